Source: an optimization exercise on an open RTL-to-GDS flow (aim: small area, a short achievable clock period and few clock cycles per item). Production flows keep margins and buffers that such runs may drop.
Function was checked by simulation only, so behaviour that the tests miss may differ from the original.
Order is by start time. A run may have started before the one above it ended, and the first run may already hold edits.
Some runs may be left out. An edit can pass the tests and still lose a function that they never use.
No activity file was given, so power comes from the tool's default toggle rates.

File: flow/run.sh
#!/bin/bash
# synth_recipe.tcl (not shown) runs the flow's synth.tcl, then flattens the netlist and writes it again
# the make line also repeats each setting of config.mk as NAME=value (left out here)
make -C /OpenROAD-flow-scripts/flow DESIGN_CONFIG=/design/flow/config.mk WORK_HOME=/design/flow/orfs CLKGATE_MAP_FILE= SYNTH_SCRIPT=/design/flow/synth_recipe.tcl finish
File: flow/design.v
package dwtad_pkg;
  localparam int WINDOW_DEPTH = 16;
  localparam int SAMPLE_W = 12;
  localparam int DELTA_W = SAMPLE_W + 1;
  localparam int CNT_W = $clog2(WINDOW_DEPTH + 1);
  localparam int MIN_W = 5;
  localparam int CMP_W = (CNT_W > MIN_W) ? CNT_W : MIN_W;
  localparam int IVL_W = 8;
  localparam int THR_W = 16;
  localparam int DUR_OUT_W = 12;
  localparam int DUR_W = ((CNT_W + IVL_W) > DUR_OUT_W) ? (CNT_W + IVL_W) : DUR_OUT_W;
  localparam int PROD1_W = THR_W + CNT_W;
  localparam int RHS_W = PROD1_W + IVL_W;
  localparam int LHS_W = SAMPLE_W + 6;
  localparam int CFG_IDX_W = 3;
  localparam int CFG_DATA_W = 16;
  typedef enum logic [1:0] {
    OP_PRIMARY   = 2'd0,
    OP_SECONDARY = 2'd1,
    OP_CLEAR     = 2'd2,
    OP_NONE      = 2'd3
  } op_t;
  typedef enum logic [1:0] {
    ST_NORMAL    = 2'd0,
    ST_WARM_LOAD = 2'd1,
    ST_FRIDGE    = 2'd2,
    ST_FREEZER   = 2'd3
  } anomaly_t;
  typedef enum logic [CFG_IDX_W-1:0] {
    REG_MIN_SAMPLES  = 3'd0,
    REG_POLL_IVL     = 3'd1,
    REG_SLOPE_THR    = 3'd2,
    REG_FRIDGE_LIM   = 3'd3,
    REG_FREEZER_LIM  = 3'd4
  } cfg_reg_t;
  typedef enum logic [1:0] {
    SEQ_IDLE,
    SEQ_MUL1,
    SEQ_MUL2,
    SEQ_DECIDE
  } seq_state_t;
  typedef struct packed {
    logic [CNT_W-1:0]          count;
    logic                      ready;
    logic                      over;
    logic signed [SAMPLE_W-1:0] newest;
    logic signed [DELTA_W-1:0]  delta;
  } win_status_t;
endpackage
module dwtad_cell (
  input  logic                                  clk,
  input  logic                                  shift,
  input  logic signed [dwtad_pkg::SAMPLE_W-1:0] din,
  output logic signed [dwtad_pkg::SAMPLE_W-1:0] dout
);
  logic signed [dwtad_pkg::SAMPLE_W-1:0] value;
  always_ff @(posedge clk) begin
    if (shift) begin
      value <= din;
    end
  end
  assign dout = value;
endmodule
module dwtad_window (
  input  logic                                  clk,
  input  logic                                  rst,
  input  logic                                  push,
  input  logic                                  clear,
  input  logic signed [dwtad_pkg::SAMPLE_W-1:0] sample,
  input  logic [dwtad_pkg::MIN_W-1:0]           min_samples,
  input  logic signed [dwtad_pkg::SAMPLE_W-1:0] limit,
  output dwtad_pkg::win_status_t                status
);
  localparam int DEPTH = dwtad_pkg::WINDOW_DEPTH;
  logic signed [dwtad_pkg::SAMPLE_W-1:0] tap [DEPTH];
  logic [dwtad_pkg::CNT_W-1:0]           count;
  logic [dwtad_pkg::CNT_W-1:0]           count_next;
  logic signed [dwtad_pkg::SAMPLE_W-1:0] first;
  logic signed [dwtad_pkg::SAMPLE_W-1:0] oldest;
  logic [dwtad_pkg::CMP_W-1:0]           need;
  logic                                  full;
  for (genvar k = 0; k < DEPTH; k++) begin : g_cell
    if (k == 0) begin : g_head
      dwtad_cell u_cell (.clk(clk), .shift(push), .din(sample), .dout(tap[k]));
    end else begin : g_body
      dwtad_cell u_cell (.clk(clk), .shift(push), .din(tap[k-1]), .dout(tap[k]));
    end
  end
  assign full = (count == dwtad_pkg::CNT_W'(DEPTH));
  always_comb begin
    count_next = count;
    if (clear) begin
      count_next = '0;
    end else if (push && !full) begin
      count_next = count + 1'b1;
    end
  end
  always_ff @(posedge clk) begin
    if (rst) begin
      count <= '0;
    end else begin
      count <= count_next;
    end
  end
  always_ff @(posedge clk) begin
    if (push && (count == '0)) begin
      first <= sample;
    end
  end
  assign oldest = full ? tap[DEPTH-1] : first;
  assign need = (min_samples == '0) ? dwtad_pkg::CMP_W'(1)
                                    : dwtad_pkg::CMP_W'(min_samples);
  always_comb begin
    status.count  = count;
    status.ready  = (dwtad_pkg::CMP_W'(count) >= need);
    status.newest = tap[0];
    status.delta  = {tap[0][dwtad_pkg::SAMPLE_W-1], tap[0]}
                  - {oldest[dwtad_pkg::SAMPLE_W-1], oldest};
    status.over   = (tap[0] > limit)
                 && ((count < dwtad_pkg::CNT_W'(2)) || (tap[1] > limit))
                 && ((count < dwtad_pkg::CNT_W'(3)) || (tap[2] > limit));
  end
endmodule
module dual_window_temperature_anomaly_detector (
  input  logic                                  clk,
  input  logic                                  rst,
  input  logic                                  cfg_we,
  input  logic [dwtad_pkg::CFG_IDX_W-1:0]       cfg_index,
  input  logic [dwtad_pkg::CFG_DATA_W-1:0]      cfg_data,
  input  logic                                  s_tvalid,
  output logic                                  s_tready,
  input  logic [15:0]                           s_tdata,   
  input  logic [1:0]                            s_tuser,   
  output logic                                  m_tvalid,
  input  logic                                  m_tready,
  output logic [47:0]                           m_tdata
);
  localparam int SW = dwtad_pkg::SAMPLE_W;
  logic [dwtad_pkg::MIN_W-1:0]  min_samples;
  logic [dwtad_pkg::IVL_W-1:0]  poll_interval_s;
  logic [dwtad_pkg::THR_W-1:0]  slope_threshold;
  logic signed [SW-1:0]         fridge_limit;
  logic signed [SW-1:0]         freezer_limit;
  always_ff @(posedge clk) begin
    if (rst) begin
      min_samples     <= dwtad_pkg::MIN_W'(3);
      poll_interval_s <= dwtad_pkg::IVL_W'(1);
      slope_threshold <= dwtad_pkg::THR_W'(52);
      fridge_limit    <= SW'(128);
      freezer_limit   <= SW'(-160);
    end else if (cfg_we) begin
      case (cfg_index)
        dwtad_pkg::REG_MIN_SAMPLES: min_samples     <= cfg_data[dwtad_pkg::MIN_W-1:0];
        dwtad_pkg::REG_POLL_IVL:    poll_interval_s <= cfg_data[dwtad_pkg::IVL_W-1:0];
        dwtad_pkg::REG_SLOPE_THR:   slope_threshold <= cfg_data[dwtad_pkg::THR_W-1:0];
        dwtad_pkg::REG_FRIDGE_LIM:  fridge_limit    <= cfg_data[SW-1:0];
        dwtad_pkg::REG_FREEZER_LIM: freezer_limit   <= cfg_data[SW-1:0];
        default: ;
      endcase
    end
  end
  dwtad_pkg::seq_state_t state;
  dwtad_pkg::seq_state_t state_next;
  logic                  accept;
  logic                  out_free;
  logic                  load_out;
  assign accept   = s_tvalid && s_tready;
  assign out_free = !m_tvalid || m_tready;
  always_comb begin
    state_next = state;
    case (state)
      dwtad_pkg::SEQ_IDLE:   if (s_tvalid) state_next = dwtad_pkg::SEQ_MUL1;
      dwtad_pkg::SEQ_MUL1:   state_next = dwtad_pkg::SEQ_MUL2;
      dwtad_pkg::SEQ_MUL2:   state_next = dwtad_pkg::SEQ_DECIDE;
      dwtad_pkg::SEQ_DECIDE: if (out_free) state_next = dwtad_pkg::SEQ_IDLE;
      default:               state_next = dwtad_pkg::SEQ_IDLE;
    endcase
  end
  always_comb begin
    s_tready = (state == dwtad_pkg::SEQ_IDLE);
    load_out = (state == dwtad_pkg::SEQ_DECIDE) && out_free;
  end
  always_ff @(posedge clk) begin
    if (rst) begin
      state <= dwtad_pkg::SEQ_IDLE;
    end else begin
      state <= state_next;
    end
  end
  dwtad_pkg::op_t        op;
  dwtad_pkg::op_t        in_op;
  logic signed [SW-1:0]  in_sample;
  assign in_op     = dwtad_pkg::op_t'(s_tuser);
  assign in_sample = s_tdata[SW-1:0];
  always_ff @(posedge clk) begin
    if (accept) begin
      op <= in_op;
    end
  end
  dwtad_pkg::win_status_t pst;
  dwtad_pkg::win_status_t sst;
  dwtad_window u_primary (
    .clk(clk), .rst(rst),
    .push(accept && (in_op == dwtad_pkg::OP_PRIMARY)),
    .clear(accept && (in_op == dwtad_pkg::OP_CLEAR)),
    .sample(in_sample), .min_samples(min_samples), .limit(fridge_limit),
    .status(pst)
  );
  dwtad_window u_secondary (
    .clk(clk), .rst(rst),
    .push(accept && (in_op == dwtad_pkg::OP_SECONDARY)),
    .clear(accept && (in_op == dwtad_pkg::OP_CLEAR)),
    .sample(in_sample), .min_samples(min_samples), .limit(freezer_limit),
    .status(sst)
  );
  logic [dwtad_pkg::PROD1_W-1:0] thr_cnt;
  logic [dwtad_pkg::RHS_W-1:0]   rhs;
  logic [dwtad_pkg::DUR_W-1:0]   pdur;
  logic [dwtad_pkg::DUR_W-1:0]   sdur;
  always_ff @(posedge clk) begin
    if (state == dwtad_pkg::SEQ_MUL1) begin
      thr_cnt <= dwtad_pkg::PROD1_W'(slope_threshold) * dwtad_pkg::PROD1_W'(pst.count);
      pdur    <= dwtad_pkg::DUR_W'(pst.count) * dwtad_pkg::DUR_W'(poll_interval_s);
    end
    if (state == dwtad_pkg::SEQ_MUL2) begin
      rhs  <= dwtad_pkg::RHS_W'(thr_cnt) * dwtad_pkg::RHS_W'(poll_interval_s);
      sdur <= dwtad_pkg::DUR_W'(sst.count) * dwtad_pkg::DUR_W'(poll_interval_s);
    end
  end
  dwtad_pkg::anomaly_t                anomaly;
  dwtad_pkg::anomaly_t                nxt;
  dwtad_pkg::anomaly_t                cur;
  logic                               slope_hit;
  logic                               ev_valid;
  logic                               ev_sec;
  logic signed [SW-1:0]               ev_temp;
  logic signed [dwtad_pkg::DELTA_W-1:0] ev_delta;
  logic [dwtad_pkg::DUR_OUT_W-1:0]    ev_dur;
  logic [dwtad_pkg::LHS_W-1:0]        lhs;
  assign lhs = {pst.delta[SW-1:0], 6'b0};
  assign slope_hit = !pst.delta[dwtad_pkg::DELTA_W-1] && (pst.delta != '0)
                  && (dwtad_pkg::RHS_W'(lhs) > rhs);
  always_comb begin
    nxt      = dwtad_pkg::ST_NORMAL;
    ev_temp  = '0;
    ev_delta = '0;
    ev_dur   = '0;
    ev_sec   = 1'b0;
    ev_valid = 1'b0;
    cur      = anomaly;
    if (op == dwtad_pkg::OP_CLEAR) begin
      cur = dwtad_pkg::ST_NORMAL;
    end else if (op == dwtad_pkg::OP_PRIMARY || op == dwtad_pkg::OP_SECONDARY) begin
      if (pst.ready) begin
        if (slope_hit) begin
          nxt = dwtad_pkg::ST_WARM_LOAD;
        end else if (pst.over) begin
          nxt = dwtad_pkg::ST_FRIDGE;
        end
        if (nxt != dwtad_pkg::ST_NORMAL) begin
          ev_temp  = pst.newest;
          ev_delta = pst.delta;
          ev_dur   = pdur[dwtad_pkg::DUR_OUT_W-1:0];
        end
      end
      if (nxt == dwtad_pkg::ST_NORMAL && sst.ready && sst.over) begin
        nxt     = dwtad_pkg::ST_FREEZER;
        ev_temp = sst.newest;
        ev_dur  = sdur[dwtad_pkg::DUR_OUT_W-1:0];
        ev_sec  = 1'b1;
      end
      ev_valid = (nxt != anomaly);
      cur      = nxt;
    end
    if (!ev_valid) begin
      nxt      = dwtad_pkg::ST_NORMAL;
      ev_temp  = '0;
      ev_delta = '0;
      ev_dur   = '0;
      ev_sec   = 1'b0;
    end
  end
  always_ff @(posedge clk) begin
    if (rst) begin
      anomaly <= dwtad_pkg::ST_NORMAL;
    end else if (load_out) begin
      anomaly <= cur;
    end
  end
  always_ff @(posedge clk) begin
    if (rst) begin
      m_tvalid <= 1'b0;
    end else if (load_out) begin
      m_tvalid <= 1'b1;
    end else if (m_tready) begin
      m_tvalid <= 1'b0;
    end
  end
  always_ff @(posedge clk) begin
    if (load_out) begin
      m_tdata <= {5'b0, ev_sec, ev_dur, ev_delta, ev_temp, nxt, ev_valid, cur};
    end
  end
endmodule
File: flow/config.mk
export PLATFORM = sky130hd
export DESIGN_NAME = dual_window_temperature_anomaly_detector
export DESIGN_NICKNAME = dual_window_temperature_anomaly_detector
export VERILOG_FILES = /design/flow/design.v
export SDC_FILE = /design/flow/constraint.sdc
export NUM_CORES = 4
export LEC_CHECK = 0
export CAP_MARGIN = 20
export CORE_MARGIN = 2
export CORE_UTILIZATION = 40
export SLEW_MARGIN = 20
File: flow/constraint.sdc
create_clock -name core_clock -period 12.0 [get_ports {clk}]
set_input_delay 2.4000 -clock core_clock [delete_from_list [all_inputs] [get_ports {clk}]]
set_output_delay 2.4000 -clock core_clock [all_outputs]
set_load 0.01 [all_outputs]
==> impl_metrics.json, run 1 <==
{
  "gr-usage-met1_pct": 26.1,
  "use_met3_pct": 2.60,
  "cts.repair.resized": 0,
  "htree_levels": 2,
  "synth_warnings": 4,
  "cts_setup_buffers": 0,
  "clock_skew_ns": 0.0469,
  "drc": 0,
  "cts_buffers": 45,
  "antenna_found_initial": 2,
  "hold_buffers": 0,
  "design_area_um2": 29800,
  "clk_path_buf_depth": 3,
  "final_antenna_net_count": 0,
  "setup_violations": 0,
  "track_usage_pct": 17.7,
  "powerDensity_nw_per_um2": 132,
  "synth_top_area_share_pct": 40.6,
  "drt-wirelength-per-cell_um": 18.1,
  "drt_first_pass_iters": 6,
  "core_um2": 65700,
  "layout_min_cycle_time_ns": 6.56,
  "holdCritPathClass": "reg2reg",
  "combPwrFrac_pct": 16.3,
  "internal_power_mw": 2.82,
  "worst-setup-path-type": "reg2reg",
  "setup_tns_ns": 0,
  "worst_setup_path_start_kind": "flip-flop",
  "dp_hpwl_mm": 43.3,
  "routed_wl_mm": 59.2,
  "cts-root-buf": "clkbuf_16",
  "synth-seq-area-share_pct": 45.8,
  "cpPeakStageDelay_ns": 0.60,
  "async_flop_share_pct": 0,
  "cp_common_cell": "buf_4",
  "worst_pin_slew_ns": 1.10,
  "grt_max_degree": 197,
  "ioPinCount": 92,
  "rows": 94,
  "totalPowerFinal_mw": 3.94,
  "hold_violations": 0,
  "clock-sinks": 427,
  "overflow": 0,
  "vias_per_cell": 5.17,
  "peakVddDrop_mv": 0.0844,
  "cts_tree": "done",
  "status": "no timing/DRC/antenna violations",
  "synth_ff_type": "edfxtp_1",
  "ys_ff_latch": 427,
  "maxCapViolCount": 0,
  "p_leak_nw": 12.7,
  "synth_cell_types": 74,
  "swShare_pct": 28.5,
  "crit_path_end_kind": "flip-flop",
  "die-area_um2": 68400,
  "netlist_area_um2": 26500,
  "portBuffers": 82,
  "die_w_um": 262,
  "postSynthAreaPerCell_um2": 11.6,
  "drtIter0Drc": 1261,
  "layout-drive-gt1-share_pct": 4.58,
  "dpl_cell_area_um2": 28300,
  "cp_slowest_cell": "nor4_4",
  "die_h_um": 262,
  "max_freq_mhz": 153,
  "slew-limit-headroom_pct": 26.6,
  "clkPwrFrac_pct": 34.4,
  "yosysTopAreaCell": "edfxtp_1",
  "met2_usage_pct": 27.6,
  "cp_max_fo": 30,
  "synth_area_leaders": "edfxtp_1, fa_1, ha_1",
  "start_util_pct": 40.4,
  "p_sw_mw": 1.12,
  "grt_busiest_layer": "met2",
  "synth_edf_count": 359,
  "syn2layout_area_growth_pct": 12.3,
  "clock_latency_ns": 0.60,
  "final.period_utilization_pct": 54.6,
  "required_ns": 12.45,
  "crit_arrival_ns": 7.01,
  "layout.nets": 2832,
  "insertedDiodeCount": 0,
  "place_congestion": 0.864,
  "seq_power_share_pct": 49.3,
  "detailroute.via_count": 16900,
  "path_clk_slew_ns": 0.06,
  "crit_chain": "buf_4, nor2_1, and3_1, buf_4, mux2_2, ha_1, fa_1, nor2b_1, o2111ai_1, and3b_1, nor2_1, ha_1, a21o_1, a21o_1, a221oi_1, o211ai_1, and3_4, o311a_1, a311o_1, nor4_4, buf_4, a22o_1",
  "slew_viol_final": 0,
  "rsz0062_at_grt": "false",
  "fin_util_pct": 45.3,
  "first_global_vias": 17300,
  "syn_inst": 2285,
  "grt_pass1_wl_mm": 94.9
}
-- synth_stat cells, types with 3 or more instances --
library cell / n
inv_1: 261
a211o_1: 7
o41ai_1: 5
nand4_1: 25
nand2b_1: 10
nand3_1: 22
and3b_1: 3
dfxtp_1: 68
nor3_1: 22
clkbuf_1: 60
buf_1: 4
o211ai_1: 11
a31oi_1: 5
o21a_1: 12
a2111o_1: 3
ha_1: 232
a311o_1: 4
xor2_1: 17
a221oi_1: 4
o21ai_0: 26
mux2i_1: 13
a21boi_0: 4
buf_4: 5
edfxtp_1: 359
nand3b_1: 15
nor3b_1: 4
a21o_1: 41
fa_1: 191
a21oi_1: 113
nor2_1: 65
a22o_1: 24
nand2_1: 304
or3_1: 5
and3_1: 10
nor2b_1: 17
and2_1: 179
o31ai_1: 5
o2111ai_1: 4
o311ai_0: 3
xnor2_1: 56
buf_2: 3
nor4_1: 7
or2_2: 4
o21bai_1: 13
a211oi_1: 5
-- cell type report --
class	count	area [um2]
Clock buffer	60	1230
Multi-Input combinational cell	1527	13100
Inverter	261	980
Clock inverter	24	221
Timing Repair Buffer	105	1000
Tap cell	864	1080
Fill cell	6021	35900
Sequential cell	427	12100
-- cells by family after synthesis --
logic type                 Yosys count  synth area share [%]
AOI/OAI and AO/OA                  308                  7.82
adders and majority gates          423                  25.4
DFF                                427                  45.8
and+or+nand+nor                    703                  13.2
xor gates and xnor gates            73                  2.41
buffers and inverters              335                  4.88
muxes                               15                 0.575
other                                1                0.0141
-- power by group through the flow --
stage / clock network [mW] / logic, mW / registers [mW]
3_3_place_gp: 0 / 0.626 / 1.97
5_1_grt: 1.45 / 0.733 / 1.96
2_1_floorplan: 0 / 0.435 / 1.93
6_report: 1.36 / 0.644 / 1.94
4_1_cts: 1.40 / 0.648 / 1.94
3_5_place_dp: 0 / 0.644 / 1.97
-- path summary, 6_finish.rpt --
check	startpoint	endpoint	slack [ns]	cells after the start
worst max-delay path	u_primary.count[2]	m_tdata[31]	5.44	22
worst min-delay path	u_primary.g_cell[13].g_body.u_cell.value[11]	u_primary.g_cell[14].g_body.u_cell.value[11]	0.40	0
worst max register to register	u_primary.count[2]	m_tdata[31]	5.44	22
worst min register to register	u_primary.g_cell[13].g_body.u_cell.value[11]	u_primary.g_cell[14].g_body.u_cell.value[11]	0.40	0
-- worst max-delay path: cells and delay by family (launching register included) --
| kind | cells | cell delay [ns] |
|---|---|---|
| compound gates | 8 | 1.85 |
| fa+ha+maj | 3 | 0.96 |
| buf+inv | 3 | 0.89 |
| flops | 1 | 0.29 |
| mux | 1 | 0.38 |
| simple gates | 7 | 2.01 |
-- layer usage --
metal / vias up / share of wire (%)
met5: - / 0
met4: 0 / 1.8
met3: 66 / 5.5
met2: 364 / 45
met1: 8471 / 48
li1: 7981 / -
-- sequential cells by signal, indices dropped and copies added, names as in the netlist, 5 cells and up --
name                                    cells
u_secondary.count                           5
u_primary.g_cell.g_head.u_cell.value       12
u_primary.g_cell.g_body.u_cell.value      180
min_samples                                 5
sdur                                       12
u_secondary.g_cell.g_body.u_cell.value     24
m_tdata                                    43
freezer_limit                              12
poll_interval_s                             8
rhs                                        29
u_primary.first                            12
u_primary.count                             5
fridge_limit                               12
pdur                                       12
u_secondary.g_cell.g_head.u_cell.value     12
slope_threshold                            16
thr_cnt                                    21
-- through the flow --
stage               hold slack [ns]  worst slack [ns]  std cells
finish                        0.399              5.44       3268
global route                  0.401              5.13       3268
CTS                           0.394              5.48       3268
detailed placement            0.405              5.53       3184
global placement              0.400              5.62       3184
floorplan                     0.400             0.531       2289
-- cells in the final DEF, fill, tap and decap left out, drive strengths merged, types with 5 or more instances in the layout --
cell           instances
nand3                 22
a211o                  7
or3                    5
and2                 179
nand4                 25
conb                   5
a22o                  24
o21ai                 26
mux2i                 13
nand3b                15
a221oi                 5
nor2                  65
a21oi                113
clkbuf                60
a21boi                 5
buf                   24
o211ai                11
a211oi                 5
xnor2                 56
and3                  11
xor2                  17
o21a                  12
nand2b                10
a21o                  41
nand2                304
dfxtp                 68
o21bai                13
fa                   191
or2                    5
nor4                   9
a31oi                  5
nor3                  22
o31ai                  5
edfxtp               359
ha                   232
nor2b                 17
o41ai                  5
inv                  264
clkdlybuf4s50         81
clkinv                18
Testbench counts, summed over its fixed seeds: cycles 51,232, items 12,800.
==> run 2, diff against run 1 <==
==> flow/design.v (replaced) <==
package dwtad_pkg;
  localparam int WINDOW_DEPTH = 16;
  localparam int SAMPLE_W = 12;
  localparam int DELTA_W = SAMPLE_W + 1;
  localparam int CNT_W = $clog2(WINDOW_DEPTH + 1);
  localparam int MIN_W = 5;
  localparam int CMP_W = (CNT_W > MIN_W) ? CNT_W : MIN_W;
  localparam int IVL_W = 8;
  localparam int THR_W = 16;
  localparam int DUR_OUT_W = 12;
  localparam int DUR_W = ((CNT_W + IVL_W) > DUR_OUT_W) ? (CNT_W + IVL_W) : DUR_OUT_W;
  localparam int PROD1_W = THR_W + CNT_W;
  localparam int RHS_W = PROD1_W + IVL_W;
  localparam int LHS_W = SAMPLE_W + 6;
  localparam int CFG_IDX_W = 3;
  localparam int CFG_DATA_W = 16;
  typedef enum logic [1:0] {
    OP_PRIMARY   = 2'd0,
    OP_SECONDARY = 2'd1,
    OP_CLEAR     = 2'd2,
    OP_NONE      = 2'd3
  } op_t;
  typedef enum logic [1:0] {
    ST_NORMAL    = 2'd0,
    ST_WARM_LOAD = 2'd1,
    ST_FRIDGE    = 2'd2,
    ST_FREEZER   = 2'd3
  } anomaly_t;
  typedef enum logic [CFG_IDX_W-1:0] {
    REG_MIN_SAMPLES  = 3'd0,
    REG_POLL_IVL     = 3'd1,
    REG_SLOPE_THR    = 3'd2,
    REG_FRIDGE_LIM   = 3'd3,
    REG_FREEZER_LIM  = 3'd4
  } cfg_reg_t;
  typedef enum logic [1:0] {
    SEQ_IDLE,
    SEQ_MUL1,
    SEQ_MUL2,
    SEQ_DECIDE
  } seq_state_t;
  typedef struct packed {
    logic [CNT_W-1:0]          count;
    logic                      ready;
    logic                      over;
    logic signed [SAMPLE_W-1:0] newest;
    logic signed [DELTA_W-1:0]  delta;
  } win_status_t;
endpackage
module dwtad_cell (
  input  logic                                  clk,
  input  logic                                  shift,
  input  logic signed [dwtad_pkg::SAMPLE_W-1:0] din,
  output logic signed [dwtad_pkg::SAMPLE_W-1:0] dout
);
  logic signed [dwtad_pkg::SAMPLE_W-1:0] value;
  always_ff @(posedge clk) begin
    if (shift) begin
      value <= din;
    end
  end
  assign dout = value;
endmodule
module dwtad_window (
  input  logic                                  clk,
  input  logic                                  rst,
  input  logic                                  push,
  input  logic                                  clear,
  input  logic signed [dwtad_pkg::SAMPLE_W-1:0] sample,
  input  logic [dwtad_pkg::MIN_W-1:0]           min_samples,
  input  logic signed [dwtad_pkg::SAMPLE_W-1:0] limit,
  output dwtad_pkg::win_status_t                status
);
  localparam int DEPTH = dwtad_pkg::WINDOW_DEPTH;
  logic signed [dwtad_pkg::SAMPLE_W-1:0] tap [DEPTH];
  logic [dwtad_pkg::CNT_W-1:0]           count;
  logic [dwtad_pkg::CNT_W-1:0]           count_next;
  logic signed [dwtad_pkg::SAMPLE_W-1:0] first;
  logic signed [dwtad_pkg::SAMPLE_W-1:0] oldest;
  logic [dwtad_pkg::CMP_W-1:0]           need;
  logic                                  full;
  for (genvar k = 0; k < DEPTH; k++) begin : g_cell
    if (k == 0) begin : g_head
      dwtad_cell u_cell (.clk(clk), .shift(push), .din(sample), .dout(tap[k]));
    end else begin : g_body
      dwtad_cell u_cell (.clk(clk), .shift(push), .din(tap[k-1]), .dout(tap[k]));
    end
  end
  assign full = (count == dwtad_pkg::CNT_W'(DEPTH));
  always_comb begin
    count_next = count;
    if (clear) begin
      count_next = '0;
    end else if (push && !full) begin
      count_next = count + 1'b1;
    end
  end
  always_ff @(posedge clk) begin
    if (rst) begin
      count <= '0;
    end else begin
      count <= count_next;
    end
  end
  always_ff @(posedge clk) begin
    if (push && (count == '0)) begin
      first <= sample;
    end
  end
  assign oldest = full ? tap[DEPTH-1] : first;
  assign need = (min_samples == '0) ? dwtad_pkg::CMP_W'(1)
                                    : dwtad_pkg::CMP_W'(min_samples);
  always_comb begin
    status.count  = count;
    status.ready  = (dwtad_pkg::CMP_W'(count) >= need);
    status.newest = tap[0];
    status.delta  = {tap[0][dwtad_pkg::SAMPLE_W-1], tap[0]}
                  - {oldest[dwtad_pkg::SAMPLE_W-1], oldest};
    status.over   = (tap[0] > limit)
                 && ((count < dwtad_pkg::CNT_W'(2)) || (tap[1] > limit))
                 && ((count < dwtad_pkg::CNT_W'(3)) || (tap[2] > limit));
  end
endmodule
module dual_window_temperature_anomaly_detector (
  input  logic                                  clk,
  input  logic                                  rst,
  input  logic                                  cfg_we,
  input  logic [dwtad_pkg::CFG_IDX_W-1:0]       cfg_index,
  input  logic [dwtad_pkg::CFG_DATA_W-1:0]      cfg_data,
  input  logic                                  s_tvalid,
  output logic                                  s_tready,
  input  logic [15:0]                           s_tdata,   
  input  logic [1:0]                            s_tuser,   
  output logic                                  m_tvalid,
  input  logic                                  m_tready,
  output logic [47:0]                           m_tdata
);
  localparam int SW = 12;
  localparam int RW = 19;   
  logic [4:0]           min_samples;
  logic [7:0]           poll;
  logic [15:0]          thr;
  logic signed [SW-1:0] fridge_limit;
  logic signed [SW-1:0] freezer_limit;
  always_ff @(posedge clk) begin
    if (rst) begin
      min_samples   <= 5'd3;
      poll          <= 8'd1;
      thr           <= 16'd52;
      fridge_limit  <= SW'(128);
      freezer_limit <= SW'(-160);
    end else if (cfg_we) begin
      case (cfg_index)
        3'd0: min_samples   <= cfg_data[4:0];
        3'd1: poll          <= cfg_data[7:0];
        3'd2: thr           <= cfg_data[15:0];
        3'd3: fridge_limit  <= cfg_data[SW-1:0];
        3'd4: freezer_limit <= cfg_data[SW-1:0];
        default: ;
      endcase
    end
  end
  logic          in_v, sk_v;
  logic [1:0]    in_op, sk_op;
  logic signed [SW-1:0] in_s, sk_s;
  logic          accept, go, busy, out_free;
  assign s_tready = !sk_v;
  assign accept   = s_tvalid && !sk_v;
  assign out_free = !m_tvalid || m_tready;
  assign go       = in_v && out_free && !busy;
  always_ff @(posedge clk) begin
    if (rst) begin
      in_v <= 1'b0;
      sk_v <= 1'b0;
    end else if (go || !in_v) begin
      in_v <= sk_v || accept;
      sk_v <= 1'b0;
    end else if (accept) begin
      sk_v <= 1'b1;
    end
  end
  always_ff @(posedge clk) begin
    if (go || !in_v) begin
      if (sk_v) begin
        in_op <= sk_op;
        in_s  <= sk_s;
      end else begin
        in_op <= s_tuser;
        in_s  <= s_tdata[SW-1:0];
      end
    end
    if (accept) begin
      sk_op <= s_tuser;
      sk_s  <= s_tdata[SW-1:0];
    end
  end
  logic signed [SW-1:0] tap [16];    
  logic signed [SW-1:0] first;       
  logic [4:0]           n0;
  logic signed [SW-1:0] sec [3];     
  logic [4:0]           n1;
  logic is_p, is_s, is_c, is_smp;
  assign is_p   = (in_op == 2'd0);
  assign is_s   = (in_op == 2'd1);
  assign is_c   = (in_op == 2'd2);
  assign is_smp = !in_op[1];
  logic full0;
  assign full0 = n0[4];
  always_ff @(posedge clk) begin
    if (go && is_p) begin
      tap[0] <= in_s;
      for (int k = 1; k < 16; k++) tap[k] <= tap[k-1];
      if (n0 == 5'd0) first <= in_s;
    end
    if (go && is_s) begin
      sec[0] <= in_s;
      sec[1] <= sec[0];
      sec[2] <= sec[1];
    end
  end
  logic [4:0] n0_a, n1_a;    
  always_comb begin
    n0_a = n0;
    n1_a = n1;
    if (is_c) begin
      n0_a = 5'd0;
      n1_a = 5'd0;
    end else begin
      if (is_p && !n0[4]) n0_a = n0 + 5'd1;
      if (is_s && !n1[4]) n1_a = n1 + 5'd1;
    end
  end
  always_ff @(posedge clk) begin
    if (rst) begin
      n0 <= '0;
      n1 <= '0;
    end else if (go) begin
      n0 <= n0_a;
      n1 <= n1_a;
    end
  end
  logic [RW-1:0] tp, r0;
  logic [3:0]    step;        
  logic          ph_r;        
  logic          start;
  assign start = cfg_we && (cfg_index == 3'd1 || cfg_index == 3'd2);
  function automatic logic [RW-1:0] sat_add(input logic [RW:0] a, input logic [RW-1:0] b);
    logic [RW+1:0] s;
    s = {1'b0, a} + {2'b0, b};
    sat_add = {|s[RW+1:RW-1], s[RW-2:0]};
  endfunction
  logic [RW-1:0] r0_inc;    
  logic [RW-1:0] r0_a;      
  assign r0_inc = sat_add({1'b0, r0}, tp);
  assign r0_a   = is_c ? '0 : (is_p && !n0[4]) ? r0_inc : r0;
  always_ff @(posedge clk) begin
    if (rst) begin
      busy <= 1'b0;
      tp   <= RW'(52);
      r0   <= '0;
      step <= '0;
      ph_r <= 1'b0;
    end else if (start) begin
      busy <= 1'b1;
      tp   <= '0;
      r0   <= '0;
      step <= 4'd7;
      ph_r <= 1'b0;
    end else if (busy) begin
      if (!ph_r) begin
        tp <= sat_add({tp, 1'b0}, poll[step[2:0]] ? RW'(thr) : '0);
        if (step == 4'd0) begin
          ph_r <= 1'b1;
          step <= 4'd4;
        end else begin
          step <= step - 4'd1;
        end
      end else begin
        r0 <= sat_add({r0, 1'b0}, n0[step[2:0]] ? tp : '0);
        if (step == 4'd0) busy <= 1'b0;
        else step <= step - 4'd1;
      end
    end else if (go) begin
      r0 <= r0_a;
    end
  end
  logic signed [SW-1:0] p_new, p_old;
  logic signed [SW:0]   delta;
  logic                 gx_f, g0_f, g1_f, g2_f, gx_z, g0_z, g1_z, g2_z;
  logic                 over0, over1, rdy0, rdy1, slope_hit;
  logic [4:0]           need;
  logic [11:0]          dur0, dur1;
  assign gx_f = in_s > fridge_limit;
  assign g0_f = tap[0] > fridge_limit;
  assign g1_f = tap[1] > fridge_limit;
  assign g2_f = tap[2] > fridge_limit;
  assign gx_z = in_s > freezer_limit;
  assign g0_z = sec[0] > freezer_limit;
  assign g1_z = sec[1] > freezer_limit;
  assign g2_z = sec[2] > freezer_limit;
  assign over0 = is_p ? (gx_f && (n0 < 5'd1 || g0_f) && (n0 < 5'd2 || g1_f))
                      : (g0_f && (n0 < 5'd2 || g1_f) && (n0 < 5'd3 || g2_f));
  assign over1 = is_s ? (gx_z && (n1 < 5'd1 || g0_z) && (n1 < 5'd2 || g1_z))
                      : (g0_z && (n1 < 5'd2 || g1_z) && (n1 < 5'd3 || g2_z));
  assign p_new = is_p ? in_s : tap[0];
  always_comb begin
    if (is_p && n0 == 5'd0) p_old = in_s;
    else if (full0)         p_old = is_p ? tap[14] : tap[15];
    else                    p_old = first;
  end
  assign delta = {p_new[SW-1], p_new} - {p_old[SW-1], p_old};
  assign slope_hit = !delta[SW] && ({1'b0, delta[SW-1:0]} > r0_a[RW-1:6]);
  assign need = (min_samples == 5'd0) ? 5'd1 : min_samples;
  assign rdy0 = n0_a >= need;
  assign rdy1 = n1_a >= need;
  assign dur0 = n0_a[4] ? {poll, 4'b0} : 12'(n0_a[3:0] * poll);
  assign dur1 = n1_a[4] ? {poll, 4'b0} : 12'(n1_a[3:0] * poll);
  logic [1:0]           alarm, nxt, cur;
  logic                 ev_valid;
  logic [41:0]          ev_rec;    
  always_comb begin
    nxt = 2'd0;
    if (rdy0 && slope_hit)  nxt = 2'd1;
    else if (rdy0 && over0) nxt = 2'd2;
    else if (rdy1 && over1) nxt = 2'd3;
    cur = is_smp ? nxt : is_c ? 2'd0 : alarm;
    ev_valid = is_smp && (nxt != alarm);
  end
  logic [47:0] res;
  always_comb begin
    res = '0;
    res[1:0] = cur;
    if (ev_valid) begin
      res[2]   = 1'b1;
      res[4:3] = nxt;
      case (nxt)
        2'd1, 2'd2: begin
          res[16:5]  = p_new;
          res[29:17] = delta;
          res[41:30] = dur0;
        end
        2'd3: begin
          res[16:5]  = is_s ? in_s : sec[0];
          res[41:30] = dur1;
          res[42]    = 1'b1;
        end
        default: ;
      endcase
    end
  end
  always_ff @(posedge clk) begin
    if (rst) begin
      alarm    <= 2'd0;
      m_tvalid <= 1'b0;
    end else begin
      if (go) alarm <= cur;
      if (go) m_tvalid <= 1'b1;
      else if (m_tready) m_tvalid <= 1'b0;
    end
  end
  logic [42:0] out_q;
  always_ff @(posedge clk) begin
    if (go) out_q <= res[42:0];
  end
  assign m_tdata = {5'b0, out_q};
endmodule
==> run 2 against run 1 <==
Still clean. Hold slack worse by 0.028 ns. Clock skew increased by 0.014 ns. Via count increased by 0.73%. Die area shrank 10%. Sequential power shrank 13%. Maximum frequency down 17%. Critical endpoint is now out_q[40]. Largest cell class is now sequential cells. Largest power group unchanged.
==> impl_metrics.json, run 2 <==
{
  "status": "no timing/DRC/antenna violations",
  "layout-drive-gt1-share_pct": 8.34,
  "start_util_pct": 40.3,
  "synth_ff_type": "edfxtp_1",
  "clkPwrFrac_pct": 39.6,
  "largest_reg_flops": 192,
  "cp_slowest_cell": "and3_1",
  "p_sw_mw": 1.02,
  "slew-limit-headroom_pct": 27.5,
  "synth-seq-area-share_pct": 48.8,
  "synth_top_area_share_pct": 39.3,
  "largest_register": "tap",
  "hold_depth": 0,
  "synth_common_cells": "edfxtp_1, nand2_1, ha_1",
  "totalPowerFinal_mw": 3.75,
  "fin_hold_ws_ns": 0.371,
  "worst_pin_slew_ns": 1.08,
  "cp_num_buf_inv": 1,
  "track_usage_pct": 19.8,
  "powerDensity_nw_per_um2": 139,
  "portBuffers": 82,
  "worst-r2r-cell-count": 27,
  "die_h_um": 248,
  "peakVddDrop_mv": 0.108,
  "die-area_um2": 61300,
  "cp_common_cell": "a211oi_1",
  "place_congestion": 0.930,
  "die_w_um": 248,
  "final_antenna_net_count": 0,
  "yosysMostFrequentCell": "edfxtp_1",
  "hold_violations": 0,
  "seq_power_share_pct": 45.0,
  "worst-setup-path-type": "reg2reg",
  "synth_cell_types": 81,
  "synth_area_leaders": "edfxtp_1, ha_1, dfxtp_1",
  "final.period_utilization_pct": 65.5,
  "synth_edf_count": 311,
  "drt_first_pass_iters": 5,
  "netlist_area_um2": 23700,
  "layout_min_cycle_time_ns": 7.85,
  "syn2layout_area_growth_pct": 13.7,
  "drc": 0,
  "cp_max_fo": 25,
  "drt-wirelength-per-cell_um": 20.0,
  "yosysTopAreaCell": "edfxtp_1",
  "reg_top3": "tap: 192 flops, out_q: 43 flops, sec: 36 flops",
  "ys_ff_latch": 423,
  "setup_tns_ns": 0,
  "clock-sinks": 423,
  "max_freq_mhz": 127,
  "required_ns": 12.44,
  "grt_pass1_wl_mm": 93.6,
  "critical_path.top_delay_family": "compound AO/OA/AOI/OAI gates",
  "cts_buffers": 47,
  "clock_latency_ns": 0.61,
  "drtIter0Drc": 1298,
  "hold_buffers": 0,
  "slew_viol_final": 0,
  "core_um2": 58900,
  "rows": 89,
  "antenna_found_initial": 2,
  "internal_power_mw": 2.74,
  "cpPeakStageDelay_ns": 0.86,
  "holdCritPathClass": "reg2reg",
  "dp_hpwl_mm": 44.3,
  "swShare_pct": 27.1,
  "first_global_vias": 16200,
  "routed_wl_mm": 61.0,
  "vias_per_cell": 5.57,
  "maxCapViolCount": 0,
  "setup_violations": 0,
  "clock_skew_ns": 0.0613,
  "dpl_cell_area_um2": 25400,
  "path_clk_slew_ns": 0.06,
  "n_fill_cell": 5399,
  "crit_path_end_kind": "flip-flop",
  "layout.nets": 2534,
  "path_depth": 27,
  "grt_max_degree": 193,
  "final_common_cell": "edfxtp_1",
  "cts.repair.resized": 0,
  "crit_arrival_ns": 8.29,
  "p_leak_nw": 10.2,
  "async_flop_share_pct": 0,
  "clk_path_buf_depth": 3,
  "detailroute.via_count": 17000,
  "synth_warnings": 3,
  "syn_inst": 2174,
  "design_area_um2": 27000,
  "layout_common_cells": "edfxtp_1, nand2_1, ha_1",
  "cts-root-buf": "clkbuf_16",
  "rsz0062_at_grt": "false",
  "combPwrFrac_pct": 15.4,
  "htree_levels": 2,
  "fin_util_pct": 45.8,
  "worst_setup_path_start_kind": "flip-flop",
  "postSynthAreaPerCell_um2": 10.9,
  "cts_setup_buffers": 0,
  "ioPinCount": 92,
  "cts_tree": "done",
  "overflow": 0
}
## run 2: changes by cell type after synthesis, sizes merged, moves of 57 or more
cell,previous run,this run
o21ai,26,88
and2,179,29
nand2,304,247
a21oi,113,170
inv,261,115
fa,191,28
## run 2: metrics by stage
step           cells  setup slack [ns]
3_3_place_gp    2966              4.42
5_1_grt         3053              3.55
2_1_floorplan   2178              1.02
6_report        3054              4.15
3_5_place_dp    2966              4.23
4_1_cts         3052              4.20
## run 2: per-layer routing
layer	up-vias	wire length, um	GRT usage, %
li1	8159	-	-
met1	8320	28000	27.5
met2	423	28100	31.9
met3	102	3200	3.00
met4	2	1640	6.20
met5	-	13	0
## run 2: final cells by class
cell class / instances / area [um2] / area share (%)
Clock inverter: 23 / 312 / 1.15
Tap cell: 773 / 967 / 3.58
Multi-Input combinational cell: 1554 / 11400 / 42.3
Sequential cell: 423 / 11600 / 42.9
Antenna cell: 2 / 5.00 / 0.0185
Clock buffer: 63 / 1320 / 4.88
Inverter: 115 / 432 / 1.60
Timing Repair Buffer: 101 / 971 / 3.60
## run 2: logic make-up after synthesis
family                   Yosys count  synth area share (%)
XOR/XNOR                          62                  2.29
adder cells (fa/ha/maj)          250                  14.1
AO/OA/AOI/OAI                    489                  13.1
buffers and inverters            201                  3.42
multiplexers                      60                  2.83
AND/OR/NAND/NOR                  688                  15.5
flip-flops                       423                  48.8
other                              1                0.0158
## run 2: final timing paths
check / startpoint / to / slack [ns]
min: tap[6][1] / tap[7][1] / 0.37
min reg2reg: tap[6][1] / tap[7][1] / 0.37
max reg2reg: n0[2] / out_q[40] / 4.15
max: n0[2] / out_q[40] / 4.15
## run 2: power groups by stage
stage	Combinational, mW	Clock, mW	Sequential [mW]
floorplan	0.395	0	1.70
global placement	0.557	0	1.72
detailed placement	0.569	0	1.72
CTS	0.573	1.53	1.69
global route	0.638	1.58	1.69
finish	0.579	1.49	1.69
## run 2: worst reg2reg max path: stages (launching register included)
cell and delay, ns:
dfxtp_1 0.36, nor3_1 0.50, and3_1 0.86, a211oi_1 0.10, a21oi_1 0.33, ha_1 0.30, nor2b_1 0.12, o21ai_0 0.21
a21boi_0 0.16, o21ai_0 0.30, a211oi_1 0.16, nor3_1 0.27, xnor2_1 0.28, ha_1 0.33, and4_1 0.22, a211oi_1 0.24
o21ai_0 0.15, nor3_1 0.15, a211oi_1 0.14, o211ai_4 0.13, a21boi_1 0.50, ha_1 0.68, inv_1 0.25, o22ai_1 0.35
a21oi_1 0.12, o311ai_0 0.13, a21oi_1 0.13, nor4b_2 0.23
Testbench counts for the RTL of run 2, summed over its fixed seeds: cycles 13,184, items 12,800.
==> run 3, diff against run 2 <==
--- a/flow/design.v
+++ b/flow/design.v
@@ -161,88 +161,140 @@
     end
   end
-  logic          in_v, sk_v;
-  logic [1:0]    in_op, sk_op;
-  logic signed [SW-1:0] in_s, sk_s;
-  logic          accept, go, busy, out_free;
-  assign s_tready = !sk_v;
-  assign accept   = s_tvalid && !sk_v;
+  logic                 in_v, m_v, rk_v, s_rdy;
+  logic [1:0]           in_op, m_op;
+  logic signed [SW-1:0] in_s;
+  logic                 accept, go1, go2, busy, busy_d, out_free;
+  logic                 in_v_d, m_v_d, rk_v_d;
+  logic [42:0]          res, rk, out_q;
+  assign s_tready = s_rdy;
+  assign accept   = s_tvalid && s_rdy;
   assign out_free = !m_tvalid || m_tready;
-  assign go       = in_v && out_free && !busy;
+  assign go2      = m_v && !rk_v;
+  assign go1      = in_v && !busy && (!m_v || go2);
+  assign in_v_d = (go1 || !in_v) ? accept : in_v;
+  assign m_v_d  = go1 || (m_v && !go2);
+  assign rk_v_d = (rk_v || go2) && !out_free;
   always_ff @(posedge clk) begin
     if (rst) begin
-      in_v <= 1'b0;
-      sk_v <= 1'b0;
-    end else if (go || !in_v) begin
-      in_v <= sk_v || accept;
-      sk_v <= 1'b0;
-    end else if (accept) begin
-      sk_v <= 1'b1;
+      in_v     <= 1'b0;
+      m_v      <= 1'b0;
+      rk_v     <= 1'b0;
+      m_tvalid <= 1'b0;
+      s_rdy    <= 1'b0;
+    end else begin
+      in_v     <= in_v_d;
+      m_v      <= m_v_d;
+      rk_v     <= rk_v_d;
+      m_tvalid <= m_tvalid ? (!m_tready || rk_v || go2) : (rk_v || go2);
+      s_rdy    <= !in_v_d || (!busy_d && (!m_v_d || !rk_v_d));
     end
   end
   always_ff @(posedge clk) begin
-    if (go || !in_v) begin
-      if (sk_v) begin
-        in_op <= sk_op;
-        in_s  <= sk_s;
-      end else begin
-        in_op <= s_tuser;
-        in_s  <= s_tdata[SW-1:0];
-      end
-    end
     if (accept) begin
-      sk_op <= s_tuser;
-      sk_s  <= s_tdata[SW-1:0];
+      in_op <= s_tuser;
+      in_s  <= s_tdata[SW-1:0];
     end
+    if (go1) m_op <= in_op;
+    if (go2) rk <= res;
+    if (out_free && (rk_v || go2)) out_q <= rk_v ? rk : res;
   end
-  logic signed [SW-1:0] tap [16];    
+  assign m_tdata = {5'b0, out_q};
+  logic signed [SW-1:0] tap [15];    
   logic signed [SW-1:0] first;       
+  logic signed [SW:0]   delta;       
   logic [4:0]           n0;
   logic signed [SW-1:0] sec [3];     
   logic [4:0]           n1;
-  logic is_p, is_s, is_c, is_smp;
-  assign is_p   = (in_op == 2'd0);
-  assign is_s   = (in_op == 2'd1);
-  assign is_c   = (in_op == 2'd2);
-  assign is_smp = !in_op[1];
-  logic full0;
-  assign full0 = n0[4];
-  always_ff @(posedge clk) begin
-    if (go && is_p) begin
-      tap[0] <= in_s;
-      for (int k = 1; k < 16; k++) tap[k] <= tap[k-1];
-      if (n0 == 5'd0) first <= in_s;
+  logic [2:0]           fg, fz;      
+  logic [2:0]           rot_f, rot_z;
+  logic is_p, is_s, is_c;
+  assign is_p = (in_op == 2'd0);
+  assign is_s = (in_op == 2'd1);
+  assign is_c = (in_op == 2'd2);
+  logic signed [SW-1:0] xf, xz, p_old;
+  logic                 gx_f, gx_z, sh_f, sh_z, push_p, push_s;
+  assign push_p = go1 && is_p;
+  assign push_s = go1 && is_s;
+  assign xf     = (rot_f != 3'd0) ? tap[2] : in_s;
+  assign xz     = (rot_z != 3'd0) ? sec[2] : in_s;
+  assign gx_f   = xf > fridge_limit;
+  assign gx_z   = xz > freezer_limit;
+  assign sh_f   = push_p || (rot_f != 3'd0);
+  assign sh_z   = push_s || (rot_z != 3'd0);
+  assign p_old  = n0[4] ? tap[14] : first;
+  always_ff @(posedge clk) begin
+    if (sh_f) begin
+      tap[0] <= xf;
+      tap[1] <= tap[0];
+      tap[2] <= tap[1];
+      fg     <= {fg[1:0], gx_f};
+    end
+    if (push_p) begin
+      for (int k = 3; k < 15; k++) tap[k] <= tap[k-1];
+      if (n0 == 5'd0) begin
+        first <= in_s;
+        delta <= '0;
+      end else begin
+        delta <= {in_s[SW-1], in_s} - {p_old[SW-1], p_old};
+      end
     end
-    if (go && is_s) begin
-      sec[0] <= in_s;
+    if (sh_z) begin
+      sec[0] <= xz;
       sec[1] <= sec[0];
       sec[2] <= sec[1];
+      fz     <= {fz[1:0], gx_z};
     end
   end
-  logic [4:0] n0_a, n1_a;    
+  logic [2:0] rot_f_d, rot_z_d;
   always_comb begin
-    n0_a = n0;
-    n1_a = n1;
-    if (is_c) begin
-      n0_a = 5'd0;
-      n1_a = 5'd0;
-    end else begin
-      if (is_p && !n0[4]) n0_a = n0 + 5'd1;
-      if (is_s && !n1[4]) n1_a = n1 + 5'd1;
-    end
+    rot_f_d = (rot_f != 3'd0) ? rot_f - 3'd1 : 3'd0;
+    rot_z_d = (rot_z != 3'd0) ? rot_z - 3'd1 : 3'd0;
+    if (cfg_we && cfg_index == 3'd3) rot_f_d = rot_f_d + 3'd3;
+    if (cfg_we && cfg_index == 3'd4) rot_z_d = rot_z_d + 3'd3;
   end
   always_ff @(posedge clk) begin
     if (rst) begin
-      n0 <= '0;
-      n1 <= '0;
-    end else if (go) begin
-      n0 <= n0_a;
-      n1 <= n1_a;
+      rot_f <= '0;
+      rot_z <= '0;
+    end else begin
+      rot_f <= rot_f_d;
+      rot_z <= rot_z_d;
+    end
+  end
+  logic [4:0] need;
+  assign need = (min_samples == 5'd0) ? 5'd1 : min_samples;
+  logic inc0, inc1;
+  logic [4:0] n0_d, n1_d;
+  logic       rdy0_q, rdy1_q;    
+  assign inc0 = push_p && !n0[4];
+  assign inc1 = push_s && !n1[4];
+  always_comb begin
+    n0_d = n0;
+    n1_d = n1;
+    if (rst || (go1 && is_c)) begin
+      n0_d = '0;
+      n1_d = '0;
+    end else begin
+      if (inc0) n0_d = n0 + 5'd1;
+      if (inc1) n1_d = n1 + 5'd1;
     end
   end
+  always_ff @(posedge clk) begin
+    n0     <= n0_d;
+    n1     <= n1_d;
+    rdy0_q <= n0_d >= need;
+    rdy1_q <= n1_d >= need;
+  end
   logic [RW-1:0] tp, r0;
-  logic [3:0]    step;        
-  logic          ph_r;        
+  logic [11:0]   d0, d1;
+  logic          tp_busy;
+  logic [1:0]    ph;       
+  logic [2:0]    step;
   logic          start;
   assign start = cfg_we && (cfg_index == 3'd1 || cfg_index == 3'd2);
+  logic tp_busy_d;
+  assign busy   = tp_busy || (rot_f != 3'd0) || (rot_z != 3'd0);
+  assign busy_d = tp_busy_d || (rot_f_d != 3'd0) || (rot_z_d != 3'd0);
+  assign tp_busy_d = start || (tp_busy && !((ph == 2'd2 && n0[4] && n1[4]) || (ph == 2'd3 && step == 3'd0)));
   function automatic logic [RW-1:0] sat_add(input logic [RW:0] a, input logic [RW-1:0] b);
     logic [RW+1:0] s;
@@ -250,73 +302,87 @@
     sat_add = {|s[RW+1:RW-1], s[RW-2:0]};
   endfunction
-  logic [RW-1:0] r0_inc;    
-  logic [RW-1:0] r0_a;      
-  assign r0_inc = sat_add({1'b0, r0}, tp);
-  assign r0_a   = is_c ? '0 : (is_p && !n0[4]) ? r0_inc : r0;
+  logic [2:0] p_msb;
+  always_comb begin
+    p_msb = 3'd0;
+    for (int i = 1; i < 8; i++) if (poll[i]) p_msb = 3'(i);
+  end
+  logic [2:0]    step_d;
+  logic          pb_q, nb0_q, nb1_q;
+  always_comb begin
+    step_d = step - 3'd1;
+    if (ph == 2'd0) step_d = p_msb - 3'd1;
+    if (ph == 2'd2) step_d = 3'd2;
+  end
+  logic [RW-1:0] r0_sum;
+  logic [11:0]   d0_sum, d1_sum;
+  logic          rb;       
+  assign rb     = tp_busy && (ph == 2'd3);
+  assign r0_sum = sat_add(rb ? {r0, 1'b0} : {1'b0, r0}, (!rb || nb0_q) ? tp : '0);
+  assign d0_sum = (rb ? {d0[10:0], 1'b0} : d0) + ((!rb || nb0_q) ? {4'b0, poll} : 12'd0);
+  assign d1_sum = (rb ? {d1[10:0], 1'b0} : d1) + ((!rb || nb1_q) ? {4'b0, poll} : 12'd0);
+  always_ff @(posedge clk) begin
+    pb_q  <= poll[step_d];
+    nb0_q <= n0[step_d[1:0]];
+    nb1_q <= n1[step_d[1:0]];
+  end
   always_ff @(posedge clk) begin
     if (rst) begin
-      busy <= 1'b0;
-      tp   <= RW'(52);
-      r0   <= '0;
-      step <= '0;
-      ph_r <= 1'b0;
-    end else if (start) begin
-      busy <= 1'b1;
-      tp   <= '0;
-      r0   <= '0;
-      step <= 4'd7;
-      ph_r <= 1'b0;
-    end else if (busy) begin
-      if (!ph_r) begin
-        tp <= sat_add({tp, 1'b0}, poll[step[2:0]] ? RW'(thr) : '0);
-        if (step == 4'd0) begin
-          ph_r <= 1'b1;
-          step <= 4'd4;
-        end else begin
-          step <= step - 4'd1;
-        end
-      end else begin
-        r0 <= sat_add({r0, 1'b0}, n0[step[2:0]] ? tp : '0);
-        if (step == 4'd0) busy <= 1'b0;
-        else step <= step - 4'd1;
+      tp_busy <= 1'b0;
+      ph      <= 2'd0;
+    end else begin
+      tp_busy <= tp_busy_d;
+      if (start) begin
+        ph <= 2'd0;
+      end else if (tp_busy) begin
+        case (ph)
+          2'd0: ph <= (p_msb == 3'd0) ? 2'd2 : 2'd1;
+          2'd1: if (step == 3'd0) ph <= 2'd2;
+          2'd2: ph <= 2'd3;
+          default: ;
+        endcase
       end
-    end else if (go) begin
-      r0 <= r0_a;
     end
   end
-  logic signed [SW-1:0] p_new, p_old;
-  logic signed [SW:0]   delta;
-  logic                 gx_f, g0_f, g1_f, g2_f, gx_z, g0_z, g1_z, g2_z;
-  logic                 over0, over1, rdy0, rdy1, slope_hit;
-  logic [4:0]           need;
-  logic [11:0]          dur0, dur1;
-  assign gx_f = in_s > fridge_limit;
-  assign g0_f = tap[0] > fridge_limit;
-  assign g1_f = tap[1] > fridge_limit;
-  assign g2_f = tap[2] > fridge_limit;
-  assign gx_z = in_s > freezer_limit;
-  assign g0_z = sec[0] > freezer_limit;
-  assign g1_z = sec[1] > freezer_limit;
-  assign g2_z = sec[2] > freezer_limit;
-  assign over0 = is_p ? (gx_f && (n0 < 5'd1 || g0_f) && (n0 < 5'd2 || g1_f))
-                      : (g0_f && (n0 < 5'd2 || g1_f) && (n0 < 5'd3 || g2_f));
-  assign over1 = is_s ? (gx_z && (n1 < 5'd1 || g0_z) && (n1 < 5'd2 || g1_z))
-                      : (g0_z && (n1 < 5'd2 || g1_z) && (n1 < 5'd3 || g2_z));
-  assign p_new = is_p ? in_s : tap[0];
-  always_comb begin
-    if (is_p && n0 == 5'd0) p_old = in_s;
-    else if (full0)         p_old = is_p ? tap[14] : tap[15];
-    else                    p_old = first;
+  always_ff @(posedge clk) begin
+    step <= step_d;
+    if (rst) begin
+      tp <= RW'(52);
+    end else if (tp_busy) begin
+      if (ph == 2'd0) tp <= (poll == 8'd0) ? '0 : RW'(thr);
+      if (ph == 2'd1) tp <= sat_add({tp, 1'b0}, pb_q ? RW'(thr) : '0);
+    end
   end
-  assign delta = {p_new[SW-1], p_new} - {p_old[SW-1], p_old};
-  assign slope_hit = !delta[SW] && ({1'b0, delta[SW-1:0]} > r0_a[RW-1:6]);
-  assign need = (min_samples == 5'd0) ? 5'd1 : min_samples;
-  assign rdy0 = n0_a >= need;
-  assign rdy1 = n1_a >= need;
-  assign dur0 = n0_a[4] ? {poll, 4'b0} : 12'(n0_a[3:0] * poll);
-  assign dur1 = n1_a[4] ? {poll, 4'b0} : 12'(n1_a[3:0] * poll);
-  logic [1:0]           alarm, nxt, cur;
-  logic                 ev_valid;
-  logic [41:0]          ev_rec;    
+  always_ff @(posedge clk) begin
+    if (rst || (go1 && is_c)) begin
+      r0 <= '0;
+      d0 <= '0;
+      d1 <= '0;
+    end else if (tp_busy && ph == 2'd2) begin
+      r0 <= n0[4] ? {|tp[RW-1:RW-5], tp[RW-6:0], 4'b0} : (n0[3] ? tp : '0);
+      d0 <= n0[4] ? {poll, 4'b0} : (n0[3] ? {4'b0, poll} : 12'd0);
+      d1 <= n1[4] ? {poll, 4'b0} : (n1[3] ? {4'b0, poll} : 12'd0);
+    end else if (rb) begin
+      if (!n0[4]) begin
+        r0 <= r0_sum;
+        d0 <= d0_sum;
+      end
+      if (!n1[4]) d1 <= d1_sum;
+    end else begin
+      if (inc0) begin
+        r0 <= r0_sum;
+        d0 <= d0_sum;
+      end
+      if (inc1) d1 <= d1_sum;
+    end
+  end
+  logic       rdy0, rdy1, slope_hit, over0, over1, smp;
+  logic [1:0] alarm, nxt, cur;
+  logic       ev_valid;
+  assign rdy0      = rdy0_q;
+  assign rdy1      = rdy1_q;
+  assign slope_hit = !delta[SW] && ({1'b0, delta[SW-1:0]} > r0[RW-1:6]);
+  assign over0     = fg[0] && (n0 < 5'd2 || fg[1]) && (n0 < 5'd3 || fg[2]);
+  assign over1     = fz[0] && (n1 < 5'd2 || fz[1]) && (n1 < 5'd3 || fz[2]);
+  assign smp       = !m_op[1];
   always_comb begin
     nxt = 2'd0;
@@ -324,8 +390,7 @@
     else if (rdy0 && over0) nxt = 2'd2;
     else if (rdy1 && over1) nxt = 2'd3;
-    cur = is_smp ? nxt : is_c ? 2'd0 : alarm;
-    ev_valid = is_smp && (nxt != alarm);
+    cur = smp ? nxt : (m_op == 2'd2) ? 2'd0 : alarm;
+    ev_valid = smp && (nxt != alarm);
   end
-  logic [47:0] res;
   always_comb begin
     res = '0;
@@ -336,11 +401,11 @@
       case (nxt)
         2'd1, 2'd2: begin
-          res[16:5]  = p_new;
+          res[16:5]  = tap[0];
           res[29:17] = delta;
-          res[41:30] = dur0;
+          res[41:30] = d0;
         end
         2'd3: begin
-          res[16:5]  = is_s ? in_s : sec[0];
-          res[41:30] = dur1;
+          res[16:5]  = sec[0];
+          res[41:30] = d1;
           res[42]    = 1'b1;
         end
@@ -350,17 +415,6 @@
   end
   always_ff @(posedge clk) begin
-    if (rst) begin
-      alarm    <= 2'd0;
-      m_tvalid <= 1'b0;
-    end else begin
-      if (go) alarm <= cur;
-      if (go) m_tvalid <= 1'b1;
-      else if (m_tready) m_tvalid <= 1'b0;
-    end
+    if (rst) alarm <= 2'd0;
+    else if (go2) alarm <= cur;
   end
-  logic [42:0] out_q;
-  always_ff @(posedge clk) begin
-    if (go) out_q <= res[42:0];
-  end
-  assign m_tdata = {5'b0, out_q};
 endmodule
==> run 3 against run 2 <==
Power up 3.1%. Routed wire length down 6.0%. Hold slack better by 0.025 ns. Sequential share of layout area up 7.5 points. Count of clock-buffer cells in the layout up 7. Critical endpoint is now r0[17]. Largest power group unchanged.
==> impl_metrics.json, run 3 <==
{
  "rows": 88,
  "slew-limit-headroom_pct": 29.7,
  "yosysMostFrequentCell": "edfxtp_1",
  "dp_hpwl_mm": 39.5,
  "status": "no timing/DRC/antenna violations",
  "crit_path_end_kind": "flip-flop",
  "final_antenna_net_count": 0,
  "insertedDiodeCount": 0,
  "syn_inst": 2105,
  "hold_buffers": 0,
  "postSynthAreaPerCell_um2": 11.2,
  "grt_pass1_wl_mm": 88.8,
  "antenna_found_initial": 0,
  "cts_tree": "done",
  "final.period_utilization_pct": 43.2,
  "grt_max_degree": 88,
  "hold_violations": 0,
  "die_h_um": 246,
  "crit_chain": "and2_1, buf_4, nand2b_1, and2_1, ha_1, a211o_1, o211ai_1, a21oi_1, o41ai_1, o221ai_1, mux2_2, a21oi_1, a31oi_1",
  "vias_per_cell": 5.48,
  "rsz0062_at_grt": "false",
  "drtIter0Drc": 1454,
  "track_usage_pct": 18.8,
  "synth_edf_count": 349,
  "cp-endpoint": "r0[17]",
  "crit_path_start": "tp_busy",
  "first_global_vias": 15500,
  "clk_path_buf_depth": 3,
  "worst_setup_path_start_kind": "flip-flop",
  "synth-seq-area-share_pct": 57.3,
  "clock-sinks": 498,
  "start_util_pct": 40.5,
  "regArea_um2": 13500,
  "layout_common_cells": "edfxtp_1, nand2_1, nor2_1",
  "worst_pin_slew_ns": 1.05,
  "worst-setup-path-type": "reg2reg",
  "synth_common_cells": "edfxtp_1, nand2_1, nor2_1",
  "cpPeakStageDelay_ns": 0.74,
  "htree_levels": 2,
  "drt_first_pass_iters": 5,
  "overflow": 0,
  "yosysTopAreaCell": "edfxtp_1",
  "powerDensity_nw_per_um2": 145,
  "setup_tns_ns": 0,
  "multi_input_area_um2": 9280,
  "synth_warnings": 3,
  "max_freq_mhz": 193,
  "clock_latency_ns": 0.61,
  "reg_top3": "tap: 180 flops, out_q: 43 flops, rk: 43 flops",
  "synth_ff_type": "edfxtp_1",
  "final_common_cell": "edfxtp_1",
  "r2r-end": "r0[17]",
  "cp_max_fo": 52,
  "path_clk_slew_ns": 0.06,
  "cts-root-buf": "clkbuf_16",
  "ys_ff_latch": 498,
  "die_w_um": 246,
  "clock_skew_ns": 0.0295,
  "synth_cell_types": 75,
  "place_congestion": 0.838,
  "n_fill_cell": 5358,
  "reg2reg_slack_ns": 6.81,
  "layout-drive-gt1-share_pct": 8.11,
  "slew_viol_final": 0,
  "maxCapViolCount": 0,
  "portBuffers": 82,
  "synth_top_area_share_pct": 44.6,
  "cts.repair.resized": 0,
  "largest_register": "tap",
  "async_flop_share_pct": 0,
  "syn2layout_area_growth_pct": 13.8,
  "ioPinCount": 92,
  "layout_min_cycle_time_ns": 5.19,
  "worst-r2r-cell-count": 13,
  "detailroute.via_count": 16200,
  "synth_area_leaders": "edfxtp_1, dfxtp_1, ha_1",
  "routed_wl_mm": 57.3,
  "p_leak_nw": 9.67,
  "pre_cts_ws_ns": 6.85,
  "core_um2": 57900,
  "required_ns": 12.45,
  "cts_buffers": 52,
  "die-area_um2": 60700,
  "totalPowerFinal_mw": 3.87,
  "setup_violations": 0,
  "crit_arrival_ns": 5.64,
  "drt-wirelength-per-cell_um": 19.4,
  "netlist_area_um2": 23500,
  "layout.nets": 2319,
  "peakVddDrop_mv": 0.108,
  "cts_setup_buffers": 0,
  "cp_slowest_cell": "o41ai_1",
  "holdCritPathClass": "reg2reg",
  "r2r-start": "tp_busy",
  "drc": 0,
  "largest_reg_flops": 180,
  "worst_slack_ns": 6.81
}
[run 3: changes by cell type in the layout (fill, tap and decap cells not counted), moves of 31 or more]
cell      before  now
edfxtp_1     311  349
and2_1        29   62
ha_1         222  120
dfxtp_1      112  147
a21oi_1      169  129
nor2b_1       55   23
nor4b_2       31    0
nor2_1       115  175
[run 3: logic make-up after synthesis]
group                      Yosys count  share of synthesized area, %
other                                1                        0.0160
DFF                                498                          57.3
AOI/OAI and AO/OA                  467                          13.1
adders and majority gates          126                          6.86
xor gates and xnor gates            60                          2.24
and+or+nand+nor                    672                          13.4
muxes                               81                          3.70
buffers and inverters              200                          3.34
[run 3: how the worst min path moves through the flow]
stage                     slack [ns]  cells after the start          to  startpoint
after floorplan                 0.40                      0   sec[2][0]   sec[1][0]
after global placement          0.40                      0   tap[6][1]   tap[5][1]
after detailed placement        0.40                      0  tap[11][2]  tap[10][2]
after CTS                       0.40                      0  tap[14][1]  tap[13][1]
after global routing            0.41                      0   tap[9][1]   tap[8][1]
final                           0.40                      0  tap[14][1]  tap[13][1]
[run 3: layout make-up]
class / count / area share [%]
Clock buffer: 70 / 5.27
Clock inverter: 26 / 1.16
Inverter: 86 / 1.23
Multi-Input combinational cell: 1411 / 34.7
Sequential cell: 498 / 50.4
Tap cell: 765 / 3.58
Timing Repair Buffer: 103 / 3.64
[run 3: through the flow]
stage	hold slack, ns	cells	util, %	area (um2)
after detailed placement	0.405	2863	43.2	25000
after CTS	0.397	2959	46.1	26700
final	0.396	2959	46.1	26700
after global placement	0.400	2863	43.2	25000
after global routing	0.415	2959	46.1	26700
after floorplan	0.400	2109	-	23500
[run 3: critical path: cells and delay by family (launching register included)]
family | cells | cell delay (ns)
compound gates | 7 | 1.98
fa+ha+maj | 1 | 0.32
buf+inv | 1 | 0.48
flops | 1 | 0.56
mux | 1 | 0.35
simple gates | 3 | 1.32
[run 3: power by group]
group	switching [mW]	total, mW	leakage (nW)	internal, mW
registers	0.0457	1.95	4.41	1.90
clock network	0.674	1.63	0.842	0.956
logic	0.177	0.292	4.42	0.115
total	0.896	3.87	9.67	2.97
[run 3: routing by layer]
layer  routed length (um)  global-route usage, %
met1                27200                   27.3
met3                 3220                   2.49
met5                    0                      0
met2                25600                   29.2
met4                 1350                   5.51
Testbench counts for the RTL of run 3, summed over its fixed seeds: cycles 13,046, items 12,800.
==> run 4, diff against run 3 <==
--- a/flow/design.v
+++ b/flow/design.v
@@ -161,41 +161,49 @@
     end
   end
-  logic                 in_v, m_v, rk_v, s_rdy;
-  logic [1:0]           in_op, m_op;
-  logic signed [SW-1:0] in_s;
-  logic                 accept, go1, go2, busy, busy_d, out_free;
-  logic                 in_v_d, m_v_d, rk_v_d;
-  logic [42:0]          res, rk, out_q;
-  assign s_tready = s_rdy;
-  assign accept   = s_tvalid && s_rdy;
+  logic                 in_v, sk_v, m_v;
+  logic [1:0]           in_op, sk_op, m_op;
+  logic signed [SW-1:0] in_s, sk_s;
+  logic                 accept, go1, go2, busy, out_free;
+  logic [42:0]          res, out_q;
+  assign s_tready = !sk_v;
+  assign accept   = s_tvalid && !sk_v;
   assign out_free = !m_tvalid || m_tready;
-  assign go2      = m_v && !rk_v;
-  assign go1      = in_v && !busy && (!m_v || go2);
-  assign in_v_d = (go1 || !in_v) ? accept : in_v;
-  assign m_v_d  = go1 || (m_v && !go2);
-  assign rk_v_d = (rk_v || go2) && !out_free;
+  assign go2      = m_v && out_free;
+  assign go1      = in_v && !busy && (!m_v || out_free);
   always_ff @(posedge clk) begin
     if (rst) begin
       in_v     <= 1'b0;
+      sk_v     <= 1'b0;
       m_v      <= 1'b0;
-      rk_v     <= 1'b0;
       m_tvalid <= 1'b0;
-      s_rdy    <= 1'b0;
     end else begin
-      in_v     <= in_v_d;
-      m_v      <= m_v_d;
-      rk_v     <= rk_v_d;
-      m_tvalid <= m_tvalid ? (!m_tready || rk_v || go2) : (rk_v || go2);
-      s_rdy    <= !in_v_d || (!busy_d && (!m_v_d || !rk_v_d));
+      if (go1 || !in_v) begin
+        in_v <= sk_v || accept;
+        sk_v <= 1'b0;
+      end else if (accept) begin
+        sk_v <= 1'b1;
+      end
+      m_v      <= go1 || (m_v && !go2);
+      m_tvalid <= go2 || !out_free;
     end
   end
   always_ff @(posedge clk) begin
+    if (go1 || !in_v) begin
+      if (sk_v) begin
+        in_op <= sk_op;
+        in_s  <= sk_s;
+      end else begin
+        in_op <= s_tuser;
+        in_s  <= s_tdata[SW-1:0];
+      end
+    end
     if (accept) begin
-      in_op <= s_tuser;
-      in_s  <= s_tdata[SW-1:0];
+      sk_op <= s_tuser;
+      sk_s  <= s_tdata[SW-1:0];
     end
     if (go1) m_op <= in_op;
-    if (go2) rk <= res;
-    if (out_free && (rk_v || go2)) out_q <= rk_v ? rk : res;
+  end
+  always_ff @(posedge clk) begin
+    out_q <= (res & {43{go2}}) | (out_q & {43{!go2}});
   end
   assign m_tdata = {5'b0, out_q};
@@ -264,37 +272,29 @@
   logic [4:0] need;
   assign need = (min_samples == 5'd0) ? 5'd1 : min_samples;
-  logic inc0, inc1;
-  logic [4:0] n0_d, n1_d;
+  logic [4:0] n0_go, n1_go;
+  logic       up0, up1;          
   logic       rdy0_q, rdy1_q;    
-  assign inc0 = push_p && !n0[4];
-  assign inc1 = push_s && !n1[4];
-  always_comb begin
-    n0_d = n0;
-    n1_d = n1;
-    if (rst || (go1 && is_c)) begin
-      n0_d = '0;
-      n1_d = '0;
+  assign up0   = is_p && !n0[4];
+  assign up1   = is_s && !n1[4];
+  assign n0_go = is_c ? 5'd0 : up0 ? n0 + 5'd1 : n0;
+  assign n1_go = is_c ? 5'd0 : up1 ? n1 + 5'd1 : n1;
+  always_ff @(posedge clk) begin
+    if (rst) begin
+      n0     <= '0;
+      n1     <= '0;
+      rdy0_q <= 1'b0;
+      rdy1_q <= 1'b0;
     end else begin
-      if (inc0) n0_d = n0 + 5'd1;
-      if (inc1) n1_d = n1 + 5'd1;
+      n0     <= go1 ? n0_go : n0;
+      n1     <= go1 ? n1_go : n1;
+      rdy0_q <= go1 ? (n0_go >= need) : (n0 >= need);
+      rdy1_q <= go1 ? (n1_go >= need) : (n1 >= need);
     end
   end
-  always_ff @(posedge clk) begin
-    n0     <= n0_d;
-    n1     <= n1_d;
-    rdy0_q <= n0_d >= need;
-    rdy1_q <= n1_d >= need;
-  end
   logic [RW-1:0] tp, r0;
-  logic [11:0]   d0, d1;
   logic          tp_busy;
   logic [1:0]    ph;       
   logic [2:0]    step;
   logic          start;
-  assign start = cfg_we && (cfg_index == 3'd1 || cfg_index == 3'd2);
-  logic tp_busy_d;
-  assign busy   = tp_busy || (rot_f != 3'd0) || (rot_z != 3'd0);
-  assign busy_d = tp_busy_d || (rot_f_d != 3'd0) || (rot_z_d != 3'd0);
-  assign tp_busy_d = start || (tp_busy && !((ph == 2'd2 && n0[4] && n1[4]) || (ph == 2'd3 && step == 3'd0)));
   function automatic logic [RW-1:0] sat_add(input logic [RW:0] a, input logic [RW-1:0] b);
     logic [RW+1:0] s;
@@ -307,22 +307,29 @@
     for (int i = 1; i < 8; i++) if (poll[i]) p_msb = 3'(i);
   end
+  logic          pb_q, nb0_q;    
+  logic          tp_last, r0_more, rb, tp_busy_d, busy_d;
+  logic [RW-1:0] tp_new, r0_init, r0_sum;
   logic [2:0]    step_d;
-  logic          pb_q, nb0_q, nb1_q;
+  assign start     = cfg_we && (cfg_index == 3'd1 || cfg_index == 3'd2);
+  assign tp_new    = (ph == 2'd0) ? ((poll == 8'd0) ? '0 : RW'(thr))
+                                  : sat_add({tp, 1'b0}, pb_q ? RW'(thr) : '0);
+  assign tp_last   = (ph == 2'd0 && p_msb == 3'd0) || (ph == 2'd1 && step == 3'd0);
+  assign r0_more   = !n0[4] && (n0 != 5'd0);
+  assign r0_init   = n0[4] ? {|tp_new[RW-1:RW-5], tp_new[RW-6:0], 4'b0}
+                           : (n0[3] ? tp_new : '0);
+  assign rb        = tp_busy && (ph == 2'd3);
+  assign r0_sum    = sat_add(rb ? {r0, 1'b0} : {1'b0, r0}, (!rb || nb0_q) ? tp : '0);
+  assign tp_busy_d = start || (tp_busy && !((tp_last && !r0_more) || (rb && step == 3'd0)));
+  assign busy      = tp_busy || (rot_f != 3'd0) || (rot_z != 3'd0);
+  assign busy_d    = tp_busy_d || (rot_f_d != 3'd0) || (rot_z_d != 3'd0);
   always_comb begin
     step_d = step - 3'd1;
     if (ph == 2'd0) step_d = p_msb - 3'd1;
-    if (ph == 2'd2) step_d = 3'd2;
+    if (tp_last)    step_d = 3'd2;
   end
-  logic [RW-1:0] r0_sum;
-  logic [11:0]   d0_sum, d1_sum;
-  logic          rb;       
-  assign rb     = tp_busy && (ph == 2'd3);
-  assign r0_sum = sat_add(rb ? {r0, 1'b0} : {1'b0, r0}, (!rb || nb0_q) ? tp : '0);
-  assign d0_sum = (rb ? {d0[10:0], 1'b0} : d0) + ((!rb || nb0_q) ? {4'b0, poll} : 12'd0);
-  assign d1_sum = (rb ? {d1[10:0], 1'b0} : d1) + ((!rb || nb1_q) ? {4'b0, poll} : 12'd0);
   always_ff @(posedge clk) begin
+    step  <= step_d;
     pb_q  <= poll[step_d];
     nb0_q <= n0[step_d[1:0]];
-    nb1_q <= n1[step_d[1:0]];
   end
   always_ff @(posedge clk) begin
@@ -332,47 +339,21 @@
     end else begin
       tp_busy <= tp_busy_d;
-      if (start) begin
-        ph <= 2'd0;
-      end else if (tp_busy) begin
-        case (ph)
-          2'd0: ph <= (p_msb == 3'd0) ? 2'd2 : 2'd1;
-          2'd1: if (step == 3'd0) ph <= 2'd2;
-          2'd2: ph <= 2'd3;
-          default: ;
-        endcase
-      end
+      if (start)        ph <= 2'd0;
+      else if (tp_last) ph <= 2'd3;
+      else if (tp_busy && ph == 2'd0) ph <= 2'd1;
     end
   end
   always_ff @(posedge clk) begin
-    step <= step_d;
     if (rst) begin
       tp <= RW'(52);
-    end else if (tp_busy) begin
-      if (ph == 2'd0) tp <= (poll == 8'd0) ? '0 : RW'(thr);
-      if (ph == 2'd1) tp <= sat_add({tp, 1'b0}, pb_q ? RW'(thr) : '0);
+    end else if (tp_busy && ph != 2'd3) begin
+      tp <= tp_new;
     end
   end
   always_ff @(posedge clk) begin
-    if (rst || (go1 && is_c)) begin
-      r0 <= '0;
-      d0 <= '0;
-      d1 <= '0;
-    end else if (tp_busy && ph == 2'd2) begin
-      r0 <= n0[4] ? {|tp[RW-1:RW-5], tp[RW-6:0], 4'b0} : (n0[3] ? tp : '0);
-      d0 <= n0[4] ? {poll, 4'b0} : (n0[3] ? {4'b0, poll} : 12'd0);
-      d1 <= n1[4] ? {poll, 4'b0} : (n1[3] ? {4'b0, poll} : 12'd0);
-    end else if (rb) begin
-      if (!n0[4]) begin
-        r0 <= r0_sum;
-        d0 <= d0_sum;
-      end
-      if (!n1[4]) d1 <= d1_sum;
-    end else begin
-      if (inc0) begin
-        r0 <= r0_sum;
-        d0 <= d0_sum;
-      end
-      if (inc1) d1 <= d1_sum;
-    end
+    if (rst || (go1 && is_c)) r0 <= '0;
+    else if (tp_busy && tp_last) r0 <= r0_init;
+    else if (rb) r0 <= r0_sum;
+    else if (go1 && up0) r0 <= r0_sum;
   end
   logic       rdy0, rdy1, slope_hit, over0, over1, smp;
@@ -393,4 +374,8 @@
     ev_valid = smp && (nxt != alarm);
   end
+  logic [4:0]  nsel;
+  logic [11:0] dur;
+  assign nsel = (rdy0 && (slope_hit || over0)) ? n0 : n1;
+  assign dur  = nsel[4] ? {poll, 4'b0} : 12'(nsel[3:0] * poll);
   always_comb begin
     res = '0;
@@ -403,9 +388,9 @@
           res[16:5]  = tap[0];
           res[29:17] = delta;
-          res[41:30] = d0;
+          res[41:30] = dur;
         end
         2'd3: begin
           res[16:5]  = sec[0];
-          res[41:30] = d1;
+          res[41:30] = dur;
           res[42]    = 1'b1;
         end
==> flow/flow/run.sh (new file) <==
#!/bin/bash
# Standard ORFS layout (standard.sh, standard synthesis unchanged)
# with timing repair aimed well below the 12 ns clock, free cell sizing,
# buf_2 port buffers and larger clock-tree clusters.
# ORFS keeps each step's full log under orfs/logs/; make's own output goes
# to standard.log here.
set -euo pipefail
bash standard.sh \
  SETUP_SLACK_MARGIN=8.3 \
  MATCH_CELL_FOOTPRINT=0 \
  "BUFFER_PORTS_ARGS=-buffer_cell sky130_fd_sc_hd__buf_2" \
  CTS_CLUSTER_SIZE=30 \
  CTS_CLUSTER_DIAMETER=150 \
  finish > standard.log 2>&1
==> flow/standard.sh (new file) <==
#!/bin/bash
# synth_recipe.tcl (not shown) runs the flow's synth.tcl, then flattens the netlist and writes it again
# the make line also repeats each setting of config.mk as NAME=value (left out here)
make -C /OpenROAD-flow-scripts/flow DESIGN_CONFIG=/design/flow/config.mk WORK_HOME=/design/flow/orfs CLKGATE_MAP_FILE= SYNTH_SCRIPT=/design/flow/synth_recipe.tcl "${@:-finish}"
removed: flow/run.sh
==> run 4 against run 3 <==
Clock power decreased by 54%. Cell area decreased by 11%. Register-to-register slack improved by 0.02 ns. Count of clock-buffer cells in the layout decreased by 40. Area after synthesis decreased by 8.7%. Highest routed layer unchanged.
==> impl_metrics.json, run 4 <==
{
  "clock_skew_ns": 0.0232,
  "worst-r2r-cell-count": 20,
  "maxCapViolCount": 0,
  "final_antenna_net_count": 0,
  "drc": 0,
  "dp_hpwl_mm": 35.7,
  "netlist_area_um2": 21400,
  "crit_path_start": "delta[6]",
  "die_h_um": 236,
  "p_leak_nw": 8.73,
  "layout_common_cells": "edfxtp_1, nand2_1, a21oi_1",
  "slew-limit-headroom_pct": 27.9,
  "first_global_vias": 13900,
  "postSynthAreaPerCell_um2": 11.1,
  "detailroute.via_count": 14600,
  "die-area_um2": 55500,
  "syn2layout_area_growth_pct": 10.6,
  "synth_ff_type": "edfxtp_1",
  "worst_setup_path_start_kind": "flip-flop",
  "cp_max_fo": 4,
  "final.period_utilization_pct": 43.0,
  "drtIter0Drc": 1237,
  "async_flop_share_pct": 0,
  "layout_min_cycle_time_ns": 5.16,
  "ys_ff_latch": 443,
  "required_ns": 12.42,
  "r2r-start": "delta[6]",
  "synth_warnings": 3,
  "cp_slowest_cell": "fa_1",
  "reg_top3": "tap: 180 flops, sec: 36 flops",
  "clock-sinks": 443,
  "drt_first_pass_iters": 5,
  "path_clk_slew_ns": 0.12,
  "yosysMostFrequentCell": "edfxtp_1",
  "largest_register": "tap",
  "vias_per_cell": 5.42,
  "crit_chain": "ha_1, nand3_2, or3_4, a21oi_2, o21a_4, nor2_4, mux2i_4, nand2b_4, fa_1, inv_2, fa_1, ha_1, a21o_1, a21oi_4, o21bai_2, a2111o_1, a211o_1, o211ai_1, nand3_1, a21oi_2",
  "insertedDiodeCount": 0,
  "clock_latency_ns": 0.56,
  "worst-setup-path-type": "reg2reg",
  "clk_path_buf_depth": 3,
  "status": "no timing/DRC/antenna violations",
  "crit_arrival_ns": 5.58,
  "final_common_cell": "edfxtp_1",
  "drt-wirelength-per-cell_um": 18.9,
  "setup_tns_ns": 0,
  "reg2reg_slack_ns": 6.84,
  "hold_path.startpoint": "tap[7][1]",
  "core_um2": 52800,
  "layout-drive-gt1-share_pct": 13.2,
  "peakVddDrop_mv": 0.0775,
  "cts-root-buf": "clkbuf_16",
  "holdCritPathClass": "reg2reg",
  "rows": 84,
  "synth_top_area_share_pct": 44.8,
  "rsz0062_at_grt": "true",
  "slew_viol_final": 0,
  "powerDensity_nw_per_um2": 130,
  "htree_levels": 1,
  "fin_util_pct": 45.0,
  "synth-seq-area-share_pct": 56.3,
  "yosysTopAreaCell": "edfxtp_1",
  "cts_tree": "done",
  "synth_edf_count": 320,
  "worst_pin_slew_ns": 1.08,
  "largest_reg_flops": 180,
  "routed_wl_mm": 51.0,
  "place_congestion": 0.887,
  "hold_violations": 0,
  "syn_inst": 1933,
  "synth_area_leaders": "edfxtp_1, dfxtp_1, ha_1",
  "overflow": 0,
  "cpPeakStageDelay_ns": 0.56,
  "setup_violations": 0,
  "grt_pass1_wl_mm": 79.1,
  "grt_max_degree": 100,
  "layout.nets": 2183,
  "cts_buffers": 18,
  "antenna_found_initial": 0,
  "synth_cell_types": 78,
  "start_util_pct": 40.6,
  "die_w_um": 236,
  "crit_path_end_kind": "flip-flop",
  "max_freq_mhz": 194,
  "ioPinCount": 92,
  "portBuffers": 82,
  "track_usage_pct": 18.0,
  "synth_common_cells": "edfxtp_1, nand2_1, a21oi_1"
}
[run 4: changes by cell type after synthesis, moves of 16 or more]
| cell | before | now |
|---|---|---|
| nor2_1 | 177 | 133 |
| edfxtp_1 | 349 | 320 |
| dfxtp_1 | 149 | 123 |
| xnor2_1 | 42 | 18 |
| a22oi_1 | 37 | 14 |
| o31ai_1 | 30 | 7 |
| a21oi_1 | 129 | 148 |
| clkbuf_1 | 92 | 73 |
| nand2_1 | 243 | 227 |
| o21ai_0 | 94 | 78 |
[run 4: kinds of logic after synthesis]
group,Yosys count,synth area share [%]
buf+inv,187,3.41
xor+xnor,34,1.39
simple gates,628,14.0
mux,67,3.35
other cells,1,0.0175
compound gates,432,12.8
fa+ha+maj,141,8.75
flops,443,56.3
[run 4: worst min-delay path by stage]
stage                endpoint  cells after the start
floorplan           sec[2][0]                      0
global placement    tap[7][1]                      0
detailed placement  sec[2][0]                      0
CTS                 sec[2][0]                      0
global route        tap[8][9]                      0
finish              tap[8][1]                      0
[run 4: through the flow]
stage / setup WS [ns] / instances / cell area [um2] / total power, mW / hold WS (ns)
3_5_place_dp: 6.64 / 2635 / 22700 / 2.33 / 0.405
5_1_grt: 6.65 / 2700 / 23700 / 3.22 / 0.430
3_3_place_gp: 6.66 / 2634 / 22600 / 2.32 / 0.400
2_1_floorplan: 4.15 / 1937 / 21600 / 2.17 / 0.400
6_report: 6.84 / 2700 / 23700 / 3.08 / 0.411
4_1_cts: 6.89 / 2688 / 23500 / 3.10 / 0.422
[run 4: cell type report]
cell class                 count  area (um2)
inverter                      98         368
fill                        4913       29000
tap                          688         861
multi-input combinational   1310        9050
sequential                   443       12100
clock inverter                 2        25.0
clock buffer                  30         495
timing repair buffer         129         827
[run 4: what timing repair did]
item,4_1_cts,5_1_grt
cloned,5,0
resized for setup,33,36
setup endpoints to repair,150,168
endpoints found under the hold margin,0,0
hold buffers,0,0
setup buffers,16,12
pin swaps,14,21
[run 4: routing by layer]
| metal | up-vias | share of wire, % | global-route usage, % |
|---|---|---|---|
| met5 | - | 0 | 0 |
| met4 | 0 | 1.4 | 3.11 |
| met3 | 46 | 4.8 | 1.63 |
| met2 | 349 | 46 | 29.3 |
| met1 | 7109 | 48 | 26.4 |
| li1 | 7129 | - | - |
[run 4: power by group]
| group | internal (mW) | leakage, nW | switching, mW |
|---|---|---|---|
| sequential | 1.75 | 3.93 | 0.0684 |
| clock | 0.293 | 0.247 | 0.463 |
| combinational | 0.194 | 4.55 | 0.315 |
[run 4: worst max-delay path: cells and delay by family (launching register included)]
kind,cells,cell delay (ns)
buf+inv,1,0.04
flops,1,0.46
simple gates,5,0.89
compound gates,9,1.71
mux,1,0.21
fa+ha+maj,4,1.70
Testbench counts for the RTL of run 4, summed over its fixed seeds: cycles 13,012, items 12,800.
==> run 5, diff against run 4 <==
--- a/flow/design.v
+++ b/flow/design.v
@@ -164,5 +164,7 @@
   logic [1:0]           in_op, sk_op, m_op;
   logic signed [SW-1:0] in_s, sk_s;
-  logic                 accept, go1, go2, busy, out_free;
+  logic                 accept, go1, go2, busy, busy_d, out_free;
+  logic                 go_ok, m_full;
+  logic                 in_v_d, m_v_d, m_tvalid_d;
   logic [42:0]          res, out_q;
   assign s_tready = !sk_v;
@@ -170,5 +172,8 @@
   assign out_free = !m_tvalid || m_tready;
   assign go2      = m_v && out_free;
-  assign go1      = in_v && !busy && (!m_v || out_free);
+  assign go1      = go_ok && (!m_full || m_tready);
+  assign in_v_d     = (go1 || !in_v) ? (sk_v || accept) : in_v;
+  assign m_v_d      = go1 || (m_v && !go2);
+  assign m_tvalid_d = go2 || !out_free;
   always_ff @(posedge clk) begin
     if (rst) begin
@@ -177,13 +182,13 @@
       m_v      <= 1'b0;
       m_tvalid <= 1'b0;
+      go_ok    <= 1'b0;
+      m_full   <= 1'b0;
     end else begin
-      if (go1 || !in_v) begin
-        in_v <= sk_v || accept;
-        sk_v <= 1'b0;
-      end else if (accept) begin
-        sk_v <= 1'b1;
-      end
-      m_v      <= go1 || (m_v && !go2);
-      m_tvalid <= go2 || !out_free;
+      in_v     <= in_v_d;
+      sk_v     <= !(go1 || !in_v) && (sk_v || accept);
+      m_v      <= m_v_d;
+      m_tvalid <= m_tvalid_d;
+      go_ok    <= in_v_d && !busy_d;
+      m_full   <= m_v_d && m_tvalid_d;
     end
   end
@@ -205,5 +210,5 @@
   end
   always_ff @(posedge clk) begin
-    out_q <= (res & {43{go2}}) | (out_q & {43{!go2}});
+    if (go2) out_q <= res;
   end
   assign m_tdata = {5'b0, out_q};
@@ -293,4 +298,6 @@
   end
   logic [RW-1:0] tp, r0;
+  logic [11:0]   d0, d1, d0_sum, d1_sum;
+  logic          d1_more, nb1_q;
   logic          tp_busy;
   logic [1:0]    ph;       
@@ -308,5 +315,5 @@
   end
   logic          pb_q, nb0_q;    
-  logic          tp_last, r0_more, rb, tp_busy_d, busy_d;
+  logic          tp_last, r0_more, rb, tp_busy_d;
   logic [RW-1:0] tp_new, r0_init, r0_sum;
   logic [2:0]    step_d;
@@ -319,6 +326,9 @@
                            : (n0[3] ? tp_new : '0);
   assign rb        = tp_busy && (ph == 2'd3);
-  assign r0_sum    = sat_add(rb ? {r0, 1'b0} : {1'b0, r0}, (!rb || nb0_q) ? tp : '0);
-  assign tp_busy_d = start || (tp_busy && !((tp_last && !r0_more) || (rb && step == 3'd0)));
+  assign r0_sum    = sat_add(rb ? {r0, 1'b0} : {1'b0, (n0 == 5'd0) ? RW'(0) : r0}, (!rb || nb0_q) ? tp : '0);
+  assign d1_more   = !n1[4] && (n1 != 5'd0);
+  assign d0_sum    = (rb ? {d0[10:0], 1'b0} : (n0 == 5'd0) ? 12'd0 : d0) + ((!rb || nb0_q) ? {4'b0, poll} : 12'd0);
+  assign d1_sum    = (rb ? {d1[10:0], 1'b0} : (n1 == 5'd0) ? 12'd0 : d1) + ((!rb || nb1_q) ? {4'b0, poll} : 12'd0);
+  assign tp_busy_d = start || (tp_busy && !((tp_last && !r0_more && !d1_more) || (rb && step == 3'd0)));
   assign busy      = tp_busy || (rot_f != 3'd0) || (rot_z != 3'd0);
   assign busy_d    = tp_busy_d || (rot_f_d != 3'd0) || (rot_z_d != 3'd0);
@@ -332,4 +342,5 @@
     pb_q  <= poll[step_d];
     nb0_q <= n0[step_d[1:0]];
+    nb1_q <= n1[step_d[1:0]];
   end
   always_ff @(posedge clk) begin
@@ -352,8 +363,21 @@
   end
   always_ff @(posedge clk) begin
-    if (rst || (go1 && is_c)) r0 <= '0;
-    else if (tp_busy && tp_last) r0 <= r0_init;
-    else if (rb) r0 <= r0_sum;
-    else if (go1 && up0) r0 <= r0_sum;
+    if (tp_busy && tp_last) begin
+      r0 <= r0_init;
+      d0 <= n0[4] ? {poll, 4'b0} : (n0[3] ? {4'b0, poll} : 12'd0);
+      d1 <= n1[4] ? {poll, 4'b0} : (n1[3] ? {4'b0, poll} : 12'd0);
+    end else if (rb) begin
+      if (r0_more) begin
+        r0 <= r0_sum;
+        d0 <= d0_sum;
+      end
+      if (d1_more) d1 <= d1_sum;
+    end else begin
+      if (go1 && up0) begin
+        r0 <= r0_sum;
+        d0 <= d0_sum;
+      end
+      if (go1 && up1) d1 <= d1_sum;
+    end
   end
   logic       rdy0, rdy1, slope_hit, over0, over1, smp;
@@ -374,8 +398,4 @@
     ev_valid = smp && (nxt != alarm);
   end
-  logic [4:0]  nsel;
-  logic [11:0] dur;
-  assign nsel = (rdy0 && (slope_hit || over0)) ? n0 : n1;
-  assign dur  = nsel[4] ? {poll, 4'b0} : 12'(nsel[3:0] * poll);
   always_comb begin
     res = '0;
@@ -388,9 +408,9 @@
           res[16:5]  = tap[0];
           res[29:17] = delta;
-          res[41:30] = dur;
+          res[41:30] = d0;
         end
         2'd3: begin
           res[16:5]  = sec[0];
-          res[41:30] = dur;
+          res[41:30] = d1;
           res[42]    = 1'b1;
         end
--- a/flow/flow/run.sh
+++ b/flow/flow/run.sh
@@ -10,5 +10,5 @@
   MATCH_CELL_FOOTPRINT=0 \
   "BUFFER_PORTS_ARGS=-buffer_cell sky130_fd_sc_hd__buf_2" \
-  CTS_CLUSTER_SIZE=30 \
-  CTS_CLUSTER_DIAMETER=150 \
+  CTS_CLUSTER_SIZE=24 \
+  CTS_CLUSTER_DIAMETER=120 \
   finish > standard.log 2>&1
==> run 5 against run 4 <==
Routed wire length is 6.4% higher. Largest power group unchanged. Cell area rose by 6.2%. Sequential share of layout area grew 0.89 points. Cell count increased by 4.7%. Power rose by 10%. Global-route usage barely moved. First-iteration DRC count decreased by 2.3%. Via count up 4.3%.
==> impl_metrics.json, run 5 <==
{
  "status": "no timing/DRC/antenna violations",
  "fin_hold_ws_ns": 0.420,
  "synth_fa_ha_area_share_pct": 7.45,
  "cp_slowest_cell": "ha_2",
  "wl_met3_mm": 2.83,
  "worst-r2r-cell-count": 11,
  "core_um2": 56200,
  "htree_levels": 1,
  "cp_num_buf_inv": 1,
  "yosys.area_share.simple_pct": 13.5,
  "setup_tns_ns": 0,
  "synth-seq-area-share_pct": 57.5,
  "swShare_pct": 27.4,
  "max_freq_mhz": 271,
  "maxCapViolCount": 0,
  "p_sw_mw": 0.933,
  "crit_path_end_kind": "flip-flop",
  "drtIter0Drc": 1208,
  "cp_max_fo": 25,
  "cts_tree": "done",
  "detailroute.via_count": 15300,
  "final_antenna_net_count": 0,
  "hold_buffers": 0,
  "grt_max_degree": 85,
  "synth_warnings": 3,
  "yosysMostFrequentCell": "edfxtp_1",
  "synth-xor-area-share_pct": 2.36,
  "synth_top_area_share_pct": 48.1,
  "cpPeakStageDelay_ns": 0.65,
  "syn_inst": 1988,
  "drc": 0,
  "crit_chain": "inv_1, ha_1, nor2b_1, o21a_1, o21ai_1, a21oi_1, o41a_1, nor2_1, ha_2, o2111a_1, and2_1",
  "r2r-end": "out_q[26]",
  "critical_path.top_delay_family": "compound AO/OA/AOI/OAI gates",
  "layout_min_cycle_time_ns": 3.69,
  "worst-setup-path-type": "reg2reg",
  "synth_cell_types": 83,
  "worst_setup_path_start_kind": "flip-flop",
  "netlist_area_um2": 22700,
  "reg_top3": "tap: 180 flops, out_q: 43 flops, sec: 36 flops",
  "async_flop_share_pct": 0,
  "crit_arrival_ns": 4.11,
  "layout.nets": 2228,
  "dp_hpwl_mm": 37.9,
  "hold_violations": 0,
  "slew_viol_final": 0,
  "die_w_um": 242,
  "rows": 87,
  "largest_reg_flops": 180,
  "r2r-start": "r0[7]",
  "totalPowerFinal_mw": 3.40,
  "synth_ff_type": "edfxtp_1",
  "die_h_um": 242,
  "layout_common_cells": "edfxtp_1, nand2_1, nor2_1",
  "syn2layout_area_growth_pct": 11.2,
  "hold_path.startpoint": "tap[12][1]",
  "overflow": 0,
  "slew-limit-headroom_pct": 39.8,
  "required_ns": 12.43,
  "final_common_cell": "edfxtp_1",
  "path_clk_slew_ns": 0.10,
  "largest_register": "tap",
  "clkPwrFrac_pct": 25.8,
  "antenna_found_initial": 2,
  "holdCritPathClass": "reg2reg",
  "die-area_um2": 58600,
  "seq_power_share_pct": 57.2,
  "p_leak_nw": 9.17,
  "final.period_utilization_pct": 30.7,
  "wl_met1_mm": 25.8,
  "synth_edf_count": 363,
  "layout-drive-gt1-share_pct": 13.6,
  "synth_common_cells": "edfxtp_1, nand2_1, nor2_1",
  "yosysTopAreaCell": "edfxtp_1",
  "ys_ff_latch": 470,
  "holdPathEnd": "tap[13][1]",
  "drt_first_pass_iters": 6,
  "synth_compound_area_share_pct": 12.7,
  "clock_latency_ns": 0.58,
  "rsz0062_at_grt": "true",
  "synth_comb_area_leader": "simple AND/OR/NAND/NOR gates",
  "clock_skew_ns": 0.0264,
  "internal_power_mw": 2.47,
  "first_global_vias": 14600,
  "combPwrFrac_pct": 17.0,
  "routed_wl_mm": 54.3,
  "start_util_pct": 40.3,
  "ioPinCount": 92,
  "drt-wirelength-per-cell_um": 19.2,
  "clk_path_buf_depth": 3,
  "grt_pass1_wl_mm": 83.5,
  "track_usage_pct": 18.0,
  "wl_met2_mm": 24.2,
  "synth_area_leaders": "edfxtp_1, dfxtp_1, ha_1",
  "peakVddDrop_mv": 0.103,
  "hold_depth": 0,
  "place_congestion": 0.884,
  "portBuffers": 82,
  "setup_violations": 0,
  "vias_per_cell": 5.40,
  "clock-sinks": 470,
  "synth_mux_area_share_pct": 3.24,
  "reg2reg_slack_ns": 8.31,
  "postSynthAreaPerCell_um2": 11.4,
  "cts_buffers": 23,
  "powerDensity_nw_per_um2": 135,
  "cts-root-buf": "clkbuf_16",
  "top_layer": "met4",
  "worst_pin_slew_ns": 0.904
}
-- run 5: changes by cell type after synthesis, sizes merged, moves of 14 or more --
cell    previous run  this run
inv               98        82
nand2            227       213
nor2             133       152
a22oi             14        30
dfxtp            123       107
edfxtp           320       363
xor2              16        31
-- run 5: timing repair --
action,in CTS,in global routing
pin swaps,7,14
resized for setup,49,34
setup buffers,14,12
endpoints found under the setup margin,191,129
gates cloned,5,2
-- run 5: kinds of logic after synthesis --
group           after synthesis
buf+inv                     180
fa+ha+maj                   132
mux                          68
simple gates                637
compound gates              439
other cells                   1
xor+xnor                     61
flops                       470
-- run 5: worst max-delay path by stage --
stage,startpoint,endpoint,slack [ns],depth (start not counted)
finish,r0[7],out_q[26],8.31,11
global route,r0[7],out_q[26],8.13,11
CTS,pb_q,r0[18],8.29,12
detailed placement,m_tready,tap[2][0],6.77,6
global placement,m_tready,tap[0][11],6.83,6
floorplan,m_tready,fg[0],4.29,4
-- run 5: power groups by stage --
| stage | Combinational (mW) | Sequential [mW] | Clock [mW] |
|---|---|---|---|
| 2_1_floorplan | 0.400 | 1.95 | 0 |
| 3_3_place_gp | 0.523 | 1.98 | 0 |
| 3_5_place_dp | 0.536 | 1.98 | 0 |
| 4_1_cts | 0.566 | 1.94 | 0.907 |
| 5_1_grt | 0.643 | 1.96 | 0.958 |
| 6_report | 0.579 | 1.95 | 0.877 |
-- run 5: per-stage QoR --
stage	cell area [um2]	worst slack (ns)	util [%]	std cells
after detailed placement	23900	6.77	42.5	2752
after CTS	24900	8.29	44.4	2812
after global placement	23900	6.83	42.5	2752
after global routing	25200	8.13	44.9	2826
final	25200	8.31	44.9	2827
after floorplan	22800	4.29	-	1992
-- run 5: layer usage --
layer / GRT usage, % / up-vias
li1: - / 7388
met5: 0 / -
met1: 25.8 / 7412
met2: 28.3 / 398
met3: 2.79 / 60
met4: 4.99 / 0
-- run 5: area by class of cell --
class,count,area [um2]
antenna,1,2.50
clock inverter,2,31.3
fill,5263,31000
clock buffer,39,636
multi-input combinational,1344,9250
inverter,82,310
timing repair buffer,133,955
sequential,470,13100
tap,756,946
Testbench counts for the RTL of run 5, summed over its fixed seeds: cycles 13,018, items 12,800.
==> run 6, diff against run 5 <==
--- a/flow/flow/run.sh
+++ b/flow/flow/run.sh
@@ -2,5 +2,5 @@
 # Standard ORFS layout (standard.sh, standard synthesis unchanged)
 # with timing repair aimed well below the 12 ns clock, free cell sizing,
-# buf_2 port buffers and larger clock-tree clusters.
+# buf_2 port buffers and larger clock-tree clusters and denser placement.
 # ORFS keeps each step's full log under orfs/logs/; make's own output goes
 # to standard.log here.
@@ -12,3 +12,4 @@
   CTS_CLUSTER_SIZE=24 \
   CTS_CLUSTER_DIAMETER=120 \
+  PLACE_DENSITY=0.75 \
   finish > standard.log 2>&1
==> run 6 against run 5 <==
Area after synthesis did not move. Critical path depth rose by 6. Global-route usage fell by 0.68 points. Combinational power fell by 0.7%. Largest cell class unchanged. Critical path type unchanged.
==> impl_metrics.json, run 6 <==
{
  "antenna_found_initial": 2,
  "synth_warnings": 3,
  "worst-r2r-cell-count": 17,
  "worst_setup_path_start_kind": "flip-flop",
  "synth_area_leaders": "edfxtp_1, dfxtp_1, ha_1",
  "cp_slowest_cell": "fa_2",
  "drc": 0,
  "drt_first_pass_iters": 6,
  "drtIter0Drc": 1351,
  "largest_register": "tap",
  "final_antenna_net_count": 0,
  "clock_skew_ns": 0.0204,
  "track_usage_pct": 17.3,
  "crit_chain": "inv_2, ha_1, or3b_4, nor2_4, nor2_2, and2_1, ha_2, fa_2, a211oi_4, o21ai_1, nand3_1, o2111a_2, buf_4, nand2_1, o21ai_0, xor2_1, a21oi_1",
  "p_leak_nw": 9.10,
  "ioPinCount": 92,
  "worst_slack_ns": 8.43,
  "syn2layout_area_growth_pct": 10.5,
  "async_flop_share_pct": 0,
  "slew-limit-headroom_pct": 30.8,
  "yosysTopAreaCell": "edfxtp_1",
  "cp_max_fo": 6,
  "routed_wl_mm": 52.6,
  "layout.nets": 2220,
  "design_area_um2": 25000,
  "detailroute.via_count": 15600,
  "synth_compound_area_share_pct": 12.7,
  "r2r-start": "n0[0]",
  "synth_mux_area_share_pct": 3.24,
  "syn_inst": 1988,
  "layout_common_cells": "edfxtp_1, nand2_1, nor2_1",
  "cts-root-buf": "clkbuf_16",
  "slew_viol_final": 0,
  "synth_comb_area_leader": "simple AND/OR/NAND/NOR gates",
  "holdCritPathClass": "reg2reg",
  "fin_hold_ws_ns": 0.422,
  "yosysMostFrequentCell": "edfxtp_1",
  "hold_path.startpoint": "tap[8][6]",
  "htree_levels": 1,
  "hold_buffers": 0,
  "swShare_pct": 27.2,
  "setup_violations": 0,
  "cp-endpoint": "r0[14]",
  "die_w_um": 242,
  "powerDensity_nw_per_um2": 135,
  "synth_ff_type": "edfxtp_1",
  "netlist_area_um2": 22700,
  "p_sw_mw": 0.921,
  "clock-sinks": 470,
  "combPwrFrac_pct": 17.0,
  "clock_latency_ns": 0.57,
  "die-area_um2": 58600,
  "max_freq_mhz": 280,
  "yosys.area_share.simple_pct": 13.5,
  "final.period_utilization_pct": 29.7,
  "synth-xor-area-share_pct": 2.36,
  "dpl_cell_area_um2": 23900,
  "reg2reg_slack_ns": 8.43,
  "synth_fa_ha_area_share_pct": 7.45,
  "vias_per_cell": 5.52,
  "pre_cts_ws_ns": 7.01,
  "grt_max_degree": 100,
  "crit_arrival_ns": 3.87,
  "rows": 87,
  "worst-setup-path-type": "reg2reg",
  "ys_ff_latch": 470,
  "largest_reg_flops": 180,
  "place_congestion": 0.917,
  "internal_power_mw": 2.46,
  "postSynthAreaPerCell_um2": 11.4,
  "synth_edf_count": 363,
  "path_clk_slew_ns": 0.10,
  "start_util_pct": 40.3,
  "drt-wirelength-per-cell_um": 18.6,
  "dp_hpwl_mm": 37.1,
  "peakVddDrop_mv": 0.116,
  "final_common_cell": "edfxtp_1",
  "core_um2": 56200,
  "r2r-end": "r0[14]",
  "synth_cell_types": 83,
  "clkPwrFrac_pct": 25.5,
  "reg_top3": "tap: 180 flops, out_q: 43 flops, sec: 36 flops",
  "cpPeakStageDelay_ns": 0.43,
  "layout-drive-gt1-share_pct": 13.1,
  "synth-seq-area-share_pct": 57.5,
  "cts_buffers": 23,
  "crit_path_start": "n0[0]",
  "synth_top_area_share_pct": 48.1,
  "status": "no timing/DRC/antenna violations",
  "portBuffers": 82,
  "crit_path_end_kind": "flip-flop",
  "clk_path_buf_depth": 3,
  "overflow": 0,
  "first_global_vias": 14600,
  "synth_common_cells": "edfxtp_1, nand2_1, nor2_1",
  "worst_pin_slew_ns": 1.03,
  "die_h_um": 242,
  "rsz0062_at_grt": "false",
  "setup_tns_ns": 0,
  "maxCapViolCount": 0,
  "hold_violations": 0,
  "required_ns": 12.31,
  "seq_power_share_pct": 57.5,
  "cts_tree": "done",
  "layout_min_cycle_time_ns": 3.57,
  "grt_pass1_wl_mm": 81.4
}
-- run 6: cell counts after synthesis --
No cell type changed its count.
-- run 6: power groups by stage --
stage | Combinational (mW) | Sequential [mW] | Clock, mW
6_report | 0.575 | 1.95 | 0.863
3_3_place_gp | 0.515 | 1.98 | 0
2_1_floorplan | 0.400 | 1.95 | 0
5_1_grt | 0.633 | 1.96 | 0.940
3_5_place_dp | 0.531 | 1.98 | 0
4_1_cts | 0.553 | 1.94 | 0.883
-- run 6: layout make-up --
class,instances,area (um2)
diodes,1,2.50
clock buffers,38,632
clock inverters,3,22.5
fillers,5173,31100
inverters,82,308
multi-input cells,1344,9210
flip-flops and latches,470,13100
well taps,756,946
repair buffers,125,865
-- run 6: cell families (layout without fill, tap and decap cells) --
family / Yosys count / count (layout)
and+or+nand+nor: 637 / 638
muxes: 68 / 68
buffers and inverters: 180 / 248
AOI/OAI and AO/OA: 439 / 440
xor gates and xnor gates: 61 / 61
adders and majority gates: 132 / 132
DFF: 470 / 470
other: 1 / 6
-- run 6: how the worst min path moves through the flow --
stage                   to  slack [ns]  depth (start not counted)
3_5_place_dp   tap[10][10]        0.40                          0
2_1_floorplan    sec[2][0]        0.40                          0
4_1_cts         tap[11][8]        0.42                          0
5_1_grt         tap[12][5]        0.43                          0
3_3_place_gp     tap[8][9]        0.40                          0
6_report         tap[9][6]        0.42                          0
-- run 6: stage by stage --
stage	power (mW)	cells	utilization, %
2_1_floorplan	2.35	1992	-
3_3_place_gp	2.49	2753	42.5
3_5_place_dp	2.51	2753	42.5
4_1_cts	3.38	2803	44.2
5_1_grt	3.53	2818	44.6
6_report	3.38	2819	44.6
-- run 6: critical path, delay by kind of cell, from the launching register on --
family	cells	cell delay (ns)
XOR/XNOR	1	0.18
AO/OA/AOI/OAI	5	0.76
flip-flops	1	0.37
adder cells (fa/ha/maj)	3	0.78
AND/OR/NAND/NOR	6	0.99
buffers and inverters	2	0.22
-- run 6: per-layer routing --
layer / share of wire [%] / global-route usage (%) / wire length (um) / up-vias
met5: 0 / 0 / 0 / -
li1: - / - / - / 7376
met2: 45 / 27.3 / 23600 / 584
met4: 2.6 / 4.52 / 1380 / 0
met1: 46 / 25.4 / 24300 / 7532
met3: 6.2 / 2.02 / 3250 / 65
-- run 6: timing repair --
| item | CTS | global route |
|---|---|---|
| gates cloned | 4 | 1 |
| resized for setup | 41 | 34 |
| pin swaps | 4 | 15 |
| endpoints found under the setup margin | 188 | 89 |
| setup buffers | 5 | 14 |
==> run 7, diff against run 6 <==
--- a/flow/design.v
+++ b/flow/design.v
@@ -165,42 +165,33 @@
   logic signed [SW-1:0] in_s, sk_s;
   logic                 accept, go1, go2, busy, busy_d, out_free;
-  logic                 go_ok, m_full;
-  logic                 in_v_d, m_v_d, m_tvalid_d;
+  logic                 idle_q, m_full;
+  logic                 m_v_d, m_tvalid_d;
   logic [42:0]          res, out_q;
   assign s_tready = !sk_v;
   assign accept   = s_tvalid && !sk_v;
+  assign in_v     = sk_v || s_tvalid;
+  assign in_op    = sk_v ? sk_op : s_tuser;
+  assign in_s     = sk_v ? sk_s : s_tdata[SW-1:0];
   assign out_free = !m_tvalid || m_tready;
   assign go2      = m_v && out_free;
-  assign go1      = go_ok && (!m_full || m_tready);
-  assign in_v_d     = (go1 || !in_v) ? (sk_v || accept) : in_v;
+  assign go1      = in_v && idle_q && (!m_full || m_tready);
   assign m_v_d      = go1 || (m_v && !go2);
   assign m_tvalid_d = go2 || !out_free;
   always_ff @(posedge clk) begin
     if (rst) begin
-      in_v     <= 1'b0;
       sk_v     <= 1'b0;
       m_v      <= 1'b0;
       m_tvalid <= 1'b0;
-      go_ok    <= 1'b0;
+      idle_q   <= 1'b1;
       m_full   <= 1'b0;
     end else begin
-      in_v     <= in_v_d;
-      sk_v     <= !(go1 || !in_v) && (sk_v || accept);
+      sk_v     <= (sk_v || accept) && !go1;
       m_v      <= m_v_d;
       m_tvalid <= m_tvalid_d;
-      go_ok    <= in_v_d && !busy_d;
+      idle_q   <= !busy_d;
       m_full   <= m_v_d && m_tvalid_d;
     end
   end
   always_ff @(posedge clk) begin
-    if (go1 || !in_v) begin
-      if (sk_v) begin
-        in_op <= sk_op;
-        in_s  <= sk_s;
-      end else begin
-        in_op <= s_tuser;
-        in_s  <= s_tdata[SW-1:0];
-      end
-    end
     if (accept) begin
       sk_op <= s_tuser;
@@ -298,6 +289,4 @@
   end
   logic [RW-1:0] tp, r0;
-  logic [11:0]   d0, d1, d0_sum, d1_sum;
-  logic          d1_more, nb1_q;
   logic          tp_busy;
   logic [1:0]    ph;       
@@ -327,8 +316,5 @@
   assign rb        = tp_busy && (ph == 2'd3);
   assign r0_sum    = sat_add(rb ? {r0, 1'b0} : {1'b0, (n0 == 5'd0) ? RW'(0) : r0}, (!rb || nb0_q) ? tp : '0);
-  assign d1_more   = !n1[4] && (n1 != 5'd0);
-  assign d0_sum    = (rb ? {d0[10:0], 1'b0} : (n0 == 5'd0) ? 12'd0 : d0) + ((!rb || nb0_q) ? {4'b0, poll} : 12'd0);
-  assign d1_sum    = (rb ? {d1[10:0], 1'b0} : (n1 == 5'd0) ? 12'd0 : d1) + ((!rb || nb1_q) ? {4'b0, poll} : 12'd0);
-  assign tp_busy_d = start || (tp_busy && !((tp_last && !r0_more && !d1_more) || (rb && step == 3'd0)));
+  assign tp_busy_d = start || (tp_busy && !((tp_last && !r0_more) || (rb && step == 3'd0)));
   assign busy      = tp_busy || (rot_f != 3'd0) || (rot_z != 3'd0);
   assign busy_d    = tp_busy_d || (rot_f_d != 3'd0) || (rot_z_d != 3'd0);
@@ -342,5 +328,4 @@
     pb_q  <= poll[step_d];
     nb0_q <= n0[step_d[1:0]];
-    nb1_q <= n1[step_d[1:0]];
   end
   always_ff @(posedge clk) begin
@@ -363,21 +348,7 @@
   end
   always_ff @(posedge clk) begin
-    if (tp_busy && tp_last) begin
-      r0 <= r0_init;
-      d0 <= n0[4] ? {poll, 4'b0} : (n0[3] ? {4'b0, poll} : 12'd0);
-      d1 <= n1[4] ? {poll, 4'b0} : (n1[3] ? {4'b0, poll} : 12'd0);
-    end else if (rb) begin
-      if (r0_more) begin
-        r0 <= r0_sum;
-        d0 <= d0_sum;
-      end
-      if (d1_more) d1 <= d1_sum;
-    end else begin
-      if (go1 && up0) begin
-        r0 <= r0_sum;
-        d0 <= d0_sum;
-      end
-      if (go1 && up1) d1 <= d1_sum;
-    end
+    if (tp_busy && tp_last) r0 <= r0_init;
+    else if (rb) r0 <= r0_sum;
+    else if (go1 && up0) r0 <= r0_sum;
   end
   logic       rdy0, rdy1, slope_hit, over0, over1, smp;
@@ -398,4 +369,7 @@
     ev_valid = smp && (nxt != alarm);
   end
+  logic [11:0] d0, d1;
+  assign d0 = n0[4] ? {poll, 4'b0} : 12'(n0[3:0] * poll);
+  assign d1 = n1[4] ? {poll, 4'b0} : 12'(n1[3:0] * poll);
   always_comb begin
     res = '0;
==> run 7 against run 6 <==
Still clean. Cell area hardly changed. First-iteration DRC count grew 13%. Utilization grew 2.0 points. Routed wire length grew 3.3%. Combinational power rose by about 20%.
==> impl_metrics.json, run 7 <==
{
  "status": "no timing/DRC/antenna violations",
  "final_common_cell": "edfxtp_1",
  "layout-drive-gt1-share_pct": 16.6,
  "ioPinCount": 92,
  "postSynthAreaPerCell_um2": 10.9,
  "maxCapViolCount": 0,
  "drc": 0,
  "top_layer": "met5",
  "synth_edf_count": 325,
  "drtIter0Drc": 1522,
  "holdCritPathClass": "reg2reg",
  "clk_path_buf_depth": 3,
  "synth_area_leaders": "edfxtp_1, dfxtp_1, ha_1",
  "synth-seq-area-share_pct": 54.5,
  "die-area_um2": 56300,
  "p_leak_nw": 9.62,
  "required_ns": 12.29,
  "worst_pin_slew_ns": 1.08,
  "drt_first_pass_iters": 6,
  "place_congestion": 0.892,
  "final_antenna_net_count": 0,
  "wl_met3_mm": 3.41,
  "wl_met1_mm": 24.0,
  "reg_top3": "tap: 180 flops, out_q: 43 flops, sec: 36 flops",
  "synth_warnings": 3,
  "start_util_pct": 40.4,
  "largest_reg_flops": 180,
  "ys_ff_latch": 430,
  "die_w_um": 237,
  "synth_top_area_share_pct": 44.9,
  "routed_wl_mm": 54.3,
  "detailroute.via_count": 15600,
  "layout_common_cells": "edfxtp_1, nand2_1, nor2_1",
  "antenna_found_initial": 1,
  "synth_ff_type": "edfxtp_1",
  "yosysMostFrequentCell": "edfxtp_1",
  "first_global_vias": 14800,
  "slew-limit-headroom_pct": 27.2,
  "clock-sinks": 430,
  "overflow": 0,
  "layout.nets": 2330,
  "hold_violations": 0,
  "cp_max_fo": 3,
  "htree_levels": 1,
  "setup_tns_ns": 0,
  "dp_hpwl_mm": 36.4,
  "slew_viol_final": 0,
  "peakVddDrop_mv": 0.108,
  "insertedDiodeCount": 0,
  "track_usage_pct": 18.3,
  "cts-root-buf": "clkbuf_16",
  "path_clk_slew_ns": 0.10,
  "rsz0062_at_grt": "true",
  "max_freq_mhz": 236,
  "yosysTopAreaCell": "edfxtp_1",
  "rows": 85,
  "crit_path_end_kind": "flip-flop",
  "worst_setup_path_start_kind": "input pin",
  "synth_cell_types": 79,
  "synth_common_cells": "edfxtp_1, nand2_1, nor2_1",
  "wl_met2_mm": 25.6,
  "fin_cells": 2831,
  "syn_inst": 1995,
  "totalPowerFinal_mw": 3.35,
  "portBuffers": 82,
  "drt-wirelength-per-cell_um": 19.2,
  "cts_tree": "done",
  "grt_pass1_wl_mm": 82.0,
  "async_flop_share_pct": 0,
  "grt_max_degree": 99,
  "worst-setup-path-type": "in2reg",
  "placed_cells": 2701,
  "clock_skew_ns": 0.0267,
  "netlist_area_um2": 21800,
  "final.period_utilization_pct": 35.3,
  "core_um2": 53800,
  "die_h_um": 237,
  "vias_per_cell": 5.50,
  "powerDensity_nw_per_um2": 134,
  "cts_buffers": 22,
  "fin_util_pct": 46.6,
  "syn2layout_area_growth_pct": 15.3,
  "crit_arrival_ns": 4.53,
  "layout_min_cycle_time_ns": 4.24,
  "setup_violations": 0,
  "hold_buffers": 0,
  "clock_latency_ns": 0.58,
  "largest_register": "tap"
}
run 7: cell types whose count changed after synthesis, sizes merged, moves of 16 or more:
cell,before,now
inv,82,125
mux2,42,3
edfxtp,363,325
nor2,152,185
fa,5,27
a21oi,148,164
nand2,213,229
nand3,43,27
run 7: logic make-up (layout without fill, tap and decap cells):
kind of cell,after synthesis,after routing,share of synthesized area (%)
buffers and inverters,217,350,3.88
AND/OR/NAND/NOR,646,649,13.7
multiplexers,40,40,1.88
other,1,5,0.0172
adder cells (fa/ha/maj),169,169,10.7
AO/OA/AOI/OAI,442,442,13.3
XOR/XNOR,50,50,2.01
flip-flops,430,430,54.5
run 7: where the power goes:
group	switching [mW]	internal, mW	total [mW]
combinational	0.425	0.263	0.688
sequential	0.0690	1.74	1.81
clock	0.477	0.377	0.853
run 7: worst paths after layout:
check	startpoint	to	slack [ns]	cells after the start
setup reg to reg	n1[1]	out_q[41]	8.39	13
setup / recovery	s_tdata[1]	fz[0]	7.76	14
hold reg to reg	sec[1][11]	sec[2][11]	0.41	0
hold / removal	sec[1][11]	sec[2][11]	0.41	0
run 7: area by class of cell:
| class | count | area [um2] |
|---|---|---|
| clock inverter | 4 | 71.3 |
| tap | 696 | 871 |
| inverter | 127 | 500 |
| clock buffer | 36 | 603 |
| multi-input combinational | 1355 | 9730 |
| timing repair buffer | 183 | 1380 |
| sequential | 430 | 11900 |
| fill | 4736 | 28700 |
run 7: metrics by stage:
step	setup slack, ns	cell area [um2]	hold slack [ns]
after floorplan	4.10	21900	0.400
after global placement	6.72	23000	0.401
after detailed placement	6.64	23000	0.405
after CTS	7.84	24400	0.424
after global routing	7.73	25100	0.430
final	7.76	25100	0.414
run 7: per-layer routing:
| layer | vias up | GRT usage [%] |
|---|---|---|
| met2 | 570 | 30.2 |
| met1 | 7565 | 26.0 |
| li1 | 7344 | - |
| met3 | 86 | 1.89 |
| met5 | - | 0 |
| met4 | 2 | 4.44 |
run 7: what timing repair did:
| item | in CTS | in global routing |
|---|---|---|
| resized for setup | 97 | 99 |
| pin swaps | 34 | 49 |
| endpoints found under the setup margin | 265 | 103 |
| setup buffers | 46 | 36 |
| cloned | 5 | 3 |
run 7: critical path, stage by stage:
cell and delay, ns:
buf_8 0.10, mux2i_4 0.23, buf_4 0.16, buf_6 0.09, a21oi_4 0.06, ha_4 0.23
nor2b_4 0.12, o21a_1 0.16, o21a_1 0.16, o21a_1 0.17, o21a_1 0.17, o21a_1 0.16
o211ai_1 0.17, a31oi_1 0.15
Testbench counts for the RTL of run 7, summed over its fixed seeds: cycles 13,007, items 12,800.

-- port drivers added, routing unchanged --
No port has a modelled driver above. Below, the same layouts with a new extraction and two added sets of constraints. Step 1 assumes that a clkbuf_16 drives the clock port and a buf_2 every other input. Step 2 adds t to the input delays and takes it off the output delays; t is the mean of the earliest and latest rising clock arrival at the registers after step 1. Input paths then give back, and output paths get back, about the clock's delay inside the block. Three values: no drivers, after step 1, after step 2; two values: the first two.
| run | shift t [ns] | setup WS [ns] | cell pins on the clock port's net |
|---|---|---|---|
| run 1 | 0.637 | 5.445 / 5.445 / 5.445 | 1 |
| run 2 | 0.634 | 4.146 / 4.146 / 4.146 | 1 |
| run 3 | 0.654 | 6.813 / 6.813 / 6.813 | 1 |
| run 4 | 0.604 | 6.838 / 6.838 / 6.838 | 1 |
| run 5 | 0.616 | 8.312 / 8.312 / 7.793 | 1 |
| run 6 | 0.617 | 8.433 / 8.426 / 7.857 | 1 |
| run 7 | 0.617 | 7.762 / 7.776 / 7.158 | 1 |
After both steps every run listed still meets setup and hold. For run 7, which loses most, drivers alone change the setup slack by +0.014 ns; drivers and shift together by -0.604 ns.
